Context: an optimization exercise on an open-source flow, tuned for small area and a short achievable clock period. The choices shown serve that exercise and are no tape-out recipe.
Only simulation tests tie the RTL to the original design; equivalence was not proved.
Runs are listed by start time; runs that overlapped did not see each other's results, and the first one shown may already differ from the original design.
The series may have gaps, and a smaller design here may also do less where the tests do not look.
No activity file was given, so power comes from the tool's default toggle rates.

[design/flow/config.mk]
export PLATFORM = sky130hd
export DESIGN_NAME = bounded_deque_positional_delete_core
export DESIGN_NICKNAME = bounded_deque_positional_delete_core
export VERILOG_FILES = /design/flow/design.v
export SDC_FILE = /design/flow/constraint.sdc
export NUM_CORES = 4
export LEC_CHECK = 0
export CAP_MARGIN = 20
export CORE_MARGIN = 2
export CORE_UTILIZATION = 35
export PLACE_DENSITY = 0.5
export SLEW_MARGIN = 20
[design/flow/constraint.sdc]
create_clock -name core_clock -period 6.0 [get_ports {clk}]
set_input_delay 1.2000 -clock core_clock [delete_from_list [all_inputs] [get_ports {clk}]]
set_output_delay 1.2000 -clock core_clock [all_outputs]
set_load 0.01 [all_outputs]
[design/flow/design.v]
`default_nettype none
package bdpd_pkg;
    localparam int unsigned VALUE_W = 32;
    localparam int unsigned POS_W   = 16;
    localparam int unsigned COUNT_W = 7;
    typedef enum logic [1:0] {
        CMD_PUSH_FRONT = 2'd0,
        CMD_POP_FRONT  = 2'd1,
        CMD_POP_BACK   = 2'd2,
        CMD_DELETE_AT  = 2'd3
    } cmd_t;
    typedef enum logic [1:0] {
        ST_DONE    = 2'd0,
        ST_EMPTY   = 2'd1,
        ST_FULL    = 2'd2,
        ST_IGNORED = 2'd3
    } status_t;
    typedef enum logic [1:0] {
        CELL_HOLD   = 2'd0,
        CELL_PUSH   = 2'd1,
        CELL_REMOVE = 2'd2
    } cell_op_t;
    typedef struct packed {
        cell_op_t           op;
        logic [POS_W-1:0]   del_idx;
    } cell_ctl_t;
    typedef struct packed {
        cmd_t                       command;
        logic signed [VALUE_W-1:0]  value;
        logic signed [POS_W-1:0]    position;
    } in_word_t;
    typedef struct packed {
        status_t                    status;
        logic [COUNT_W-1:0]         count;
        logic signed [VALUE_W-1:0]  front_value;
        logic signed [VALUE_W-1:0]  back_value;
    } out_word_t;
endpackage
`default_nettype wire
`default_nettype none
module bdpd_cell #(
    parameter int INDEX = 0
) (
    input  wire logic                                    clk,
    input  wire logic                                    rst_n,
    input  wire bdpd_pkg::cell_ctl_t                     ctl,
    input  wire logic signed [bdpd_pkg::VALUE_W-1:0]     left_value,
    input  wire logic                                    left_valid,
    input  wire logic signed [bdpd_pkg::VALUE_W-1:0]     right_value,
    input  wire logic                                    right_valid,
    output logic signed [bdpd_pkg::VALUE_W-1:0]          value,
    output logic                                         valid,
    output logic                                         last
);
    logic signed [bdpd_pkg::VALUE_W-1:0] value_reg;
    logic signed [bdpd_pkg::VALUE_W-1:0] value_next;
    logic                                valid_reg;
    logic                                valid_next;
    logic                                at_or_after;
    assign at_or_after = (bdpd_pkg::POS_W'(INDEX) >= ctl.del_idx);
    always_comb
    begin
        value_next = value_reg;
        valid_next = valid_reg;
        case (ctl.op)
            bdpd_pkg::CELL_PUSH:
            begin
                value_next = left_value;
                valid_next = left_valid;
            end
            bdpd_pkg::CELL_REMOVE:
            begin
                if (at_or_after)
                begin
                    value_next = right_value;
                    valid_next = right_valid;
                end
            end
            default:
            begin
                value_next = value_reg;
                valid_next = valid_reg;
            end
        endcase
    end
    always_ff @(posedge clk)
    begin
        value_reg <= value_next;
    end
    always_ff @(posedge clk or negedge rst_n)
    begin
        if (!rst_n)
        begin
            valid_reg <= 1'b0;
        end
        else
        begin
            valid_reg <= valid_next;
        end
    end
    assign value = value_reg;
    assign valid = valid_reg;
    assign last  = valid_reg & ~right_valid;
endmodule
`default_nettype wire
`default_nettype none
module bdpd_ctrl #(
    parameter int DEPTH   = 64,
    parameter int COUNT_W = $clog2(DEPTH + 1)
) (
    input  wire logic                  clk,
    input  wire logic                  rst_n,
    input  wire logic                  start,
    input  wire bdpd_pkg::in_word_t    item,
    output bdpd_pkg::cell_ctl_t        ctl,
    output logic [COUNT_W-1:0]         count,
    output bdpd_pkg::status_t          status,
    output logic                       done
);
    logic [COUNT_W-1:0]           count_reg;
    logic [COUNT_W-1:0]           count_next;
    bdpd_pkg::status_t            status_reg;
    bdpd_pkg::status_t            status_next;
    logic                         done_reg;
    logic                         done_next;
    logic [bdpd_pkg::POS_W-1:0]   pos_idx;
    logic                         is_empty;
    logic                         is_full;
    assign is_empty = (count_reg == '0);
    assign is_full  = (count_reg == COUNT_W'(DEPTH));
    assign pos_idx = (item.position == '0) ? '0
                   : (bdpd_pkg::POS_W'(item.position) - bdpd_pkg::POS_W'(1));
    always_comb
    begin
        ctl.op      = bdpd_pkg::CELL_HOLD;
        ctl.del_idx = '0;
        count_next  = count_reg;
        status_next = status_reg;
        done_next   = start;
        if (start)
        begin
            status_next = bdpd_pkg::ST_DONE;
            case (item.command)
                bdpd_pkg::CMD_PUSH_FRONT:
                begin
                    if (is_full)
                    begin
                        status_next = bdpd_pkg::ST_FULL;
                    end
                    else
                    begin
                        ctl.op     = bdpd_pkg::CELL_PUSH;
                        count_next = count_reg + COUNT_W'(1);
                    end
                end
                bdpd_pkg::CMD_POP_FRONT:
                begin
                    if (is_empty)
                    begin
                        status_next = bdpd_pkg::ST_EMPTY;
                    end
                    else
                    begin
                        ctl.op     = bdpd_pkg::CELL_REMOVE;
                        count_next = count_reg - COUNT_W'(1);
                    end
                end
                bdpd_pkg::CMD_POP_BACK:
                begin
                    if (is_empty)
                    begin
                        status_next = bdpd_pkg::ST_EMPTY;
                    end
                    else
                    begin
                        ctl.op      = bdpd_pkg::CELL_REMOVE;
                        ctl.del_idx = bdpd_pkg::POS_W'(count_reg - COUNT_W'(1));
                        count_next  = count_reg - COUNT_W'(1);
                    end
                end
                bdpd_pkg::CMD_DELETE_AT:
                begin
                    if (is_empty)
                    begin
                        status_next = bdpd_pkg::ST_EMPTY;
                    end
                    else if (item.position[bdpd_pkg::POS_W-1])
                    begin
                        status_next = bdpd_pkg::ST_IGNORED;
                    end
                    else if (pos_idx >= bdpd_pkg::POS_W'(count_reg))
                    begin
                        status_next = bdpd_pkg::ST_IGNORED;
                    end
                    else
                    begin
                        ctl.op      = bdpd_pkg::CELL_REMOVE;
                        ctl.del_idx = pos_idx;
                        count_next  = count_reg - COUNT_W'(1);
                    end
                end
                default:
                begin
                    status_next = bdpd_pkg::ST_DONE;
                end
            endcase
        end
    end
    always_ff @(posedge clk or negedge rst_n)
    begin
        if (!rst_n)
        begin
            count_reg  <= '0;
            status_reg <= bdpd_pkg::ST_DONE;
            done_reg   <= 1'b0;
        end
        else
        begin
            count_reg  <= count_next;
            status_reg <= status_next;
            done_reg   <= done_next;
        end
    end
    assign count  = count_reg;
    assign status = status_reg;
    assign done   = done_reg;
endmodule
`default_nettype wire
`default_nettype none
module bounded_deque_positional_delete_core #(
    parameter int DEPTH = 32
) (
    input  wire logic                  clk,
    input  wire logic                  rst_n,
    input  wire logic                  start,
    input  wire logic [49:0]           item,
    output logic                       busy,
    output logic                       done,
    output logic [72:0]                result
);
    bdpd_pkg::in_word_t                    item_w;
    bdpd_pkg::out_word_t                   result_w;
    assign item_w      = item;
    assign result = result_w;
    localparam int COUNT_W = $clog2(DEPTH + 1);
    bdpd_pkg::cell_ctl_t                   ctl;
    logic [COUNT_W-1:0]                    count;
    bdpd_pkg::status_t                     status;
    logic signed [bdpd_pkg::VALUE_W-1:0]   cell_value [DEPTH];
    logic [DEPTH-1:0]                      cell_valid;
    logic [DEPTH-1:0]                      cell_last;
    logic signed [bdpd_pkg::VALUE_W-1:0]   back_word;
    bdpd_ctrl #(
        .DEPTH   (DEPTH),
        .COUNT_W (COUNT_W)
    ) u_ctrl (
        .clk    (clk),
        .rst_n  (rst_n),
        .start  (start),
        .item   (item_w),
        .ctl    (ctl),
        .count  (count),
        .status (status),
        .done   (done)
    );
    for (genvar i = 0; i < DEPTH; i++)
    begin : g_cell
        logic signed [bdpd_pkg::VALUE_W-1:0] lv;
        logic signed [bdpd_pkg::VALUE_W-1:0] rv;
        logic                                lok;
        logic                                rok;
        if (i == 0)
        begin : g_first
            assign lv  = item_w.value;
            assign lok = 1'b1;
        end
        else
        begin : g_mid_l
            assign lv  = cell_value[i-1];
            assign lok = cell_valid[i-1];
        end
        if (i == DEPTH - 1)
        begin : g_last
            assign rv  = '0;
            assign rok = 1'b0;
        end
        else
        begin : g_mid_r
            assign rv  = cell_value[i+1];
            assign rok = cell_valid[i+1];
        end
        bdpd_cell #(
            .INDEX (i)
        ) u_cell (
            .clk         (clk),
            .rst_n       (rst_n),
            .ctl         (ctl),
            .left_value  (lv),
            .left_valid  (lok),
            .right_value (rv),
            .right_valid (rok),
            .value       (cell_value[i]),
            .valid       (cell_valid[i]),
            .last        (cell_last[i])
        );
    end
    always_comb
    begin
        back_word = '0;
        for (int i = 0; i < DEPTH; i++)
        begin
            back_word = back_word | (cell_last[i] ? cell_value[i] : '0);
        end
    end
    assign busy               = 1'b0;
    assign result_w.status      = status;
    assign result_w.count       = bdpd_pkg::COUNT_W'(count);
    assign result_w.front_value = cell_valid[0] ? cell_value[0] : '0;
    assign result_w.back_value  = back_word;
endmodule
`default_nettype wire
[design/flow/run.sh]
#!/bin/bash
# synth_recipe.tcl (not shown) runs the flow's synth.tcl, then flattens the netlist and writes it again
# the make line also repeats each setting of config.mk as NAME=value (left out here)
make -C /OpenROAD-flow-scripts/flow DESIGN_CONFIG=/design/flow/config.mk WORK_HOME=/design/flow/orfs CLKGATE_MAP_FILE= SYNTH_SCRIPT=/design/flow/synth_recipe.tcl finish
==> results.cfg, run 1 <==
[outcome]
outcome = timing/DRC/antenna clean

[detailed_routing]
drt_iter0_markers = 6651
met2_wirelength_um = 98700
wl_per_cell_um = 29.1
routed_wl_um = 225000
num_vias = 44496
drtAntennaViolNets = 0
drt-met1-wl_um = 93300
top_layer = met4
vias_per_cell = 5.76
route.met3.wl_um = 23300
dr.pass1.iters = 6
drcViolationCount = 0

[clock_tree]
cts_tree = done
cts_hold_buf = 0
cts.path.max_buffers = 3
cts_root_buffer = clkbuf_16
postCtsSetupBuffers = 0
clk_latency_ps = 780
numCtsBuffers = 114
cts_max_level = 3
path_clk_slew_ps = 60
clock_sinks = 1065
ctsResizeCount = 0

[floorplanning]
core_um2 = 148000
num_io_pins = 128
rows = 141
dieArea_um2 = 153000
die_w_um = 391
die_h_um = 391
initial_core_util = 0.354

[run]
maxCapViolations = 0

[logic_synthesis]
synthAdderAreaFrac = 0.00420
synth-edff-count = 1024
synth-compound-area-share = 0.0905
synthCells = 5525
synth_simple_gate_area_frac = 0.260
syn_area_per_cell_um2 = 9.48
yosysUniqueCellTypes = 67
synthFlopType = edfxtp_1
ys_seq_area_frac = 0.606
ys_ff_latch = 1065
async_flop_share = 0.0385
muxShareOfSynthArea = 0.00657
syn_area_um2 = 52400
yosysWarnings = 35
synthXorXnorAreaFrac = 0.00234
synth_comb_area_leader = simple AND/OR/NAND/NOR gates

[critical_path]
critPathTopFamily = simple AND/OR/NAND/NOR gates
r2r-start = u_ctrl.count_reg[0]
rrSetupSlack_ps = 1750
slowest_delay_ps = 600
crit_chain = clkdlybuf4s50_1 > or4_4 > nor2_1 > and4_1 > nor2_1 > ha_1 > a2111oi_0 > nor3_1 > nor4_4 > nand4_1 > a221oi_2 > buf_4 > nand3_2 > buf_4 > o21ai_4 > buf_12
crit_arrival_ps = 5830
reg2reg_depth = 12
cp-end-kind = flop
path_buf_inv = 4
critPathMaxFanout = 15
critPathKind = input pin to flop
cp_slowest_cell = or4_4
startpoint_type = input pin
timing.rr.end = g_cell[17].u_cell.value_reg[28]
cp.required_ps = 6420

[sta]
period_share = 0.901
fmax_mhz = 185
tns_ps = 0
timing.final.hold_violations = 0
slew_headroom = 0.209
skew_ps = 46.2
drv_slew = 0
period_needed_ps = 5410
rsz0062_at_grt = false
worst_slew_pin_slew_ps = 1190
setup_viol = 0

[grt]
grt_pass1_vias = 41590
antenna_found_initial = 4
overflow = 0
grt_usage = 0.288
grt_max_degree = 163
grt_first_pass_wirelength_um = 315000

[layout]
fin_cells = 7726
fillCellCount = 14353
postLayoutCellArea_um2 = 62500
largest_reg_flops = 1024
fin_nets = 5769
drive_above_1_share = 0.0934
syn2layout_area_growth_pct = 19.3

[placement]
postPlaceCellArea_um2 = 58900
placed_cells = 7512
gp_congestion = 0.877
port_buffers = 125
hpwl_um = 143000

[pwr]
ir_drop_mv = 0.409
power.density_nw_per_um2 = 440
p_leak_uw = 0.0258

[worst_hold_path]
min_path_type = input pin to async pin
==> kinds of logic (layout without fill, tap and decap cells) <==
kind of cell	Yosys count	count (layout)
AOI/OAI and AO/OA	602	602
buffers and inverters	369	637
and+or+nand+nor	3427	3427
muxes	30	30
xor gates and xnor gates	14	14
other	1	4
adders and majority gates	17	17
DFF	1065	1065
==> cell usage after synthesis, types with 3 or more instances <==
cell,count,share of area
ha_1,16,0.0038
or4_1,34,0.0049
and3_1,4,0.00048
o21ai_2,10,0.0017
buf_1,29,0.0021
nor4_1,5,0.00060
xor2_1,4,0.00067
a22o_1,116,0.019
xnor2_1,10,0.0017
a22oi_1,280,0.040
o21ai_1,11,0.0011
dfrtp_1,41,0.020
buf_2,141,0.013
clkbuf_1,170,0.012
o21ai_0,7,0.00067
inv_1,22,0.0016
o211ai_1,3,0.00043
a21o_1,6,0.00086
nor2b_1,33,0.0039
mux2_1,10,0.0021
mux2_2,17,0.0037
a21oi_1,20,0.0019
nand3_1,127,0.012
nor3_1,8,0.00076
and2_1,68,0.0081
a31o_2,4,0.00067
nand4_1,19,0.0023
a31oi_1,5,0.00060
and4_1,3,0.00050
nor2_1,27,0.0019
edfxtp_1,1024,0.59
o22ai_1,5,0.00060
a221oi_1,116,0.019
nand2_1,3083,0.22
buf_4,6,0.00086
==> worst max-delay path by stage <==
stage	end	slack, ps	cells after the start	from
2_1_floorplan	g_cell[6].u_cell.valid_reg	-210	17	item[0]
3_3_place_gp	g_cell[17].u_cell.value_reg[28]	-320	16	item[11]
3_5_place_dp	g_cell[17].u_cell.value_reg[30]	-130	16	item[11]
4_1_cts	g_cell[17].u_cell.value_reg[28]	640	16	item[11]
5_1_grt	g_cell[19].u_cell.value_reg[28]	280	16	item[11]
6_report	g_cell[17].u_cell.value_reg[28]	590	16	item[9]
==> power breakdown <==
part           leakage (uW)  internal (uW)  total (uW)  switching [uW]
sequential           0.0102           9700       10800            1110
clock               0.00177           3890        7110            3220
combinational        0.0139           3180        9590            6410
==> stage by stage <==
| step | total power [uW] | utilization | hold WS (ps) | setup slack [ps] |
|---|---|---|---|---|
| after floorplan | 14800 | - | 501 | -208 |
| after global placement | 20100 | 0.397 | 493 | -321 |
| after detailed placement | 20200 | 0.397 | 481 | -130 |
| after CTS | 27300 | 0.422 | 505 | 639 |
| after global routing | 28300 | 0.422 | 495 | 284 |
| final | 27500 | 0.422 | 463 | 595 |
==> placed cells by master (no fill, tap or decap), drive strengths merged, types with 6 or more instances in the layout <==
cell type	instances
nand2	3084
edfxtp	1024
a22oi	280
buf	279
clkbuf	134
nand3	128
clkdlybuf4s50	124
a221oi	117
a22o	116
and2	68
clkinv	64
dfrtp	41
or4	35
nor2b	33
mux2	29
o21ai	28
nor2	27
inv	23
a21oi	21
nand4	19
ha	16
xnor2	10
nor3	10
bufinv	9
nor4	7
a21o	6
==> final cells by class <==
cell class / instances / area (um2) / area share
diodes: 2 / 5.00 / 0.0000801
clock buffers: 134 / 2950 / 0.0472
clock inverters: 77 / 674 / 0.0108
inverters: 23 / 88.8 / 0.00142
multi-input cells: 4092 / 19500 / 0.313
flip-flops and latches: 1065 / 31800 / 0.508
well taps: 1930 / 2410 / 0.0386
repair buffers: 403 / 5070 / 0.0811
==> metal layers <==
| metal | GRT usage | vias up |
|---|---|---|
| li1 | - | 19384 |
| met1 | 0.409 | 21921 |
| met2 | 0.437 | 2689 |
| met3 | 0.0531 | 502 |
| met4 | 0.110 | 0 |
| met5 | 0 | - |
==> run 2, diff against run 1 <==
==> design/flow/design.v (replaced) <==
`default_nettype none
package bdpd_pkg;
    localparam int unsigned VALUE_W = 32;
    localparam int unsigned POS_W   = 16;
    localparam int unsigned COUNT_W = 7;
    typedef enum logic [1:0] {
        CMD_PUSH_FRONT = 2'd0,
        CMD_POP_FRONT  = 2'd1,
        CMD_POP_BACK   = 2'd2,
        CMD_DELETE_AT  = 2'd3
    } cmd_t;
    typedef enum logic [1:0] {
        ST_DONE    = 2'd0,
        ST_EMPTY   = 2'd1,
        ST_FULL    = 2'd2,
        ST_IGNORED = 2'd3
    } status_t;
    typedef enum logic [1:0] {
        CELL_HOLD   = 2'd0,
        CELL_PUSH   = 2'd1,
        CELL_REMOVE = 2'd2
    } cell_op_t;
    typedef struct packed {
        cell_op_t           op;
        logic [POS_W-1:0]   del_idx;
    } cell_ctl_t;
    typedef struct packed {
        cmd_t                       command;
        logic signed [VALUE_W-1:0]  value;
        logic signed [POS_W-1:0]    position;
    } in_word_t;
    typedef struct packed {
        status_t                    status;
        logic [COUNT_W-1:0]         count;
        logic signed [VALUE_W-1:0]  front_value;
        logic signed [VALUE_W-1:0]  back_value;
    } out_word_t;
endpackage
`default_nettype wire
`default_nettype none
module bdpd_cell (
    input  wire logic                                clk,
    input  wire logic                                push,
    input  wire logic                                remove,
    input  wire logic [bdpd_pkg::VALUE_W-1:0]        left_value,
    input  wire logic [bdpd_pkg::VALUE_W-1:0]        right_value,
    output logic [bdpd_pkg::VALUE_W-1:0]             value
);
    always_ff @(posedge clk)
    begin
        if (push)
            value <= left_value;
        else if (remove)
            value <= right_value;
    end
endmodule
`default_nettype wire
`default_nettype none
module bdpd_ctrl #(
    parameter int DEPTH   = 32,
    parameter int COUNT_W = 6
) (
    input  wire logic                  start,
    input  wire bdpd_pkg::in_word_t    item,
    input  wire logic [DEPTH-1:0]      valid,
    input  wire logic [COUNT_W-1:0]    count,
    output logic                       push_en,
    output logic                       rem_en,
    output logic                       back_in,
    output logic                       back_pen,
    output logic                       front_clr,
    output logic [DEPTH-1:0]           shift,
    output bdpd_pkg::status_t          status
);
    logic                 is_push;
    logic                 is_popf;
    logic                 is_popb;
    logic                 is_del;
    logic                 pos_small;
    logic [COUNT_W-1:0]   p;
    logic                 del_ok;
    logic                 empty;
    logic                 full;
    assign empty     = ~valid[0];
    assign full      = valid[DEPTH-1];
    assign is_push   = start & (item.command == bdpd_pkg::CMD_PUSH_FRONT);
    assign is_popf   = start & (item.command == bdpd_pkg::CMD_POP_FRONT);
    assign is_popb   = start & (item.command == bdpd_pkg::CMD_POP_BACK);
    assign is_del    = start & (item.command == bdpd_pkg::CMD_DELETE_AT);
    assign pos_small = (item.position[bdpd_pkg::POS_W-1:COUNT_W] == '0);
    assign p         = item.position[COUNT_W-1:0];
    assign del_ok    = pos_small & (p <= count);
    assign push_en   = is_push & ~full;
    assign rem_en    = ~empty & (is_popf | is_popb | (is_del & del_ok));
    assign back_in   = push_en & empty;
    assign back_pen  = rem_en & (is_popb | ~valid[1] | (is_del & (p == count)));
    assign front_clr = is_popb & ~valid[1];
    for (genvar i = 0; i < DEPTH; i++)
    begin : g_shift
        assign shift[i] = is_popf | (is_del & pos_small & (p <= COUNT_W'(i + 1)));
    end
    always_comb
    begin
        status = bdpd_pkg::ST_DONE;
        case (item.command)
            bdpd_pkg::CMD_PUSH_FRONT: if (full)  status = bdpd_pkg::ST_FULL;
            bdpd_pkg::CMD_POP_FRONT:  if (empty) status = bdpd_pkg::ST_EMPTY;
            bdpd_pkg::CMD_POP_BACK:   if (empty) status = bdpd_pkg::ST_EMPTY;
            default:
                if (empty)        status = bdpd_pkg::ST_EMPTY;
                else if (!del_ok) status = bdpd_pkg::ST_IGNORED;
        endcase
    end
endmodule
`default_nettype wire
`default_nettype none
module bounded_deque_positional_delete_core #(
    parameter int DEPTH = 32
) (
    input  wire logic                  clk,
    input  wire logic                  rst_n,
    input  wire logic                  start,
    input  wire logic [49:0]           item,
    output logic                       busy,
    output logic                       done,
    output logic [72:0]                result
);
    localparam int W       = bdpd_pkg::VALUE_W;
    localparam int COUNT_W = $clog2(DEPTH + 1);
    bdpd_pkg::in_word_t     item_w;
    assign item_w = item;
    logic [W-1:0]           word [DEPTH];
    logic [DEPTH-1:0]       valid;
    logic [COUNT_W-1:0]     count;
    bdpd_pkg::status_t      status;
    logic                   done_reg;
    logic [W-1:0]           back;
    logic                   push_en;
    logic                   rem_en;
    logic                   back_in;
    logic                   back_pen;
    logic                   front_clr;
    logic [DEPTH-1:0]       shift;
    bdpd_pkg::status_t      status_next;
    logic [W-1:0]           pen;
    logic [DEPTH:0]         valid_up;
    assign valid_up = {1'b0, valid};
    bdpd_ctrl #(
        .DEPTH   (DEPTH),
        .COUNT_W (COUNT_W)
    ) u_ctrl (
        .start     (start),
        .item      (item_w),
        .valid     (valid),
        .count     (count),
        .push_en   (push_en),
        .rem_en    (rem_en),
        .back_in   (back_in),
        .back_pen  (back_pen),
        .front_clr (front_clr),
        .shift     (shift),
        .status    (status_next)
    );
    always_ff @(posedge clk or negedge rst_n)
    begin
        if (!rst_n)
            word[0] <= '0;
        else if (push_en)
            word[0] <= item_w.value;
        else if (shift[0])
            word[0] <= valid[1] ? word[1] : '0;
        else if (front_clr)
            word[0] <= '0;
    end
    for (genvar i = 1; i < DEPTH; i++)
    begin : g_cell
        if (i < DEPTH - 1)
        begin : g_mid
            bdpd_cell u_cell (
                .clk         (clk),
                .push        (push_en),
                .remove      (shift[i]),
                .left_value  (word[i-1]),
                .right_value (word[i+1]),
                .value       (word[i])
            );
        end
        else
        begin : g_last
            bdpd_cell u_cell (
                .clk         (clk),
                .push        (push_en),
                .remove      (1'b0),
                .left_value  (word[i-1]),
                .right_value (word[i]),
                .value       (word[i])
            );
        end
    end
    always_comb
    begin
        pen = '0;
        for (int i = 0; i < DEPTH - 1; i++)
        begin
            if (valid[i+1] && !valid_up[i+2])
                pen = pen | word[i];
        end
    end
    always_ff @(posedge clk or negedge rst_n)
    begin
        if (!rst_n)
        begin
            valid    <= '0;
            count    <= '0;
            status   <= bdpd_pkg::ST_DONE;
            done_reg <= 1'b0;
            back     <= '0;
        end
        else
        begin
            done_reg <= start;
            if (start)
                status <= status_next;
            if (push_en)
            begin
                valid <= {valid[DEPTH-2:0], 1'b1};
                count <= count + COUNT_W'(1);
            end
            else if (rem_en)
            begin
                valid <= {1'b0, valid[DEPTH-1:1]};
                count <= count - COUNT_W'(1);
            end
            if (back_in)
                back <= item_w.value;
            else if (back_pen)
                back <= pen;
        end
    end
    assign busy   = 1'b0;
    assign done   = done_reg;
    assign result = {status, bdpd_pkg::COUNT_W'(count), word[0], back};
endmodule
`default_nettype wire
==> results.cfg, run 2 <==
[detailed_routing]
drtAntennaViolNets = 0
wl_per_cell_um = 29.4
num_vias = 44305
routed_wl_um = 225000
dr.pass1.iters = 9
vias_per_cell = 5.78
drt_iter0_markers = 7426
drcViolationCount = 0

[clock_tree]
cts_hold_buf = 0
cts_max_level = 3
clock_sinks = 1097
ctsResizeCount = 0
path_clk_slew_ps = 60
numCtsBuffers = 118
cts.path.max_buffers = 3
cts_tree = done
clk_latency_ps = 750
postCtsSetupBuffers = 0
cts_root_buffer = clkbuf_16

[placement]
gp_congestion = 0.862
port_buffers = 125
dp_slack_ps = 1130
hpwl_um = 133000

[layout]
largest_reg_flops = 960
syn2layout_area_growth_pct = 15.0
drive_above_1_share = 0.0665
fin_nets = 5610
layout_common_cells = nand2_1 (3,030), edfxtp_1 (992), a22oi_1 (146)
mostFrequentLayoutCell = nand2_1

[logic_synthesis]
synth-edff-count = 992
async_flop_share = 0.0957
synthTopCellsByArea = edfxtp_1 (56%), nand2_1 (22%), dfrtp_1 (5.0%)
yosysMostFrequentCell = nand2_1
syn_area_per_cell_um2 = 9.54
netlist.area_leader.share = 0.564
yosysWarnings = 36
ys_ff_latch = 1097
yosys-top-cells-count = nand2_1 (3,035), edfxtp_1 (992), clkbuf_1 (256), a22oi_1 (146), a221oi_1 (144)
syn_area_um2 = 52900
synthFlopType = edfxtp_1
synthCells = 5538
yosysUniqueCellTypes = 63
ys_seq_area_frac = 0.613
yosysTopAreaCell = edfxtp_1

[floorplanning]
rows = 142
core_um2 = 150000
initial_core_util = 0.352
dieArea_um2 = 154000
num_io_pins = 128
die_h_um = 393
die_w_um = 393

[pwr]
clkPwrFrac = 0.270
power.density_nw_per_um2 = 448
p_sw_frac = 0.399
p_int_uw = 16400
p_leak_uw = 0.0246
switching_power_uw = 10800
ir_drop_mv = 0.266
power_frac_seq = 0.398
power_frac_comb = 0.332

[sta]
setup_viol = 0
slew_headroom = 0.135
period_share = 0.692
skew_ps = 24.5
fmax_mhz = 241
worst_slew_pin_slew_ps = 1290
holdWs_ps = 463
rsz0062_at_grt = false
tns_ps = 0
setup_ws_ps = 1850
timing.final.hold_violations = 0
drv_slew = 0
period_needed_ps = 4150

[grt]
grt_usage = 0.288
grt_max_degree = 223
grt_first_pass_wirelength_um = 315000
overflow = 0
antenna_found_initial = 7
grt_pass1_vias = 40753

[worst_hold_path]
min_path_type = input pin to async pin

[critical_path]
cp-end-kind = flop
critPathKind = input pin to flop
critPathMaxFanout = 19
startpoint_type = input pin
path_buf_inv = 2
crit_arrival_ps = 4520
cp_slowest_cell = o21ai_4
crit_chain = clkdlybuf4s50_1 > ha_1 > and2_1 > nand4_2 > or2_2 > o21ai_4 > buf_4
slowest_delay_ps = 880
cp.required_ps = 6370
critPathTopFamily = buffers and inverters

[outcome]
outcome = timing/DRC/antenna clean

[run]
maxCapViolations = 0
==> run 2: cell count changes in the layout (fill, tap and decap cells not counted), sizes merged, moves of 46 or more <==
cell	change
nand4	+46
nand3	-99
buf	-154
a22oi	-134
nand2	-49
o21ai	+65
dfrtp	+64
==> run 2: power by group through the flow <==
stage	Combinational, uW	Clock (uW)	Sequential, uW
CTS	8750	7430	10800
global placement	8700	0	10900
global route	9350	7670	10900
finish	9040	7350	10800
floorplan	4310	0	10300
detailed placement	8720	0	10900
==> run 2: per-layer routing <==
metal,share of wire,vias up,global-route usage
li1,-,19180,-
met1,0.41,21944,0.405
met2,0.44,2745,0.440
met3,0.11,432,0.0611
met4,0.036,4,0.0974
met5,0.00014,-,0
==> run 2: cell type report <==
cell class / instances / area (um2)
diodes: 3 / 7.51
clock buffers: 169 / 3370
clock inverters: 53 / 393
fillers: 14906 / 89200
inverters: 17 / 71.3
multi-input cells: 4058 / 19400
flip-flops and latches: 1097 / 32400
well taps: 2016 / 2520
repair buffers: 249 / 2520
==> run 2: path summary, 6_finish.rpt <==
path / cells past startpoint / to / startpoint / slack, ps
worst max-delay path: 7 / g_cell[17].g_mid.u_cell.value[15] / item[49] / 1850
worst min-delay path: 1 / valid[17] / rst_n / 460
worst max register to register: 7 / back[4] / valid[3] / 2430
worst min register to register: 0 / g_cell[31].g_last.u_cell.value[15] / g_cell[30].g_mid.u_cell.value[15] / 490
max in group asynchronous: 2 / word[0][16] / rst_n / 4370
min in group core_clock: 0 / g_cell[31].g_last.u_cell.value[15] / g_cell[30].g_mid.u_cell.value[15] / 490
==> run 2: metrics by stage <==
stage,std cells,util,power (uW),cell area [um2]
floorplan,5539,-,14700,52900
global placement,7435,0.379,19600,56900
detailed placement,7437,0.380,19700,57000
CTS,7659,0.405,27000,60700
global route,7659,0.405,27900,60700
finish,7662,0.405,27200,60800
==> run 2: kinds of logic after synthesis <==
logic type | share of synthesized area
and+or+nand+nor | 0.251
DFF | 0.613
AOI/OAI and AO/OA | 0.100
buffers and inverters | 0.0300
adders and majority gates | 0.00393
xor gates and xnor gates | 0.000829
muxes | 0.000781
other | 0.0000710
==> run 2: worst reg2reg max path, cell delays in order (launching register included) <==
cell and delay (ps):
dfrtp_1 830, buf_4 450, nand3b_1 170, o21ai_0 250
or4_1 610, nor4_1 780, nand3_1 190, o311a_1 170
==> run 3, diff against run 2 <==
--- a/design/flow/design.v
+++ b/design/flow/design.v
@@ -47,10 +47,11 @@
     output logic [bdpd_pkg::VALUE_W-1:0]             value
 );
+    logic hold;
+    assign hold = ~push & ~remove;
     always_ff @(posedge clk)
     begin
-        if (push)
-            value <= left_value;
-        else if (remove)
-            value <= right_value;
+        value <= ({bdpd_pkg::VALUE_W{push}}   & left_value)
+               | ({bdpd_pkg::VALUE_W{remove}} & right_value)
+               | ({bdpd_pkg::VALUE_W{hold}}   & value);
     end
 endmodule
@@ -63,5 +64,4 @@
     input  wire logic                  start,
     input  wire bdpd_pkg::in_word_t    item,
-    input  wire logic [DEPTH-1:0]      valid,
     input  wire logic [COUNT_W-1:0]    count,
     output logic                       push_en,
@@ -82,11 +82,13 @@
     logic                 empty;
     logic                 full;
-    assign empty     = ~valid[0];
-    assign full      = valid[DEPTH-1];
+    logic                 single;
+    assign empty     = (count == '0);
+    assign full      = count[COUNT_W-1];
+    assign single    = (count == COUNT_W'(1));
     assign is_push   = start & (item.command == bdpd_pkg::CMD_PUSH_FRONT);
     assign is_popf   = start & (item.command == bdpd_pkg::CMD_POP_FRONT);
     assign is_popb   = start & (item.command == bdpd_pkg::CMD_POP_BACK);
     assign is_del    = start & (item.command == bdpd_pkg::CMD_DELETE_AT);
-    assign pos_small = (item.position[bdpd_pkg::POS_W-1:COUNT_W] == '0);
+    assign pos_small = ~|item.position[bdpd_pkg::POS_W-1:COUNT_W];
     assign p         = item.position[COUNT_W-1:0];
     assign del_ok    = pos_small & (p <= count);
@@ -94,6 +96,7 @@
     assign rem_en    = ~empty & (is_popf | is_popb | (is_del & del_ok));
     assign back_in   = push_en & empty;
-    assign back_pen  = rem_en & (is_popb | ~valid[1] | (is_del & (p == count)));
-    assign front_clr = is_popb & ~valid[1];
+    assign back_pen  = (rem_en & (is_popb | single | (is_del & (p == count))))
+                     | (start & ~is_push & empty);
+    assign front_clr = (start & ~is_push & empty) | (is_popb & single);
     for (genvar i = 0; i < DEPTH; i++)
     begin : g_shift
@@ -131,5 +134,4 @@
     assign item_w = item;
     logic [W-1:0]           word [DEPTH];
-    logic [DEPTH-1:0]       valid;
     logic [COUNT_W-1:0]     count;
     bdpd_pkg::status_t      status;
@@ -144,6 +146,6 @@
     bdpd_pkg::status_t      status_next;
     logic [W-1:0]           pen;
-    logic [DEPTH:0]         valid_up;
-    assign valid_up = {1'b0, valid};
+    logic                   front_keep;
+    logic                   two;
     bdpd_ctrl #(
         .DEPTH   (DEPTH),
@@ -152,5 +154,4 @@
         .start     (start),
         .item      (item_w),
-        .valid     (valid),
         .count     (count),
         .push_en   (push_en),
@@ -162,14 +163,11 @@
         .status    (status_next)
     );
-    always_ff @(posedge clk or negedge rst_n)
-    begin
-        if (!rst_n)
-            word[0] <= '0;
-        else if (push_en)
-            word[0] <= item_w.value;
-        else if (shift[0])
-            word[0] <= valid[1] ? word[1] : '0;
-        else if (front_clr)
-            word[0] <= '0;
+    assign two = |count[COUNT_W-1:1];
+    assign front_keep = ~push_en & ~shift[0] & ~front_clr;
+    always_ff @(posedge clk)
+    begin
+        word[0] <= ({W{push_en}}                & item_w.value)
+                 | ({W{~push_en & shift[0] & two}} & word[1])
+                 | ({W{front_keep}}             & word[0]);
     end
     for (genvar i = 1; i < DEPTH; i++)
@@ -203,7 +201,16 @@
         for (int i = 0; i < DEPTH - 1; i++)
         begin
-            if (valid[i+1] && !valid_up[i+2])
+            if (count == COUNT_W'(i + 2))
                 pen = pen | word[i];
         end
+    end
+    always_ff @(posedge clk)
+    begin
+        if (start)
+            status <= status_next;
+        if (back_in)
+            back <= item_w.value;
+        else if (back_pen)
+            back <= pen;
     end
     always_ff @(posedge clk or negedge rst_n)
@@ -211,29 +218,14 @@
         if (!rst_n)
         begin
-            valid    <= '0;
             count    <= '0;
-            status   <= bdpd_pkg::ST_DONE;
             done_reg <= 1'b0;
-            back     <= '0;
         end
         else
         begin
             done_reg <= start;
-            if (start)
-                status <= status_next;
             if (push_en)
-            begin
-                valid <= {valid[DEPTH-2:0], 1'b1};
                 count <= count + COUNT_W'(1);
-            end
             else if (rem_en)
-            begin
-                valid <= {1'b0, valid[DEPTH-1:1]};
                 count <= count - COUNT_W'(1);
-            end
-            if (back_in)
-                back <= item_w.value;
-            else if (back_pen)
-                back <= pen;
         end
     end
--- a/design/flow/config.mk
+++ b/design/flow/config.mk
@@ -8,5 +8,7 @@
 export CAP_MARGIN = 20
 export CORE_MARGIN = 2
-export CORE_UTILIZATION = 35
-export PLACE_DENSITY = 0.5
+export CORE_UTILIZATION = 45
+export PLACE_DENSITY = 0.55
+export SETUP_SLACK_MARGIN = 3.3
 export SLEW_MARGIN = 20
+export TNS_END_PERCENT = 5
==> results.cfg, run 3 <==
[grt]
top_usage_layer = met2
overflow = 0
grt_pass1_vias = 45763
antenna_found_initial = 29
grt_use_met3 = 0.197
grt_usage = 0.497
met2_usage = 0.666
globalRouteMet1Util = 0.633
grt_max_degree = 149
grt_first_pass_wirelength_um = 378000

[logic_synthesis]
yosysWarnings = 36
ys_seq_area_frac = 0.463
syn_area_um2 = 47500
synth-compound-area-share = 0.255
muxShareOfSynthArea = 0.00121
async_flop_share = 0.00657
yosys-top-cells-count = nand2_1 (1,019), dfxtp_1 (992), a22oi_1 (701), clkbuf_1 (401), nand3_1 (395)
synth-edff-count = 66
synthCells = 5344
syn_area_per_cell_um2 = 8.89
yosysTopAreaCell = dfxtp_1
synthTopCellsByArea = dfxtp_1 (42%), a22oi_1 (11%), nand2_1 (8.1%)
ys_ff_latch = 1065
synthAdderAreaFrac = 0.00421
yosysMostFrequentCell = nand2_1
synth_simple_gate_area_frac = 0.223
synthFlopType = dfxtp_1
synth_comb_area_leader = compound AO/OA/AOI/OAI gates
synthXorXnorAreaFrac = 0.000738
yosysUniqueCellTypes = 73
netlist.area_leader.share = 0.418

[layout]
mostFrequentLayoutCell = nand2_1
fin_nets = 5527
fillCellCount = 9427
largest_reg_flops = 960
postLayoutCellArea_um2 = 58500
drive_above_1_share = 0.138
layout_common_cells = nand2_1 (1,013), dfxtp_1 (982), a22oi_1 (701)
syn2layout_area_growth_pct = 23.2
finish.utilization = 0.558

[floorplanning]
core_um2 = 105000
num_io_pins = 128
rows = 119
die_w_um = 329
dieArea_um2 = 108000
die_h_um = 329
initial_core_util = 0.453

[clock_tree]
numCtsBuffers = 116
cts_max_level = 3
cts_root_buffer = clkbuf_16
cts.path.max_buffers = 3
cts_tree = done
clock_sinks = 1065
path_clk_slew_ps = 60
clk_latency_ps = 760
cts_hold_buf = 0

[sta]
worst_slew_pin_slew_ps = 1090
setup_viol = 0
timing.final.hold_violations = 0
drv_slew = 0
fmax_mhz = 323
period_share = 0.516
rsz0062_at_grt = true
slew_headroom = 0.270
tns_ps = 0
skew_ps = 38.0
period_needed_ps = 3100
holdWs_ps = 455

[detailed_routing]
vias_per_cell = 7.56
num_vias = 52851
drcViolationCount = 0
routed_wl_um = 284000
drt_iter0_markers = 10150
dr.pass1.iters = 10
drtAntennaViolNets = 0
wl_per_cell_um = 40.6

[pwr]
ir_drop_mv = 0.283
p_int_uw = 14300
power_frac_seq = 0.389
power.density_nw_per_um2 = 402
power_frac_comb = 0.291
switching_power_uw = 9180
clkPwrFrac = 0.320
p_sw_frac = 0.390
p_leak_uw = 0.0249

[critical_path]
critPathKind = flop to flop
r2r-start = count[0]
critPathMaxFanout = 9
reg2reg_depth = 10
crit_arrival_ps = 3540
cp.required_ps = 6450
rrSetupSlack_ps = 2900
cp-end-kind = flop
crit_end = back[24]
crit_start = count[0]
timing.rr.end = back[24]
startpoint_type = flop

[placement]
port_buffers = 125
gp_congestion = 0.953
postPlaceCellArea_um2 = 50800
hpwl_um = 150000

[run]
maxCapViolations = 0

[worst_hold_path]
min_path_type = flop to flop

[outcome]
outcome = timing/DRC/antenna clean
run 3: cell count changes in the layout (fill, tap and decap cells not counted), moves of 240 or more:
cell      before   now
a221o_1       33   356
a22oi_1      146   701
and3_1         3   243
dfxtp_1        0   982
edfxtp_1     992    66
nand2_1     3030  1013
nand3_1       29   392
run 3: worst min-delay path by stage:
stage / cells after the start / startpoint / slack (ps) / end
2_1_floorplan: 2 / flop / 430 / g_cell[30].g_mid.u_cell.value[0]
3_3_place_gp: 2 / flop / 440 / g_cell[30].g_mid.u_cell.value[9]
3_5_place_dp: 2 / flop / 440 / g_cell[30].g_mid.u_cell.value[30]
4_1_cts: 2 / flop / 460 / g_cell[30].g_mid.u_cell.value[30]
5_1_grt: 2 / flop / 470 / g_cell[30].g_mid.u_cell.value[4]
6_report: 2 / flop / 450 / g_cell[30].g_mid.u_cell.value[17]
run 3: cell type report:
type | instances | area (um2) | share of cell area
Timing Repair inverter | 3 | 26.3 | 0.000449
Timing Repair Buffer | 490 | 5850 | 0.100
Clock inverter | 51 | 613 | 0.0105
Sequential cell | 1065 | 22000 | 0.377
Antenna cell | 39 | 97.6 | 0.00167
Inverter | 107 | 443 | 0.00757
Clock buffer | 167 | 3290 | 0.0563
Tap cell | 1391 | 1740 | 0.0297
Multi-Input combinational cell | 3675 | 24400 | 0.417
run 3: per-layer routing:
| layer | wire length, um | vias up |
|---|---|---|
| li1 | - | 20625 |
| met1 | 101000 | 25523 |
| met2 | 110000 | 5229 |
| met3 | 45600 | 1464 |
| met4 | 27200 | 10 |
| met5 | 279 | - |
run 3: logic make-up after synthesis:
group | count (synthesis)
AO/OA/AOI/OAI | 1451
multiplexers | 5
adder cells (fa/ha/maj) | 16
other | 1
flip-flops | 1065
AND/OR/NAND/NOR | 2186
XOR/XNOR | 4
buffers and inverters | 616
run 3: through the flow:
step | instances | setup slack, ps | total power, uW
finish | 6988 | 2900 | 23500
global route | 6951 | 3010 | 23600
CTS | 6910 | 3030 | 22600
detailed placement | 6519 | 1400 | 14200
global placement | 6517 | 1400 | 14200
floorplan | 5345 | 2730 | 11100
run 3: repair_timing:
item	4_1_cts	5_1_grt
pin swaps	54	13
endpoints found under the setup margin	1165	1131
endpoints found under the hold margin	0	0
gates cloned	33	9
resized for setup	326	90
setup buffers	140	30
run 3: critical path, stage by stage (launching register included):
cell	delay, ps
dfrtp_2	470
inv_4	70
ha_2	200
buf_12	150
nor3b_4	170
buf_12	160
buf_12	170
and3_1	210
a2111oi_0	490
nand3_1	170
o32a_1	480
run 3: power by group through the flow:
stage | sequential [uW] | clock, uW | combinational, uW
CTS | 9080 | 7480 | 6090
finish | 9150 | 7520 | 6840
global placement | 9250 | 0 | 4900
global route | 9210 | 7740 | 6600
floorplan | 8800 | 0 | 2310
detailed placement | 9250 | 0 | 4940
==> run 4, diff against run 3 <==
--- a/design/flow/design.v
+++ b/design/flow/design.v
@@ -45,13 +45,15 @@
     input  wire logic [bdpd_pkg::VALUE_W-1:0]        left_value,
     input  wire logic [bdpd_pkg::VALUE_W-1:0]        right_value,
-    output logic [bdpd_pkg::VALUE_W-1:0]             value
+    output logic [bdpd_pkg::VALUE_W-1:0]             value,
+    output logic [bdpd_pkg::VALUE_W-1:0]             next_value
 );
     logic hold;
     assign hold = ~push & ~remove;
-    always_ff @(posedge clk)
-    begin
-        value <= ({bdpd_pkg::VALUE_W{push}}   & left_value)
-               | ({bdpd_pkg::VALUE_W{remove}} & right_value)
-               | ({bdpd_pkg::VALUE_W{hold}}   & value);
+    assign next_value = ({bdpd_pkg::VALUE_W{push}}   & left_value)
+                      | ({bdpd_pkg::VALUE_W{remove}} & right_value)
+                      | ({bdpd_pkg::VALUE_W{hold}}   & value);
+    always_ff @(posedge clk)
+    begin
+        value <= next_value;
     end
 endmodule
@@ -59,5 +61,4 @@
 `default_nettype none
 module bdpd_ctrl #(
-    parameter int DEPTH   = 32,
     parameter int COUNT_W = 6
 ) (
@@ -67,8 +68,10 @@
     output logic                       push_en,
     output logic                       rem_en,
+    output logic                       front_rm,
     output logic                       back_in,
-    output logic                       back_pen,
-    output logic                       front_clr,
-    output logic [DEPTH-1:0]           shift,
+    output logic                       back_rm,
+    output logic                       shift_en,
+    output logic [COUNT_W-1:0]         shift_pos,
+    output logic                       rem_tail,
     output bdpd_pkg::status_t          status
 );
@@ -83,4 +86,5 @@
     logic                 full;
     logic                 single;
+    logic                 front_pos;
     assign empty     = (count == '0);
     assign full      = count[COUNT_W-1];
@@ -93,14 +97,15 @@
     assign p         = item.position[COUNT_W-1:0];
     assign del_ok    = pos_small & (p <= count);
+    assign front_pos = ~|item.position[bdpd_pkg::POS_W-1:1];
     assign push_en   = is_push & ~full;
     assign rem_en    = ~empty & (is_popf | is_popb | (is_del & del_ok));
+    assign front_rm  = ~empty & (is_popf | (is_popb & single) | (is_del & front_pos));
     assign back_in   = push_en & empty;
-    assign back_pen  = (rem_en & (is_popb | single | (is_del & (p == count))))
-                     | (start & ~is_push & empty);
-    assign front_clr = (start & ~is_push & empty) | (is_popb & single);
-    for (genvar i = 0; i < DEPTH; i++)
-    begin : g_shift
-        assign shift[i] = is_popf | (is_del & pos_small & (p <= COUNT_W'(i + 1)));
-    end
+    assign back_rm   = ~empty & (is_popb | (single & (is_popf | (is_del & front_pos)))
+                               | (is_del & pos_small & (p == count)));
+    assign rem_tail  = ~empty & (is_popb | (is_del & pos_small
+                                 & ((p == count) | ((p + COUNT_W'(1)) == count))));
+    assign shift_en   = is_popf | (is_del & pos_small);
+    assign shift_pos  = is_popf ? '0 : p;
     always_comb
     begin
@@ -134,40 +139,55 @@
     assign item_w = item;
     logic [W-1:0]           word [DEPTH];
+    logic [W-1:0]           word_next [DEPTH];
+    logic                   mv_push;
+    logic                   mv_shift;
+    logic [COUNT_W-1:0]     mv_pos;
     logic [COUNT_W-1:0]     count;
     bdpd_pkg::status_t      status;
     logic                   done_reg;
+    logic [W-1:0]           front;
     logic [W-1:0]           back;
     logic                   push_en;
     logic                   rem_en;
+    logic                   front_rm;
     logic                   back_in;
-    logic                   back_pen;
-    logic                   front_clr;
+    logic                   back_rm;
+    logic                   shift_en;
+    logic [COUNT_W-1:0]     shift_pos;
+    logic                   rem_tail;
+    bdpd_pkg::status_t      status_next;
     logic [DEPTH-1:0]       shift;
-    bdpd_pkg::status_t      status_next;
+    logic [W-1:0]           second;
     logic [W-1:0]           pen;
-    logic                   front_keep;
+    logic [DEPTH:0]         count_hot;
+    logic [DEPTH-1:0]       pen_sel_next;
+    logic [DEPTH-1:0]       pen_sel;
+    logic                   pen_front_next;
+    logic                   pen_front;
     logic                   two;
     bdpd_ctrl #(
-        .DEPTH   (DEPTH),
         .COUNT_W (COUNT_W)
     ) u_ctrl (
-        .start     (start),
-        .item      (item_w),
-        .count     (count),
-        .push_en   (push_en),
-        .rem_en    (rem_en),
-        .back_in   (back_in),
-        .back_pen  (back_pen),
-        .front_clr (front_clr),
-        .shift     (shift),
-        .status    (status_next)
+        .start      (start),
+        .item       (item_w),
+        .count      (count),
+        .push_en    (push_en),
+        .rem_en     (rem_en),
+        .front_rm   (front_rm),
+        .back_in    (back_in),
+        .back_rm    (back_rm),
+        .shift_en   (shift_en),
+        .shift_pos  (shift_pos),
+        .rem_tail (rem_tail),
+        .status     (status_next)
     );
-    assign two = |count[COUNT_W-1:1];
-    assign front_keep = ~push_en & ~shift[0] & ~front_clr;
-    always_ff @(posedge clk)
-    begin
-        word[0] <= ({W{push_en}}                & item_w.value)
-                 | ({W{~push_en & shift[0] & two}} & word[1])
-                 | ({W{front_keep}}             & word[0]);
+    for (genvar i = 0; i < DEPTH; i++)
+    begin : g_shift
+        assign shift[i] = mv_shift & (mv_pos <= COUNT_W'(i + 1));
+    end
+    assign word_next[0] = front;
+    always_ff @(posedge clk)
+    begin
+        word[0] <= word_next[0];
     end
     for (genvar i = 1; i < DEPTH; i++)
@@ -177,9 +197,10 @@
             bdpd_cell u_cell (
                 .clk         (clk),
-                .push        (push_en),
+                .push        (mv_push),
                 .remove      (shift[i]),
                 .left_value  (word[i-1]),
                 .right_value (word[i+1]),
-                .value       (word[i])
+                .value       (word[i]),
+                .next_value  (word_next[i])
             );
         end
@@ -188,18 +209,44 @@
             bdpd_cell u_cell (
                 .clk         (clk),
-                .push        (push_en),
+                .push        (mv_push),
                 .remove      (1'b0),
                 .left_value  (word[i-1]),
                 .right_value (word[i]),
-                .value       (word[i])
+                .value       (word[i]),
+                .next_value  (word_next[i])
             );
         end
     end
-    always_comb
-    begin
-        pen = '0;
-        for (int i = 0; i < DEPTH - 1; i++)
-        begin
-            if (count == COUNT_W'(i + 2))
+    assign two = |count[COUNT_W-1:1];
+    assign second = word_next[1];
+    always_comb
+    begin
+        for (int i = 0; i <= DEPTH; i++)
+            count_hot[i] = (count == COUNT_W'(i));
+    end
+    always_comb
+    begin
+        for (int i = 0; i < DEPTH; i++)
+        begin
+            if (rem_tail)
+                pen_sel_next[i] = (i + 3 <= DEPTH) ? count_hot[(i + 3 <= DEPTH) ? i + 3 : 0] : 1'b0;
+            else if (rem_en && i == 0)
+                pen_sel_next[i] = 1'b0;
+            else
+                pen_sel_next[i] = (i + 2 <= DEPTH) ? count_hot[(i + 2 <= DEPTH) ? i + 2 : 0] : 1'b0;
+        end
+    end
+    assign pen_front_next = push_en & count_hot[1];
+    always_ff @(posedge clk)
+    begin
+        pen_sel   <= pen_sel_next;
+        pen_front <= pen_front_next;
+    end
+    always_comb
+    begin
+        pen = {W{pen_front}} & front;
+        for (int i = 0; i < DEPTH; i++)
+        begin
+            if (pen_sel[i])
                 pen = pen | word[i];
         end
@@ -207,10 +254,7 @@
     always_ff @(posedge clk)
     begin
+        mv_pos   <= shift_pos;
         if (start)
             status <= status_next;
-        if (back_in)
-            back <= item_w.value;
-        else if (back_pen)
-            back <= pen;
     end
     always_ff @(posedge clk or negedge rst_n)
@@ -218,9 +262,15 @@
         if (!rst_n)
         begin
+            mv_push  <= 1'b0;
+            mv_shift <= 1'b0;
             count    <= '0;
             done_reg <= 1'b0;
+            front    <= '0;
+            back     <= '0;
         end
         else
         begin
+            mv_push  <= push_en;
+            mv_shift <= shift_en;
             done_reg <= start;
             if (push_en)
@@ -228,9 +278,17 @@
             else if (rem_en)
                 count <= count - COUNT_W'(1);
+            if (push_en)
+                front <= item_w.value;
+            else if (front_rm)
+                front <= two ? second : '0;
+            if (back_in)
+                back <= item_w.value;
+            else if (back_rm)
+                back <= pen;
         end
     end
     assign busy   = 1'b0;
     assign done   = done_reg;
-    assign result = {status, bdpd_pkg::COUNT_W'(count), word[0], back};
+    assign result = {status, bdpd_pkg::COUNT_W'(count), front, back};
 endmodule
 `default_nettype wire
==> design/flow/flow/run.sh (new file) <==
#!/bin/bash
# The standard layout, with the ports buffered by buf_4 cells instead of
# the default choice; make's full output goes to make.log here
set -euo pipefail
bash standard.sh "BUFFER_PORTS_ARGS=-buffer_cell sky130_fd_sc_hd__buf_4" finish > make.log 2>&1
==> design/flow/standard.sh (new file) <==
#!/bin/bash
# synth_recipe.tcl (not shown) runs the flow's synth.tcl, then flattens the netlist and writes it again
# the make line also repeats each setting of config.mk as NAME=value (left out here)
make -C /OpenROAD-flow-scripts/flow DESIGN_CONFIG=/design/flow/config.mk WORK_HOME=/design/flow/orfs CLKGATE_MAP_FILE= SYNTH_SCRIPT=/design/flow/synth_recipe.tcl "${@:-finish}"
--- a/design/flow/config.mk
+++ b/design/flow/config.mk
@@ -10,5 +10,5 @@
 export CORE_UTILIZATION = 45
 export PLACE_DENSITY = 0.55
-export SETUP_SLACK_MARGIN = 3.3
+export SETUP_SLACK_MARGIN = 3.4
 export SLEW_MARGIN = 20
-export TNS_END_PERCENT = 5
+export TNS_END_PERCENT = 100
removed: design/flow/run.sh
==> results.cfg, run 4 <==
[grt]
overflow = 0
antenna_found_initial = 12
grt_max_degree = 172
grt_first_pass_wirelength_um = 337000
grt_usage = 0.438
grt_pass1_vias = 43749

[floorplanning]
die_h_um = 329
die_w_um = 329
rows = 119
core_um2 = 105000
initial_core_util = 0.452
num_io_pins = 128
dieArea_um2 = 108000

[detailed_routing]
routed_wl_um = 245000
vias_per_cell = 6.88
route.met3.wl_um = 36500
top_layer = met5
dr.pass1.iters = 7
num_vias = 48546
wl_per_cell_um = 34.7
drt-met1-wl_um = 93700
met2_wirelength_um = 98800
drtAntennaViolNets = 0
drt_iter0_markers = 8536
drcViolationCount = 0

[placement]
hpwl_um = 134000
port_buffers = 125
gp_congestion = 0.907

[logic_synthesis]
synthCells = 5512
yosysTopAreaCell = dfxtp_1
syn_area_um2 = 47600
netlist.area_leader.share = 0.434
yosysWarnings = 38
async_flop_share = 0.0642
ys_ff_latch = 1137
yosys-top-cells-count = nand2_1 (1,878), a22oi_1 (1,439), dfxtp_1 (1,030), clkbuf_1 (390), nand4_1 (140)
yosysUniqueCellTypes = 74
yosysMostFrequentCell = nand2_1
syn_area_per_cell_um2 = 8.63
ys_seq_area_frac = 0.493
synthFlopType = dfxtp_1
synth-edff-count = 34
synthTopCellsByArea = dfxtp_1 (43%), a22oi_1 (23%), nand2_1 (15%)

[sta]
period_needed_ps = 2640
tns_ps = 0
slew_headroom = 0.238
holdWs_ps = 440
timing.final.hold_violations = 0
setup_viol = 0
fmax_mhz = 378
drv_slew = 0
skew_ps = 40.2
rsz0062_at_grt = false
period_share = 0.441
worst_slew_pin_slew_ps = 1140

[layout]
drive_above_1_share = 0.130
mostFrequentLayoutCell = nand2_1
largest_reg_flops = 960
syn2layout_area_growth_pct = 17.1
fin_nets = 5618
layout_common_cells = nand2_1 (1,877), a22oi_1 (1,439), dfxtp_1 (996)

[pwr]
switching_power_uw = 7810
p_sw_frac = 0.343
power_frac_seq = 0.464
ir_drop_mv = 0.295
p_int_uw = 15000
power_frac_comb = 0.180
clkPwrFrac = 0.356
p_leak_uw = 0.0238
power.density_nw_per_um2 = 409

[critical_path]
slowest_delay_ps = 600
startpoint_type = flop
crit_chain = nand2b_4 > nor3_4 > a21boi_4 > buf_6 > a22oi_1 > nand2_1
critPathMaxFanout = 27
cp_slowest_cell = buf_6
cp-end-kind = flop
critPathKind = flop to flop
crit_arrival_ps = 3340
path_buf_inv = 1
cp.required_ps = 6690
critPathTopFamily = simple AND/OR/NAND/NOR gates

[clock_tree]
path_clk_slew_ps = 60
cts.path.max_buffers = 3
cts_max_level = 4
clk_latency_ps = 780
cts_tree = done
numCtsBuffers = 130
cts_root_buffer = clkbuf_16
clock_sinks = 1137
cts_hold_buf = 0

[worst_hold_path]
min_path_type = flop to flop

[run]
maxCapViolations = 0

[outcome]
outcome = timing/DRC/antenna clean
[run 4: changes by cell type after synthesis, moves of 95 or more]
cell | previous run | this run
nor2b_1 | 236 | 3
inv_1 | 106 | 11
nand2_1 | 1019 | 1878
a22oi_1 | 701 | 1439
a222oi_1 | 106 | 0
and3_1 | 247 | 3
a221o_1 | 356 | 64
nand3_1 | 395 | 10
[run 4: kinds of logic after synthesis]
logic type | after synthesis | synth area share
compound gates | 1601 | 0.255
fa+ha+maj | 16 | 0.00421
simple gates | 2265 | 0.196
flops | 1137 | 0.493
other cells | 1 | 0.0000789
buf+inv | 444 | 0.0381
xor+xnor | 8 | 0.00147
mux | 40 | 0.0116
[run 4: timing repair]
| action | in CTS | in global routing |
|---|---|---|
| endpoints found under the setup margin | 832 | 148 |
| setup buffers | 68 | 10 |
| pin swaps | 30 | 6 |
| gates cloned | 2 | 0 |
| hold endpoints to repair | 0 | 0 |
| gates resized for setup | 58 | 23 |
[run 4: layout make-up]
class / instances / area (um2)
Fill cell: 9829 / 49400
Tap cell: 1391 / 1740
Antenna cell: 13 / 32.5
Sequential cell: 1137 / 23500
Clock buffer: 203 / 3850
Inverter: 12 / 46.3
Timing Repair Buffer: 335 / 2850
Clock inverter: 37 / 440
Multi-Input combinational cell: 3933 / 23200
[run 4: per-stage QoR]
stage               worst slack [ps]  std cells  instance area (um2)  utilization  power, uW
global placement                2040       6724                50200        0.478      14200
CTS                             3310       7038                55400        0.527      22500
finish                          3360       7061                55700        0.530      22800
floorplan                       3070       5513                47700            -      11900
detailed placement              2010       6728                50300        0.479      14200
global route                    3400       7048                55600        0.529      23300
[run 4: worst min-delay path, cell delays in order, from the launching register on]
cell and delay, ps:
edfxtp_1 320, a22oi_1 60, nand2_1 50
[run 4: final timing paths]
kind | from | to | slack (ps) | cells after the start
max reg2reg | mv_shift | g_cell[3].g_mid.u_cell.value[28] | 3360 | 6
max | mv_shift | g_cell[3].g_mid.u_cell.value[28] | 3360 | 6
min | flop | g_cell[30].g_mid.u_cell.value[8] | 440 | 2
min in group asynchronous | rst_n | back[2] | 450 | 1
max in group asynchronous | rst_n | count[4] | 4360 | 2
min reg2reg | flop | g_cell[30].g_mid.u_cell.value[8] | 440 | 2
[run 4: per-layer routing]
layer	GRT usage	vias up
met3	0.145	953
li1	-	20198
met1	0.593	23332
met2	0.608	4051
met5	0	-
met4	0.250	12
[run 4: power by group through the flow]
stage | logic (uW) | registers [uW] | clock network [uW]
floorplan | 2000 | 9930 | 0
finish | 4110 | 10600 | 8110
CTS | 3880 | 10500 | 8110
global placement | 3480 | 10700 | 0
global route | 4240 | 10600 | 8430
detailed placement | 3540 | 10700 | 0
==> run 5, diff against run 4 <==
--- a/design/flow/config.mk
+++ b/design/flow/config.mk
@@ -9,4 +9,6 @@
 export CORE_MARGIN = 2
 export CORE_UTILIZATION = 45
+export CTS_CLUSTER_DIAMETER = 100
+export CTS_CLUSTER_SIZE = 20
 export PLACE_DENSITY = 0.55
 export SETUP_SLACK_MARGIN = 3.4
==> results.cfg, run 5 <==
[outcome]
outcome = timing/DRC/antenna clean

[sta]
worst_slew_pin_slew_ps = 1200
timing.final.hold_violations = 0
slew_headroom = 0.197
period_share = 0.446
tns_ps = 0
skew_ps = 27.2
setup_viol = 0
rsz0062_at_grt = true
period_needed_ps = 2680
drv_slew = 0
fmax_mhz = 374

[layout]
register_area_um2 = 23500
syn2layout_area_growth_pct = 12.0
fin_nets = 5544
mostFrequentLayoutCell = nand2_1
largest_reg_flops = 960
drive_above_1_share = 0.108
layout_common_cells = nand2_1 (1,877), a22oi_1 (1,439), dfxtp_1 (996)
multiInputGateArea_um2 = 23200
fillCellCount = 10037
postLayoutCellArea_um2 = 53300

[clock_tree]
clk_latency_ps = 690
cts_max_level = 3
clock_sinks = 1137
cts_root_buffer = clkbuf_16
numCtsBuffers = 67
cts.path.max_buffers = 3
cts_tree = done
cts_hold_buf = 0
path_clk_slew_ps = 90

[grt]
grt_usage = 0.434
overflow = 0
antenna_found_initial = 8
grt_first_pass_wirelength_um = 334000
grt_pass1_vias = 42795
grt_max_degree = 172

[critical_path]
crit_chain = buf_4 > a22oi_1 > nand4_1 > nor4_2 > a21oi_1 > mux2_4
crit_arrival_ps = 3250
timing.rr.end = back[24]
critPathMaxFanout = 17
reg2reg_depth = 6
path_depth = 6
critPathTopFamily = simple AND/OR/NAND/NOR gates
r2r-start = pen_sel[25]
cp_slowest_cell = dfxtp_2
startpoint_type = flop
rrSetupSlack_ps = 3320
path_buf_inv = 1
cp.required_ps = 6570
critPathKind = flop to flop
slowest_delay_ps = 680
cp-end-kind = flop

[detailed_routing]
drt_iter0_markers = 8514
drcViolationCount = 0
drtAntennaViolNets = 0
num_vias = 47860
vias_per_cell = 6.93
routed_wl_um = 244000
dr.pass1.iters = 8
wl_per_cell_um = 35.3

[worst_hold_path]
worstHoldPathCells = 2
min_path_type = flop to flop
hold_end = g_cell[30].g_mid.u_cell.value[27]

[floorplanning]
die_w_um = 329
dieArea_um2 = 108000
die_h_um = 329
rows = 119
num_io_pins = 128
core_um2 = 105000
initial_core_util = 0.452

[logic_synthesis]
async_flop_share = 0.0642
ys_ff_latch = 1137
yosysMostFrequentCell = nand2_1
netlist.area_leader.share = 0.434
synthTopCellsByArea = dfxtp_1 (43%), a22oi_1 (23%), nand2_1 (15%)
synth-edff-count = 34
syn_area_per_cell_um2 = 8.63
syn_area_um2 = 47600
ys_seq_area_frac = 0.493
yosysUniqueCellTypes = 74
yosysWarnings = 38
yosysTopAreaCell = dfxtp_1
synthFlopType = dfxtp_1
yosys-top-cells-count = nand2_1 (1,878), a22oi_1 (1,439), dfxtp_1 (1,030), clkbuf_1 (390), nand4_1 (140)
synthCells = 5512

[pwr]
p_sw_frac = 0.367
power_frac_seq = 0.540
p_total_uw = 19600
switching_power_uw = 7210
ir_drop_mv = 0.264
clkPwrFrac = 0.256
p_int_uw = 12400
p_leak_uw = 0.0226
power_frac_comb = 0.204
power.density_nw_per_um2 = 369

[placement]
gp_congestion = 0.907
postPlaceCellArea_um2 = 50300
hpwl_um = 134000
port_buffers = 125

[run]
maxCapViolations = 0
run 5: cell counts after synthesis:
No cell type changed its count.
run 5: cell families (layout without fill, tap and decap cells):
kind of cell / Yosys count / after routing / synth area share
AOI/OAI and AO/OA: 1601 / 1601 / 0.255
xor gates and xnor gates: 8 / 8 / 0.00147
adders and majority gates: 16 / 16 / 0.00421
buffers and inverters: 444 / 442 / 0.0381
DFF: 1137 / 1137 / 0.493
muxes: 40 / 40 / 0.0116
other: 1 / 7 / 0.0000789
and+or+nand+nor: 2265 / 2266 / 0.196
run 5: worst min-delay path, delay by kind of cell (launching register included):
kind             cells  cell delay, ps
flip-flops           1             330
AO/OA/AOI/OAI        1              60
AND/OR/NAND/NOR      1              50
run 5: routing by layer:
metal	GRT usage	vias to the layer above	share of wire
li1	-	19941	-
met5	0	-	0.00056
met3	0.129	967	0.14
met4	0.245	8	0.072
met1	0.593	23115	0.39
met2	0.606	3829	0.40
run 5: how the worst max path moves through the flow:
stage	start	slack (ps)	end
floorplan	item[48]	3070	front[10]
CTS	pen_sel[28]	3400	back[28]
global placement	item[11]	2040	back[31]
finish	pen_sel[25]	3320	back[24]
detailed placement	item[11]	2010	back[31]
global route	count[4]	3350	result[68]
run 5: power groups by stage:
stage               sequential [uW]  combinational (uW)  clock [uW]
finish                        10600                4010        5020
global route                  10700                4140        5240
CTS                           10500                3730        5020
detailed placement            10700                3540           0
global placement              10700                3480           0
floorplan                      9930                2000           0
run 5: repair_timing:
action / CTS / global route
pin swaps: 30 / 6
setup endpoints to repair: 828 / 130
gates resized for setup: 49 / 23
gates cloned: 2 / 0
setup buffers: 50 / 17
run 5: area by class of cell:
cell class,instances,share of cell area
Clock buffer,103,0.0364
Sequential cell,1137,0.442
Antenna cell,5,0.000235
Multi-Input combinational cell,3933,0.435
Inverter,12,0.000939
Clock inverter,3,0.000517
Timing Repair Buffer,324,0.0523
Tap cell,1391,0.0327
run 5: stage by stage:
step            util  hold WS, ps  std cells  setup WS, ps
2_1_floorplan      -          428       5513          3070
3_3_place_gp   0.478          431       6724          2040
3_5_place_dp   0.479          432       6728          2010
4_1_cts        0.504          453       6886          3400
5_1_grt        0.507          469       6903          3350
6_report       0.507          451       6908          3320
==> run 6, diff against run 5 <==
--- a/design/flow/config.mk
+++ b/design/flow/config.mk
@@ -10,5 +10,5 @@
 export CORE_UTILIZATION = 45
 export CTS_CLUSTER_DIAMETER = 100
-export CTS_CLUSTER_SIZE = 20
+export CTS_CLUSTER_SIZE = 25
 export PLACE_DENSITY = 0.55
 export SETUP_SLACK_MARGIN = 3.4
==> results.cfg, run 6 <==
[outcome]
outcome = timing/DRC/antenna clean

[critical_path]
crit_arrival_ps = 3300
cp_slowest_cell = nor4_1
path_buf_inv = 2
crit_start = pen_front
crit_chain = buf_4 > buf_4 > a22oi_1 > nand4_1 > nor4_1 > a21oi_1 > mux2_4
cpMostUsedCell = buf_4
r2r-start = pen_front
cp.required_ps = 6590
critPathKind = flop to flop
startpoint_type = flop
cp-end-kind = flop
critPathMaxFanout = 17
critPathTopFamily = simple AND/OR/NAND/NOR gates
slowest_delay_ps = 660

[layout]
syn2layout_area_growth_pct = 11.2
postLayoutCellArea_um2 = 52900
layout_common_cells = nand2_1 (1,877), a22oi_1 (1,439), dfxtp_1 (996)
fillCellCount = 10078
fin_nets = 5537
largest_reg_flops = 960
mostFrequentLayoutCell = nand2_1
drive_above_1_share = 0.108

[placement]
gp_congestion = 0.907
dp_slack_ps = 2010
hpwl_um = 134000
port_buffers = 125
postPlaceCellArea_um2 = 50300

[detailed_routing]
routed_wl_um = 244000
num_vias = 47951
drt_iter0_markers = 8833
drtAntennaViolNets = 0
vias_per_cell = 6.95
wl_per_cell_um = 35.3
drcViolationCount = 0
dr.pass1.iters = 10

[pwr]
p_leak_uw = 0.0224
clkPwrFrac = 0.230
switching_power_uw = 7090
p_int_uw = 11900
power_frac_comb = 0.211
power_frac_seq = 0.558
ir_drop_mv = 0.263
power.density_nw_per_um2 = 359
p_sw_frac = 0.373

[grt]
grt_usage = 0.433
grt_max_degree = 172
antenna_found_initial = 7
grt_pass1_vias = 42570
grt_first_pass_wirelength_um = 334000
overflow = 0

[logic_synthesis]
netlist.area_leader.share = 0.434
yosysTopAreaCell = dfxtp_1
yosys-top-cells-count = nand2_1 (1,878), a22oi_1 (1,439), dfxtp_1 (1,030), clkbuf_1 (390), nand4_1 (140)
syn_area_um2 = 47600
synthFlopType = dfxtp_1
ys_ff_latch = 1137
yosysMostFrequentCell = nand2_1
ys_seq_area_frac = 0.493
async_flop_share = 0.0642
synthCells = 5512
syn_area_per_cell_um2 = 8.63
synth-edff-count = 34
yosysUniqueCellTypes = 74
synthTopCellsByArea = dfxtp_1 (43%), a22oi_1 (23%), nand2_1 (15%)
yosysWarnings = 38

[run]
maxCapViolations = 0

[sta]
timing.final.hold_violations = 0
worst_slew_pin_slew_ps = 1240
slew_headroom = 0.171
drv_slew = 0
skew_ps = 37.8
setup_viol = 0
tns_ps = 0
period_share = 0.451
setup_ws_ps = 3290
period_needed_ps = 2710
rsz0062_at_grt = true
fmax_mhz = 369

[clock_tree]
cts.path.max_buffers = 3
cts_hold_buf = 0
clock_sinks = 1137
cts_root_buffer = clkbuf_16
numCtsBuffers = 52
path_clk_slew_ps = 110
cts_tree = done
clk_latency_ps = 720
cts_max_level = 2

[floorplanning]
dieArea_um2 = 108000
initial_core_util = 0.452
core_um2 = 105000
num_io_pins = 128
rows = 119
die_h_um = 329
die_w_um = 329

[worst_hold_path]
min_path_type = flop to flop
run 6: cell count changes in the layout (fill, tap and decap cells not counted), sizes merged:
cell      previous run  this run
clkinvlp             2         0
clkinv               1         4
diode                5         6
clkbuf             103        81
buf                323       331
bufbuf               1         0
run 6: per-layer routing:
metal | vias up | routed length, um | track usage | part of all wire
li1 | 19922 | - | - | -
met1 | 23153 | 93500 | 0.596 | 0.38
met2 | 3890 | 96800 | 0.605 | 0.40
met3 | 978 | 36000 | 0.127 | 0.15
met4 | 8 | 17300 | 0.236 | 0.071
met5 | - | 68 | 0 | 0.00028
run 6: path summary, 6_finish.rpt:
kind	end	slack, ps	depth (start not counted)
max	back[6]	3290	7
min	g_cell[30].g_mid.u_cell.value[27]	450	2
max reg2reg	back[6]	3290	7
min reg2reg	g_cell[30].g_mid.u_cell.value[27]	450	2
max in group asynchronous	mv_push	4310	2
min in group asynchronous	back[4]	510	1
run 6: power by group through the flow:
stage	Combinational, uW	Clock, uW	Sequential [uW]
4_1_cts	3760	4380	10500
6_report	4010	4380	10600
2_1_floorplan	2000	0	9930
5_1_grt	4150	4600	10700
3_5_place_dp	3540	0	10700
3_3_place_gp	3480	0	10700
run 6: worst register-to-register path, cell delays in order, from the launching register on:
cell,delay [ps]
dfxtp_2,320
buf_4,250
buf_4,360
a22oi_1,430
nand4_1,150
nor4_1,660
a21oi_1,150
mux2_4,270
run 6: final cells by class:
cell class | instances | area (um2) | area share
tap | 1391 | 1740 | 0.0329
antenna | 6 | 15.0 | 0.000284
clock buffer | 80 | 1490 | 0.0282
clock inverter | 4 | 33.8 | 0.000639
inverter | 12 | 46.3 | 0.000875
sequential | 1137 | 23500 | 0.445
multi-input combinational | 3933 | 23200 | 0.438
timing repair buffer | 332 | 2850 | 0.0539
run 6: cell families after synthesis:
| logic type | count (synthesis) | share of synthesized area |
|---|---|---|
| other | 1 | 0.0000789 |
| multiplexers | 40 | 0.0116 |
| AND/OR/NAND/NOR | 2265 | 0.196 |
| XOR/XNOR | 8 | 0.00147 |
| buffers and inverters | 444 | 0.0381 |
| flip-flops | 1137 | 0.493 |
| adder cells (fa/ha/maj) | 16 | 0.00421 |
| AO/OA/AOI/OAI | 1601 | 0.255 |
run 6: timing repair:
item	4_1_cts	5_1_grt
cloned	1	1
resized for setup	55	22
setup buffers	56	19
endpoints found under the hold margin	0	0
setup endpoints to repair	836	168
pin swaps	28	7
run 6: per-stage QoR:
| stage | cells | util | power [uW] | hold slack [ps] |
|---|---|---|---|---|
| 3_5_place_dp | 6728 | 0.479 | 14200 | 432 |
| 5_1_grt | 6889 | 0.503 | 19500 | 477 |
| 3_3_place_gp | 6724 | 0.478 | 14200 | 431 |
| 6_report | 6895 | 0.503 | 19000 | 448 |
| 2_1_floorplan | 5513 | - | 11900 | 428 |
| 4_1_cts | 6869 | 0.500 | 18600 | 455 |

[re-timing with driven ports]
The flow's constraints put no driver on any port. The routed layouts listed below were extracted and timed again, unchanged, in two steps.
Step 1 assumes that a clkbuf_16 drives the clock port and a buf_2 every other input.
Step 2 times the ports against the registers' clock, not the clock port: input delays grow and output delays shrink by t, the midpoint of the rising clock arrivals with the driver on.
a / b / c = ideal / step 1 / step 2; a / b = the first two.
run	t (ns)	setup WS [ns]	worst slew at a driven data input, ns
run 1	0.837	0.595 / 0.639 / -0.181	0.07
run 2	0.819	1.846 / 1.896 / 1.077	0.08
run 3	0.821	2.904 / 2.904 / 2.233	0.13
run 4	0.837	3.356 / 3.331 / 2.687	0.16
run 5	0.751	3.324 / 3.307 / 2.708	0.16
run 6	0.778	3.293 / 3.282 / 2.694	0.14
Met with ideal ports but missed after step 2: setup timing in run 1. The setup slack of run 1, which loses most, moves by +0.044 ns with the drivers and by -0.776 ns with both steps.
